Background: an optimization exercise with open tools, aiming at small area, a short achievable clock period and few clock cycles. Do not read the settings as production practice.
Function was checked by simulation only, so behaviour that the tests miss may differ from the original.
Order is by start time. A run may have started before the one above it ended, and the first run may already hold edits.
Some runs may be left out. An edit can pass the tests and still lose a function that they never use.
No activity file was given, so power comes from the tool's default toggle rates.

$ cat flow/design.v
package rv_core_pkg;
    typedef logic [64-1:0] xlen_t;
    typedef logic [32-1:0] instr_t;
    typedef logic [5-1:0] reg_idx_t;
    typedef logic [6:0] opcode_t;
endpackage
`timescale 1ns/10ps
module ins_accept (
    input  logic                  c_clk,
    input  logic                  c_rst_n,
    input  logic                  ins_req_i,
    input  rv_core_pkg::instr_t   ins_i,
    output logic                  ins_ack_o,
    output logic                  s1_o,       
    output logic                  s2_o,       
    output rv_core_pkg::instr_t   ins_o,
    output rv_core_pkg::reg_idx_t idx_o,      
    output logic [63:2]           pc_o        
);
    logic ack;
    logic accept;
    assign accept    = ins_req_i && !ack;
    assign ins_ack_o = ack;
    always_ff @(posedge c_clk or negedge c_rst_n) begin
        if (!c_rst_n) begin
            ack  <= 1'b0;
            s1_o <= 1'b0;
            s2_o <= 1'b0;
            pc_o <= '0;
        end else begin
            ack  <= ins_req_i;
            s1_o <= accept;
            s2_o <= s1_o;
            if (s1_o) pc_o <= pc_o + 62'd1;
        end
    end
    always_ff @(posedge c_clk) begin
        if (accept) ins_o <= ins_i;
        idx_o <= accept ? ins_i[19:15] : ins_o[24:20];
    end
endmodule
`timescale 1ns/10ps
module regfile (
    input  logic                  c_clk,
    input  logic                  c_rst_n,
    input  rv_core_pkg::reg_idx_t rs_i,
    output rv_core_pkg::xlen_t    rs_data_o,
    input  logic                  we_i,
    input  rv_core_pkg::reg_idx_t rd_i,
    input  rv_core_pkg::xlen_t    rd_data_i
);
    rv_core_pkg::xlen_t regs [1:32-1];
    logic [32-1:1] vld;
    logic [32-1:0] vall;
    rv_core_pkg::xlen_t raw;
    always_comb begin
        raw = '0;
        for (int i = 1; i < 32; i++) begin
            if (rs_i == i) raw = regs[i];
        end
    end
    assign vall      = {vld, 1'b0};
    assign rs_data_o = vall[rs_i] ? raw : '0;
    always_ff @(posedge c_clk or negedge c_rst_n) begin
        if (!c_rst_n) begin
            vld <= '0;
        end else if (we_i && (rd_i != '0)) begin
            vld[rd_i] <= 1'b1;
        end
    end
    always_ff @(posedge c_clk) begin
        for (int i = 1; i < 32; i++) begin
            if (we_i && (rd_i == i)) regs[i] <= rd_data_i;
        end
    end
endmodule
`timescale 1ns/10ps
module decode_stage (
    input  logic                  c_clk,
    input  logic                  c_rst_n,
    input  logic                  s1_i,
    input  logic                  s2_i,
    input  rv_core_pkg::instr_t   ins_i,
    input  logic [63:2]           pc_i,
    input  rv_core_pkg::xlen_t    rs_data_i,
    input  logic                  x2_wr_i,
    input  rv_core_pkg::reg_idx_t x2_rd_i,
    input  rv_core_pkg::xlen_t    x2_res_i,
    output rv_core_pkg::xlen_t    x_a_o,
    output rv_core_pkg::xlen_t    x_b_o,
    output logic                  x_wr_o,     
    output rv_core_pkg::reg_idx_t x_rd_o,
    output logic [2:0]            x_f3_o,
    output logic                  x_sub_o,    
    output logic                  x_b30_o,
    output logic                  x_w_o
);
    rv_core_pkg::opcode_t  opcode;
    rv_core_pkg::reg_idx_t rs1, rs2, rd;
    logic fwd_a, fwd_b;
    rv_core_pkg::xlen_t rs_val;
    logic is_rr, is_w, is_upper, is_lui, is_auipc, supported;
    logic [2:0] f3;
    assign opcode   = ins_i[6:0];
    assign rd       = ins_i[11:7];
    assign rs1      = ins_i[19:15];
    assign rs2      = ins_i[24:20];
    assign is_lui   = (opcode == 7'b0110111);
    assign is_auipc = (opcode == 7'b0010111);
    assign is_upper = is_lui || is_auipc;
    assign is_rr    = (opcode == 7'b0110011) || (opcode == 7'b0111011);
    assign is_w     = (opcode == 7'b0011011) || (opcode == 7'b0111011);
    assign supported = is_rr || is_upper
                     || (opcode == 7'b0010011) || (opcode == 7'b0011011);
    assign f3       = is_upper ? 3'b000 : ins_i[14:12];
    assign fwd_a    = x2_wr_i && (x2_rd_i == rs1);
    assign fwd_b    = x2_wr_i && (x2_rd_i == rs2);
    always_ff @(posedge c_clk) begin
        if (s1_i) begin
            x_a_o <= is_lui   ? '0
                   : is_auipc ? {pc_i, 2'b00}
                   : fwd_a    ? x2_res_i
                   : rs_data_i;
        end else if (s2_i && fwd_a && !is_upper) begin
            x_a_o <= x2_res_i;
        end
        x_b_o   <= (is_rr && fwd_b) ? x2_res_i
                 : is_rr    ? rs_data_i
                 : is_upper ? {{32{ins_i[31]}}, ins_i[31:12], 12'b0}
                 : {{52{ins_i[31]}}, ins_i[31:20]};
        x_rd_o  <= rd;
        x_f3_o  <= f3;
        x_sub_o <= (f3 == 3'b010) || (f3 == 3'b011) || ((f3 == 3'b000) && is_rr && ins_i[30]);
        x_b30_o <= ins_i[30];
        x_w_o   <= is_w;
    end
    always_ff @(posedge c_clk or negedge c_rst_n) begin
        if (!c_rst_n) begin
            x_wr_o <= 1'b0;
        end else begin
            x_wr_o <= s2_i && supported && (rd != '0);
        end
    end
endmodule
`timescale 1ns/10ps
module execute_stage (
    input  logic                  c_clk,
    input  logic                  c_rst_n,
    input  rv_core_pkg::xlen_t    x_a_i,
    input  rv_core_pkg::xlen_t    x_b_i,
    input  logic                  x_wr_i,
    input  rv_core_pkg::reg_idx_t x_rd_i,
    input  logic [2:0]            x_f3_i,
    input  logic                  x_sub_i,
    input  logic                  x_b30_i,
    input  logic                  x_w_i,
    output logic                  rf_we_o,
    output rv_core_pkg::reg_idx_t rf_rd_o,
    output rv_core_pkg::xlen_t    rf_data_o,
    output logic                  x2_wr_o,
    output rv_core_pkg::reg_idx_t x2_rd_o,
    output logic                  wb_valid_o,
    output rv_core_pkg::reg_idx_t wb_rd_o,
    output rv_core_pkg::xlen_t    wb_data_o
);
    function automatic rv_core_pkg::xlen_t rev64(input rv_core_pkg::xlen_t v);
        for (int i = 0; i < 64; i++) rev64[i] = v[63-i];
    endfunction
    rv_core_pkg::xlen_t a, b, bx, sum, src, t;
    logic [64:0] sum65;
    logic        ltu, lts, left, fill;
    logic [5:0]  sh;
    rv_core_pkg::xlen_t p;
    assign a     = x_a_i;
    assign b     = x_b_i;
    assign bx    = x_sub_i ? ~b : b;
    assign sum65 = {1'b0, a} + {1'b0, bx} + {64'b0, x_sub_i};
    assign sum   = sum65[63:0];
    assign ltu   = !sum65[64];
    assign lts   = ltu ^ a[63] ^ b[63];
    assign left  = (x_f3_i == 3'b001);
    assign sh    = x_w_i ? {1'b0, b[4:0]} : b[5:0];
    assign src   = left  ? rev64(a)
                 : x_w_i ? {{32{x_b30_i & a[31]}}, a[31:0]}
                 : a;
    assign fill  = !left && x_b30_i && src[63];
    always_comb begin
        t = src;
        if (sh[5]) t = {{32{fill}}, t[63:32]};
        if (sh[4]) t = {{16{fill}}, t[63:16]};
        if (sh[3]) t = {{8{fill}},  t[63:8]};
    end
    always_comb begin
        case (x_f3_i)
            3'b001, 3'b101: p = t;
            3'b100:         p = a ^ b;
            3'b110:         p = a | b;
            3'b111:         p = a & b;
            default:        p = sum;
        endcase
    end
    rv_core_pkg::xlen_t p2, u, r, res;
    logic       x2_shift, x2_left, x2_fill, x2_slt, x2_lt, x2_w;
    logic [2:0] x2_sh;
    always_ff @(posedge c_clk) begin
        p2       <= p;
        x2_rd_o  <= x_rd_i;
        x2_shift <= (x_f3_i == 3'b001) || (x_f3_i == 3'b101);
        x2_left  <= left;
        x2_fill  <= fill;
        x2_sh    <= sh[2:0];
        x2_slt   <= (x_f3_i == 3'b010) || (x_f3_i == 3'b011);
        x2_lt    <= x_f3_i[0] ? ltu : lts;
        x2_w     <= x_w_i;
    end
    always_ff @(posedge c_clk or negedge c_rst_n) begin
        if (!c_rst_n) begin
            x2_wr_o <= 1'b0;
        end else begin
            x2_wr_o <= x_wr_i;
        end
    end
    always_comb begin
        u = p2;
        if (x2_sh[2]) u = {{4{x2_fill}}, u[63:4]};
        if (x2_sh[1]) u = {{2{x2_fill}}, u[63:2]};
        if (x2_sh[0]) u = {x2_fill, u[63:1]};
    end
    assign r   = x2_shift ? (x2_left ? rev64(u) : u)
               : x2_slt   ? {63'b0, x2_lt}
               : p2;
    assign res = x2_w ? {{32{r[31]}}, r[31:0]} : r;
    assign rf_we_o   = x2_wr_o;
    assign rf_rd_o   = x2_rd_o;
    assign rf_data_o = res;
    always_ff @(posedge c_clk or negedge c_rst_n) begin
        if (!c_rst_n) begin
            wb_valid_o <= 1'b0;
        end else begin
            wb_valid_o <= x2_wr_o;
        end
    end
    always_ff @(posedge c_clk) begin
        wb_rd_o   <= x2_rd_o;
        wb_data_o <= res;
    end
endmodule
`timescale 1ns/10ps
module rv_core (
    input  logic                  c_clk,
    input  logic                  c_rst_n,
    input  logic                  ins_req_i,
    input  rv_core_pkg::instr_t   ins_i,
    output logic                  ins_ack_o,
    output logic                  wb_valid_o,
    output rv_core_pkg::reg_idx_t wb_rd_o,
    output rv_core_pkg::xlen_t    wb_data_o
);
    logic                  s1, s2;
    rv_core_pkg::instr_t   ins;
    rv_core_pkg::reg_idx_t idx;
    logic [63:2]           pc;
    rv_core_pkg::xlen_t    rs_data;
    rv_core_pkg::xlen_t    x_a, x_b;
    logic                  x_wr, x_sub, x_b30, x_w;
    rv_core_pkg::reg_idx_t x_rd;
    logic [2:0]            x_f3;
    logic                  rf_we;
    rv_core_pkg::reg_idx_t rf_rd;
    rv_core_pkg::xlen_t    rf_data;
    logic                  x2_wr;
    rv_core_pkg::reg_idx_t x2_rd;
    ins_accept u_ins_accept (
        .c_clk      (c_clk),
        .c_rst_n    (c_rst_n),
        .ins_req_i  (ins_req_i),
        .ins_i      (ins_i),
        .ins_ack_o  (ins_ack_o),
        .s1_o       (s1),
        .s2_o       (s2),
        .ins_o      (ins),
        .idx_o      (idx),
        .pc_o       (pc)
    );
    regfile u_regfile (
        .c_clk      (c_clk),
        .c_rst_n    (c_rst_n),
        .rs_i       (idx),
        .rs_data_o  (rs_data),
        .we_i       (rf_we),
        .rd_i       (rf_rd),
        .rd_data_i  (rf_data)
    );
    decode_stage u_decode (
        .c_clk      (c_clk),
        .c_rst_n    (c_rst_n),
        .s1_i       (s1),
        .s2_i       (s2),
        .ins_i      (ins),
        .pc_i       (pc),
        .rs_data_i  (rs_data),
        .x2_wr_i    (x2_wr),
        .x2_rd_i    (x2_rd),
        .x2_res_i   (rf_data),
        .x_a_o      (x_a),
        .x_b_o      (x_b),
        .x_wr_o     (x_wr),
        .x_rd_o     (x_rd),
        .x_f3_o     (x_f3),
        .x_sub_o    (x_sub),
        .x_b30_o    (x_b30),
        .x_w_o      (x_w)
    );
    execute_stage u_execute (
        .c_clk      (c_clk),
        .c_rst_n    (c_rst_n),
        .x_a_i      (x_a),
        .x_b_i      (x_b),
        .x_wr_i     (x_wr),
        .x_rd_i     (x_rd),
        .x_f3_i     (x_f3),
        .x_sub_i    (x_sub),
        .x_b30_i    (x_b30),
        .x_w_i      (x_w),
        .rf_we_o    (rf_we),
        .rf_rd_o    (rf_rd),
        .rf_data_o  (rf_data),
        .x2_wr_o    (x2_wr),
        .x2_rd_o    (x2_rd),
        .wb_valid_o (wb_valid_o),
        .wb_rd_o    (wb_rd_o),
        .wb_data_o  (wb_data_o)
    );
endmodule
$ cat flow/run.sh
#!/bin/bash
# synth_recipe.tcl (not shown) runs the flow's synth.tcl, then flattens the netlist and writes it again
# the make line also repeats each setting of config.mk as NAME=value (left out here)
make -C /OpenROAD-flow-scripts/flow DESIGN_CONFIG=/design/flow/config.mk WORK_HOME=/design/flow/orfs CLKGATE_MAP_FILE= SYNTH_SCRIPT=/design/flow/synth_recipe.tcl finish
$ cat flow/config.mk
export PLATFORM = sky130hd
export DESIGN_NAME = rv_core
export DESIGN_NICKNAME = rv_core
export VERILOG_FILES = /design/flow/design.v
export SDC_FILE = /design/flow/constraint.sdc
export NUM_CORES = 4
export LEC_CHECK = 0
export CAP_MARGIN = 20
export CELL_PAD_IN_SITES_DETAIL_PLACEMENT = 1
export CELL_PAD_IN_SITES_GLOBAL_PLACEMENT = 2
export CORE_MARGIN = 2
export CORE_UTILIZATION = 30
export SETUP_SLACK_MARGIN = 3.2
export SLEW_MARGIN = 20
$ cat flow/constraint.sdc
create_clock -name core_clock -period 6.0 [get_ports {c_clk}]
set_input_delay 1.2000 -clock core_clock [delete_from_list [all_inputs] [get_ports {c_clk}]]
set_output_delay 1.2000 -clock core_clock [all_outputs]
set_load 0.01 [all_outputs]
==> out/results.txt, run 1 <==
Outcome - no timing/DRC/antenna violations
CP endpoint kind - flop
Leakage Power - 48.6 nW
Die area - 344000 µm²
Power Internal - 0.0310 W
WP data arrival - 4.56 ns
Worst-path fanout max - 7
Area of the core - 339000 µm²
Final Hold Viols - 0
Startpoint types - flop
CP Cell Sequence - buf_12 -> buf_12 -> xor2_2 -> ha_1 -> a21o_1 -> a211o_1 -> o21a_4 -> a211o_4 -> nand3_4 -> a21oi_2 -> or2_4 -> o31a_1 -> or4_1 -> nand3_1
Initial antenna violation count - 32
CTS tree - built
Mapped Cells - 7610
Mean Syn Cell Area - 13.4 µm²
Share of layout cells above drive strength 1 - 0.313
Router iterations before antenna repair - 6
Hold Crit Class - flop to flop
Ys Warns - 5
Final Cell Area - 139000 µm²
CP required - 6.81 ns
Clk pwr share - 0.390
IO buf count - 105
Register area share after synthesis - 0.682
Crit path time final - 3.75 ns
EDFF count, synth - 2080
Clk Latency, worst-skew pair - 0.93 ns
Fin crit share - 0.625
DRC errors left - 0
HPWL after detailed placement - 306 mm
Detailed Route WL - 532 mm
Hold_buf cts - 0
First-pass GRT wire length - 689 mm
Vias in the first global route - 77100
Die Y - 587 µm
Routed Antenna Nets - 0
Starting density of the core - 0.301
Final GP Congestion - 0.926
I/O pins - 106
Pin count of the biggest net entering global routing - 87
Gr usage total - 0.289
Final TNS setup - 0 ns
Clock-pin slew on the worst setup and hold paths - 0.07 ns
FF+latch count, synth - 2406
GRT overflow - 0
Slew @ Worst Pin - 1.31 ns
Via count - 79800
Total CTS buffers - 273
Synth Net Count - 7850
Most frequent CP cell - buf_12
Starting DRC count in detailed routing - 10600
CTS root buffer - clkbuf_16
Placed insts - 12100
WL/cell - 39.3 µm
Final setup viols - 0
Die width - 587 µm
Max-cap violations - 0
NetSw - 0.0122 W
Vias per inst - 5.89
Worst path slowest cell - a211o_4
Sw frac - 0.283
CP Class - flop to flop
Pwr Total - 0.0432 W
Synth Flop Type - edfxtp_1
Max-slew violations - 0
Netlist cell types - 85
FFs w/ async S/R, synth - 0.0411
Maximum clock rate - 267 MHz
Placed cell areas - 111000 µm²
Layout Skew - 0.0786 ns
CP peak stage delay - 0.41 ns
Synthesized cell area - 102000 µm²
Synthesis-to-layout area growth - 35.9%
Max-slew headroom - 0.127
Clk sinks - 2406
Power per cell area - 312 nW/µm²
H-tree Lvls - 5
Seq pwr share - 0.449
Row count - 214
Nets@finish - 9007
Logic pwr share - 0.161
CTS Buffer Depth - 4
Peak VDD IR - 0.000215 V
RSZ-0062 raised after global routing - true
Fin cells - 13600
what timing repair did:
item	in CTS	in global routing
endpoints found under the setup margin	3145	1660
pin swaps	448	441
cloned	49	37
setup buffers	510	296
gates resized for setup	1462	735
metrics by stage:
step,utilization,hold WS (ns),worst slack (ns)
after floorplan,-,0.310,2.76
after global placement,0.328,0.312,0.268
after detailed placement,0.328,0.313,0.778
after CTS,0.389,0.324,2.28
after global routing,0.409,0.329,2.16
final,0.409,0.322,2.25
worst max-delay path, delay by kind of cell (launching register included):
family / cells / cell delay [ns]
simple gates: 4 / 0.94
buf+inv: 2 / 0.31
fa+ha+maj: 1 / 0.34
compound gates: 6 / 1.49
xor+xnor: 1 / 0.14
flops: 1 / 0.37
layout make-up:
cell class | count | area [µm²]
antenna | 27 | 67.6
clock buffer | 369 | 7540
clock inverter | 127 | 1220
fill | 34400 | 200000
inverter | 225 | 965
multi-input combinational | 4501 | 36900
sequential | 2406 | 69600
tap | 4536 | 5680
timing repair buffer | 1357 | 16600
timing repair inverter | 3 | 32.5
cell families (layout without fill, tap and decap cells):
kind of cell / count (synthesis) / count (layout) / share of synthesized area
XOR/XNOR: 189 / 189 / 0.0162
multiplexers: 184 / 184 / 0.0245
other: 0 / 27 / 0
flip-flops: 2406 / 2406 / 0.682
AND/OR/NAND/NOR: 1660 / 1663 / 0.0740
adder cells (fa/ha/maj): 205 / 205 / 0.0252
AO/OA/AOI/OAI: 2254 / 2260 / 0.150
buffers and inverters: 712 / 2081 / 0.0279
final timing paths:
path                                    start                    end  slack (ns)  cells past startpoint
max                          u_decode.x_sub_o       u_execute.p2[63]        2.25                     14
min                        u_decode.x_rd_o[2]   u_execute.x2_rd_o[2]        0.32                      0
max reg2reg                  u_decode.x_sub_o       u_execute.p2[63]        2.25                     14
min reg2reg                u_decode.x_rd_o[2]   u_execute.x2_rd_o[2]        0.32                      0
max in group asynchronous             c_rst_n  u_ins_accept.pc_o[59]        4.25                      2
min in group asynchronous             c_rst_n       u_ins_accept.ack        0.35                      1
flip-flops by register name, indices dropped and copies added (netlist names), 3 cells and up:
name	flops
u_ins_accept.idx_o	5
u_regfile.regs	1984
u_decode.x_a_o	64
u_ins_accept.ins_o	32
u_execute.wb_rd_o	5
u_execute.x2_sh	3
u_execute.wb_data_o	64
u_decode.x_b_o	64
u_decode.x_rd_o	5
u_regfile.vld	31
u_execute.p2	64
u_execute.x2_rd_o	5
u_decode.x_f3_o	3
u_ins_accept.pc_o	62
power by group through the flow:
stage                     Clock (W)  Sequential, W  Combinational, W
after floorplan                   0         0.0195           0.00234
after global placement            0         0.0198           0.00466
after detailed placement          0         0.0198           0.00476
after CTS                    0.0170         0.0194           0.00592
after global routing         0.0176         0.0194           0.00716
final                        0.0169         0.0194           0.00694
cell usage in the layout (no fill, tap or decap), types with 248 or more instances in the layout:
master,instances
buf_12,252
buf_4,605
a22oi_1,518
edfxtp_1,2080
a21oi_1,323
clkbuf_16,310
buf_6,248
nor2_1,336
nand2_1,539
layer usage:
layer	up-vias	track usage	share of wire
li1	32000	-	-
met1	42200	0.373	0.38
met2	4498	0.466	0.46
met3	1158	0.0414	0.085
met4	8	0.162	0.073
met5	-	0	0.00011
Yosys cell counts, types with 77 or more instances:
cell / count / area (µm²)
a21oi_1: 481 / 2410
a221oi_1: 77 / 674
a222oi_1: 78 / 781
a22o_1: 102 / 893
a22oi_1: 594 / 4460
buf_1: 77 / 289
buf_2: 109 / 546
clkbuf_1: 294 / 1100
dfrtp_1: 99 / 2480
dfxtp_1: 227 / 4540
edfxtp_1: 2080 / 62500
ha_1: 204 / 2550
inv_1: 220 / 826
mux2i_1: 100 / 1000
nand2_1: 600 / 2250
nand3_1: 165 / 826
nand4_1: 100 / 626
nor2_1: 476 / 1790
o21ai_0: 407 / 2040
xor2_1: 115 / 1010
Testbench counts, summed over its fixed seeds: cycles 48,024.
==> run 2, diff against run 1 <==
--- a/flow/design.v
+++ b/flow/design.v
@@ -53,14 +53,14 @@
     logic [32-1:1] vld;
     logic [32-1:0] vall;
     rv_core_pkg::xlen_t raw;
+    logic [32-1:1] sel;
     always_comb begin
+        for (int i = 1; i < 32; i++) sel[i] = vld[i] && (rs_i == i);
         raw = '0;
-        for (int i = 1; i < 32; i++) begin
-            if (rs_i == i) raw = regs[i];
-        end
+        for (int i = 1; i < 32; i++) raw = raw | ({64{sel[i]}} & regs[i]);
     end
     assign vall      = {vld, 1'b0};
-    assign rs_data_o = vall[rs_i] ? raw : '0;
+    assign rs_data_o = raw;
     always_ff @(posedge c_clk or negedge c_rst_n) begin
         if (!c_rst_n) begin
             vld <= '0;
@@ -174,7 +174,24 @@
     assign a     = x_a_i;
     assign b     = x_b_i;
     assign bx    = x_sub_i ? ~b : b;
-    assign sum65 = {1'b0, a} + {1'b0, bx} + {64'b0, x_sub_i};
+    rv_core_pkg::xlen_t pg, gg;
+    assign pg    = a ^ bx;
+    assign gg    = a & bx;
+    rv_core_pkg::xlen_t cg, cp;
+    always_comb begin
+        cg    = gg;
+        cp    = pg;
+        cg[0] = gg[0] | (pg[0] & x_sub_i);
+        for (int l = 0; l < 6; l++) begin
+            for (int i = 0; i < 64; i++) begin
+                if (((i >> l) & 1) == 1) begin
+                    cg[i] = cg[i] | (cp[i] & cg[((i >> l) << l) - 1]);
+                    cp[i] = cp[i] & cp[((i >> l) << l) - 1];
+                end
+            end
+        end
+    end
+    assign sum65 = {cg[63], pg ^ {cg[62:0], x_sub_i}};
     assign sum   = sum65[63:0];
     assign ltu   = !sum65[64];
     assign lts   = ltu ^ a[63] ^ b[63];
@@ -193,9 +210,9 @@
     always_comb begin
         case (x_f3_i)
             3'b001, 3'b101: p = t;
-            3'b100:         p = a ^ b;
-            3'b110:         p = a | b;
-            3'b111:         p = a & b;
+            3'b100:         p = pg;
+            3'b110:         p = pg | gg;
+            3'b111:         p = gg;
             default:        p = sum;
         endcase
     end
==> flow/config.mk (replaced) <==
export PLATFORM = sky130hd
export DESIGN_NAME = rv_core
export DESIGN_NICKNAME = rv_core
export VERILOG_FILES = /design/flow/design.v
export SDC_FILE = /design/flow/constraint.sdc
export NUM_CORES = 4
export LEC_CHECK = 0
export CAP_MARGIN = 20
export CELL_PAD_IN_SITES_DETAIL_PLACEMENT = 0
export CELL_PAD_IN_SITES_GLOBAL_PLACEMENT = 1
export CORE_MARGIN = 2
export CORE_UTILIZATION = 55
export CTS_CLUSTER_DIAMETER = 60
export CTS_CLUSTER_SIZE = 30
export SETUP_SLACK_MARGIN = 3.2
export SLEW_MARGIN = 20
==> out/results.txt, run 2 <==
Outcome - no timing/DRC/antenna violations
Area of the core - 179000 µm²
Synthesis-to-layout area growth - 26.0%
Netlist cell types - 86
Final Cell Area - 125000 µm²
Most common cell after layout, fill and taps aside - edfxtp_1
Final worst slack - 2.52 ns
Die area - 183000 µm²
Hold_buf cts - 0
Row count - 155
Ys Warns - 5
Fillers - 11900
CP startpoint - u_decode.x_a_o[40]
Nets@finish - 7996
R2r endpoint - u_execute.p2[62]
Synth Net Count - 7126
Most flop-heavy register - u_regfile.regs
Hold Crit Endpoint - u_execute.x2_rd_o[4]
Synth top area cells - edfxtp_1 (63%), a22oi_1 (4.8%), dfxtp_1 (4.6%)
H-tree Lvls - 4
Via count - 76700
CP required - 6.67 ns
Vias per inst - 7.43
Mean Syn Cell Area - 14.3 µm²
Gr usage total - 0.493
Register area share after synthesis - 0.702
Clk Latency, worst-skew pair - 0.89 ns
First-pass GRT wire length - 608 mm
R2R Setup Slk - 2.52 ns
Maximum clock rate - 287 MHz
Hold Crit Class - flop to flop
Routed Antenna Nets - 0
Max-slew violations - 0
Total CTS buffers - 155
Final Hold Viols - 0
GRT overflow - 0
Starting DRC count in detailed routing - 14500
Clk pwr share - 0.341
Die width - 428 µm
Vias in the first global route - 69300
DRC errors left - 0
Pin count of the biggest net entering global routing - 88
WL/cell - 45.2 µm
Layout Skew - 0.0824 ns
CP Class - flop to flop
Final TNS setup - 0 ns
Placed insts - 9203
Synthesized cell area - 99000 µm²
NetSw - 0.00993 W
Fin crit share - 0.581
Power per cell area - 290 nW/µm²
Pwr Total - 0.0362 W
I/O pins - 106
CTS Buffer Depth - 3
Leading area contributor after synthesis - edfxtp_1
HPWL after detailed placement - 254 mm
Die Y - 428 µm
Max-slew headroom - 0.209
Synth Flop Type - edfxtp_1
Leakage Power - 44.0 nW
Cell count of the worst hold path - 0
Placed cell areas - 105000 µm²
Slew @ Worst Pin - 1.19 ns
Worst slack, placed - 1.56 ns
Synth top cells by count - edfxtp_1 (2080), a22oi_1 (627), nand2_1 (412)
Cell with the most instances after synthesis - edfxtp_1
RSZ-0062 raised after global routing - true
Startpoint types - flop
CP endpoint kind - flop
CTS tree - built
Detailed Route WL - 467 mm
Crit path time final - 3.48 ns
Worst-path fanout max - 4
Final GP Congestion - 0.996
WP data arrival - 4.15 ns
FFs w/ async S/R, synth - 0.0411
Max-cap violations - 0
IO buf count - 105
Power Internal - 0.0262 W
Seq pwr share - 0.538
Mapped Cells - 6944
Fin cells - 10300
CTS root buffer - clkbuf_16
Worst Hold Launch - u_decode.x_rd_o[4]
Sw frac - 0.275
Share of layout cells above drive strength 1 - 0.292
FF+latch count, synth - 2406
Clk sinks - 2406
Clock-pin slew on the worst setup and hold paths - 0.09 ns
Logic pwr share - 0.121
Initial antenna violation count - 33
Final setup viols - 0
Worst r2r src - u_decode.x_a_o[40]
Reg2Reg Depth - 12
Most frequent cells in the layout - edfxtp_1 (2080), a22oi_1 (570), buf_4 (507), nand2_1 (357), nor2_1 (293)
EDFF count, synth - 2080
Starting density of the core - 0.554
Share of the synthesized area in the top cell type - 0.631
Peak VDD IR - 0.000394 V
Largest register FFs - 1984
Router iterations before antenna repair - 9
-- run 2: changes by cell type after synthesis, moves of 50 or more --
cell      previous run  this run
a21oi_1            481       292
nand2_1            600       412
a22o_1             102       253
nor2_1             476       349
nand3_1            165       285
a221oi_1            77       160
o21ai_0            407       342
ha_1               204       141
or4_1                2        65
clkbuf_1           294       235
nand4_1            100        50
-- run 2: final cells by class --
| class | instances | area [µm²] | share of cell area |
|---|---|---|---|
| Timing Repair inverter | 40 | 300 | 0.00241 |
| Tap cell | 2355 | 2950 | 0.0236 |
| Sequential cell | 2406 | 69600 | 0.558 |
| Antenna cell | 29 | 72.6 | 0.000582 |
| Clock inverter | 123 | 1700 | 0.0136 |
| Multi-Input combinational cell | 3901 | 31900 | 0.256 |
| Clock buffer | 167 | 4040 | 0.0324 |
| Inverter | 194 | 842 | 0.00675 |
| Timing Repair Buffer | 1116 | 13400 | 0.107 |
-- run 2: through the flow --
stage          hold slack, ns   util
2_1_floorplan           0.309      -
3_3_place_gp            0.312  0.585
3_5_place_dp            0.314  0.585
4_1_cts                 0.330  0.676
5_1_grt                 0.339  0.698
6_report                0.327  0.699
-- run 2: logic make-up after synthesis --
family,Yosys count,synth area share
flip-flops,2406,0.702
XOR/XNOR,182,0.0161
AND/OR/NAND/NOR,1343,0.0637
buffers and inverters,661,0.0278
adder cells (fa/ha/maj),147,0.0190
AO/OA/AOI/OAI,2023,0.147
multiplexers,182,0.0253
-- run 2: power groups by stage --
stage	Clock (W)	Sequential, W	Combinational, W
2_1_floorplan	0	0.0195	0.00181
3_3_place_gp	0	0.0198	0.00311
3_5_place_dp	0	0.0198	0.00315
4_1_cts	0.0123	0.0194	0.00384
5_1_grt	0.0128	0.0194	0.00452
6_report	0.0123	0.0195	0.00438
-- run 2: routing by layer --
layer,wire length (µm),global-route usage
met5,194,0.000520
met4,46100,0.379
met3,77500,0.201
met2,195000,0.699
met1,148000,0.601
-- run 2: worst max path at each step --
stage	endpoint	slack [ns]
finish	u_execute.p2[62]	2.52
global route	u_execute.p2[62]	2.42
CTS	u_execute.x2_lt	2.56
detailed placement	u_execute.p2[62]	1.56
global placement	u_execute.p2[62]	1.57
floorplan	u_execute.p2[44]	2.71
-- run 2: timing repair --
action / 4_1_cts / 5_1_grt
setup buffers: 525 / 176
cloned: 87 / 21
resized for setup: 1155 / 463
pin swaps: 413 / 319
endpoints found under the setup margin: 3055 / 1480
-- run 2: worst max-delay path, stage by stage, from the launching register on --
cell and delay, ns:
edfxtp_1 0.92, inv_1 0.11, ha_1 0.43, nand2_1 0.14, nor3_4 0.28, and4_4 0.30, a21boi_2 0.08, a31oi_4 0.20
o211ai_4 0.15, o21a_4 0.25, o21ai_2 0.17, xnor2_1 0.14, o211ai_1 0.10
Testbench counts for the RTL of run 2, summed over its fixed seeds: cycles 48,024.
==> run 3, diff against run 2 <==
--- a/flow/design.v
+++ b/flow/design.v
@@ -14,13 +14,14 @@
     output logic                  s1_o,       
     output logic                  s2_o,       
     output rv_core_pkg::instr_t   ins_o,
-    output rv_core_pkg::reg_idx_t idx_o,      
+    output rv_core_pkg::reg_idx_t idx_next_o,  
     output logic [63:2]           pc_o        
 );
     logic ack;
     logic accept;
     assign accept    = ins_req_i && !ack;
     assign ins_ack_o = ack;
+    assign idx_next_o = accept ? ins_i[19:15] : ins_o[24:20];
     always_ff @(posedge c_clk or negedge c_rst_n) begin
         if (!c_rst_n) begin
             ack  <= 1'b0;
@@ -36,14 +37,13 @@
     end
     always_ff @(posedge c_clk) begin
         if (accept) ins_o <= ins_i;
-        idx_o <= accept ? ins_i[19:15] : ins_o[24:20];
     end
 endmodule
 `timescale 1ns/10ps
 module regfile (
     input  logic                  c_clk,
     input  logic                  c_rst_n,
-    input  rv_core_pkg::reg_idx_t rs_i,
+    input  rv_core_pkg::reg_idx_t rs_next_i,   
     output rv_core_pkg::xlen_t    rs_data_o,
     input  logic                  we_i,
     input  rv_core_pkg::reg_idx_t rd_i,
@@ -51,21 +51,25 @@
 );
     rv_core_pkg::xlen_t regs [1:32-1];
     logic [32-1:1] vld;
-    logic [32-1:0] vall;
     rv_core_pkg::xlen_t raw;
     logic [32-1:1] sel;
+    always_ff @(posedge c_clk) begin
+        for (int i = 1; i < 32; i++) begin
+            sel[i] <= (rs_next_i == i) && (vld[i] || (we_i && (rd_i == i)));
+        end
+    end
     always_comb begin
-        for (int i = 1; i < 32; i++) sel[i] = vld[i] && (rs_i == i);
         raw = '0;
         for (int i = 1; i < 32; i++) raw = raw | ({64{sel[i]}} & regs[i]);
     end
-    assign vall      = {vld, 1'b0};
     assign rs_data_o = raw;
     always_ff @(posedge c_clk or negedge c_rst_n) begin
         if (!c_rst_n) begin
             vld <= '0;
-        end else if (we_i && (rd_i != '0)) begin
-            vld[rd_i] <= 1'b1;
+        end else begin
+            for (int i = 1; i < 32; i++) begin
+                if (we_i && (rd_i == i)) vld[i] <= 1'b1;
+            end
         end
     end
     always_ff @(posedge c_clk) begin
@@ -87,7 +91,7 @@
     input  rv_core_pkg::reg_idx_t x2_rd_i,
     input  rv_core_pkg::xlen_t    x2_res_i,
     output rv_core_pkg::xlen_t    x_a_o,
-    output rv_core_pkg::xlen_t    x_b_o,
+    output rv_core_pkg::xlen_t    x_b_o,      
     output logic                  x_wr_o,     
     output rv_core_pkg::reg_idx_t x_rd_o,
     output logic [2:0]            x_f3_o,
@@ -101,6 +105,8 @@
     rv_core_pkg::xlen_t rs_val;
     logic is_rr, is_w, is_upper, is_lui, is_auipc, supported;
     logic [2:0] f3;
+    logic sub;
+    rv_core_pkg::xlen_t b_val;
     assign opcode   = ins_i[6:0];
     assign rd       = ins_i[11:7];
     assign rs1      = ins_i[19:15];
@@ -113,6 +119,11 @@
     assign supported = is_rr || is_upper
                      || (opcode == 7'b0010011) || (opcode == 7'b0011011);
     assign f3       = is_upper ? 3'b000 : ins_i[14:12];
+    assign sub      = (f3 == 3'b010) || (f3 == 3'b011) || ((f3 == 3'b000) && is_rr && ins_i[30]);
+    assign b_val    = (is_rr && fwd_b) ? x2_res_i
+                    : is_rr    ? rs_data_i
+                    : is_upper ? {{32{ins_i[31]}}, ins_i[31:12], 12'b0}
+                    : {{52{ins_i[31]}}, ins_i[31:20]};
     assign fwd_a    = x2_wr_i && (x2_rd_i == rs1);
     assign fwd_b    = x2_wr_i && (x2_rd_i == rs2);
     always_ff @(posedge c_clk) begin
@@ -124,13 +135,10 @@
         end else if (s2_i && fwd_a && !is_upper) begin
             x_a_o <= x2_res_i;
         end
-        x_b_o   <= (is_rr && fwd_b) ? x2_res_i
-                 : is_rr    ? rs_data_i
-                 : is_upper ? {{32{ins_i[31]}}, ins_i[31:12], 12'b0}
-                 : {{52{ins_i[31]}}, ins_i[31:20]};
+        x_b_o   <= b_val ^ {64{sub}};
         x_rd_o  <= rd;
         x_f3_o  <= f3;
-        x_sub_o <= (f3 == 3'b010) || (f3 == 3'b011) || ((f3 == 3'b000) && is_rr && ins_i[30]);
+        x_sub_o <= sub;
         x_b30_o <= ins_i[30];
         x_w_o   <= is_w;
     end
@@ -172,8 +180,8 @@
     logic [5:0]  sh;
     rv_core_pkg::xlen_t p;
     assign a     = x_a_i;
-    assign b     = x_b_i;
-    assign bx    = x_sub_i ? ~b : b;
+    assign bx    = x_b_i;
+    assign b     = bx;       
     rv_core_pkg::xlen_t pg, gg;
     assign pg    = a ^ bx;
     assign gg    = a & bx;
@@ -194,7 +202,7 @@
     assign sum65 = {cg[63], pg ^ {cg[62:0], x_sub_i}};
     assign sum   = sum65[63:0];
     assign ltu   = !sum65[64];
-    assign lts   = ltu ^ a[63] ^ b[63];
+    assign lts   = ltu ^ a[63] ^ bx[63] ^ x_sub_i;
     assign left  = (x_f3_i == 3'b001);
     assign sh    = x_w_i ? {1'b0, b[4:0]} : b[5:0];
     assign src   = left  ? rev64(a)
@@ -296,13 +304,13 @@
         .s1_o       (s1),
         .s2_o       (s2),
         .ins_o      (ins),
-        .idx_o      (idx),
+        .idx_next_o (idx),
         .pc_o       (pc)
     );
     regfile u_regfile (
         .c_clk      (c_clk),
         .c_rst_n    (c_rst_n),
-        .rs_i       (idx),
+        .rs_next_i  (idx),
         .rs_data_o  (rs_data),
         .we_i       (rf_we),
         .rd_i       (rf_rd),
==> out/results.txt, run 3 <==
Crit path time final - 3.60 ns
Register area share after synthesis - 0.711
Synth top area cells - edfxtp_1 (63%), a22oi_1 (5.2%), dfxtp_1 (5.1%)
Vias in the first global route - 66100
Router iterations before antenna repair - 7
Row count - 155
Power Internal - 0.0264 W
Gr usage total - 0.492
WHS - 0.329 ns
Most frequent cells in the layout - edfxtp_1 (2080), a22oi_1 (681), nand2_1 (318), buf_4 (317), a21oi_1 (296)
Routed Antenna Nets - 0
Hold Crit Class - flop to flop
Ys Warns - 5
CP endpoint kind - flop
Final TNS setup - 0 ns
Final Cell Area - 117000 µm²
Via count - 74500
CTS Buffer Depth - 3
Max-cap violations - 0
DRC errors left - 0
Nets@finish - 7450
GRT overflow - 0
Max-slew violations - 0
Final worst slack - 2.40 ns
Vias per inst - 7.61
Initial antenna violation count - 44
I/O pins - 106
Detailed Route WL - 460 mm
Die Y - 427 µm
Most flop-heavy register - u_regfile.regs
NetSw - 0.0100 W
FF+latch count, synth - 2432
Largest register FFs - 1984
CP Cell Sequence - ha_1 -> a21o_1 -> a211oi_1 -> o21ai_0 -> o2111a_1 -> a211o_1 -> and2_4 -> or3_4 -> a21oi_4 -> o21ba_4 -> mux2i_1 -> nand3_1
Synth Net Count - 7039
Synth Flop Type - edfxtp_1
Peak VDD IR - 0.000273 V
Share of layout cells above drive strength 1 - 0.202
Clk sinks - 2432
Final setup viols - 0
Worst slack, placed - 1.75 ns
Worst-path fanout max - 4
WL/cell - 46.9 µm
Mean Syn Cell Area - 14.3 µm²
EDFF count, synth - 2080
Pwr Total - 0.0364 W
Slew @ Worst Pin - 1.39 ns
Cell with the most instances after synthesis - edfxtp_1
Clock-pin slew on the worst setup and hold paths - 0.09 ns
Startpoint types - flop
Synth top cells by count - edfxtp_1 (2080), a22oi_1 (688), a21oi_1 (377)
Starting density of the core - 0.553
Netlist cell types - 80
Mapped Cells - 6868
First-pass GRT wire length - 596 mm
Total CTS buffers - 153
Synthesized cell area - 98500 µm²
Fin crit share - 0.600
H-tree Lvls - 4
Seq pwr share - 0.543
Logic pwr share - 0.122
Final GP Congestion - 1.05
Clk Latency, worst-skew pair - 0.89 ns
Die width - 427 µm
Synthesis-to-layout area growth - 18.8%
Leakage Power - 40.6 nW
CP required - 6.70 ns
Sw frac - 0.275
Final Hold Viols - 0
Pin count of the biggest net entering global routing - 83
RSZ-0062 raised after global routing - true
Leading area contributor after synthesis - edfxtp_1
Power per cell area - 311 nW/µm²
Starting DRC count in detailed routing - 15000
Max-slew headroom - 0.0743
IO buf count - 105
Fillers - 12700
CTS root buffer - clkbuf_16
Maximum clock rate - 278 MHz
Worst path slowest cell - edfxtp_1
CTS tree - built
Outcome - no timing/DRC/antenna violations
Clk pwr share - 0.335
CP peak stage delay - 0.65 ns
Most common cell after layout, fill and taps aside - edfxtp_1
HPWL after detailed placement - 230 mm
Area of the core - 178000 µm²
Layout Skew - 0.0603 ns
WP data arrival - 4.30 ns
FFs w/ async S/R, synth - 0.0407
Share of the synthesized area in the top cell type - 0.634
CP Class - flop to flop
Die area - 182000 µm²
Placed cell areas - 104000 µm²
==> run 3: cell count changes in the layout (fill, tap and decap cells not counted), moves of 63 or more <==
cell,before,now
a221oi_1,27,99
xnor2_1,58,121
buf_6,200,65
a22oi_1,570,681
buf_4,507,317
clkinvlp_4,74,8
a221oi_2,147,32
==> run 3: through the flow <==
stage           util  std cells
2_1_floorplan      -       6868
3_3_place_gp   0.583       9058
3_5_place_dp   0.583       9059
4_1_cts        0.639       9616
5_1_grt        0.656       9774
6_report       0.657       9800
==> run 3: routing by layer <==
layer	wire (µm)	vias up	global-route usage
li1	-	28100	-
met1	156000	37500	0.646
met2	188000	7495	0.682
met3	80100	1495	0.200
met4	35400	22	0.302
met5	156	-	0
==> run 3: path summary, 6_finish.rpt <==
| path | startpoint | to | depth (start not counted) | slack, ns |
|---|---|---|---|---|
| setup / recovery | u_decode.x_a_o[40] | u_execute.p2[58] | 12 | 2.40 |
| setup reg to reg | u_decode.x_a_o[40] | u_execute.p2[58] | 12 | 2.40 |
| hold / removal | u_decode.x_rd_o[4] | u_execute.x2_rd_o[4] | 0 | 0.33 |
| min in group asynchronous | c_rst_n | u_regfile.vld[23] | 1 | 0.44 |
| max in group asynchronous | c_rst_n | u_ins_accept.s1_o | 2 | 4.68 |
| hold reg to reg | u_decode.x_rd_o[4] | u_execute.x2_rd_o[4] | 0 | 0.33 |
==> run 3: area by class of cell <==
type / count / area, µm² / area share
repair buffers: 695 / 8530 / 0.0728
well taps: 2355 / 2950 / 0.0252
multi-input cells: 3827 / 29000 / 0.248
inverters: 169 / 657 / 0.00561
diodes: 33 / 82.6 / 0.000706
clock buffers: 166 / 3980 / 0.0340
flip-flops and latches: 2432 / 70200 / 0.600
repair inverters: 1 / 7.51 / 0.0000641
clock inverters: 122 / 1670 / 0.0143
==> run 3: what timing repair did <==
| item | 4_1_cts | 5_1_grt |
|---|---|---|
| setup buffers | 221 | 134 |
| gates cloned | 48 | 17 |
| gates resized for setup | 419 | 279 |
| endpoints found under the setup margin | 2998 | 918 |
| hold buffers | 0 | 0 |
| pin swaps | 120 | 153 |
==> run 3: cell families after synthesis <==
| logic type | count (synthesis) | synth area share |
|---|---|---|
| DFF | 2432 | 0.711 |
| buffers and inverters | 647 | 0.0256 |
| AOI/OAI and AO/OA | 2089 | 0.150 |
| muxes | 132 | 0.0188 |
| adders and majority gates | 136 | 0.0178 |
| xor gates and xnor gates | 185 | 0.0165 |
| and+or+nand+nor | 1247 | 0.0609 |
==> run 3: worst max-delay path, delay by kind of cell (launching register included) <==
family / cells / cell delay, ns
DFF: 1 / 0.65
AOI/OAI and AO/OA: 7 / 1.54
muxes: 1 / 0.17
adders and majority gates: 1 / 0.37
and+or+nand+nor: 3 / 0.70
==> run 3: power groups by stage <==
stage / Clock, W / Sequential [W] / Combinational [W]
after floorplan: 0 / 0.0198 / 0.00207
after global placement: 0 / 0.0201 / 0.00341
after detailed placement: 0 / 0.0201 / 0.00345
after CTS: 0.0122 / 0.0197 / 0.00388
after global routing: 0.0127 / 0.0197 / 0.00460
final: 0.0122 / 0.0198 / 0.00443
Testbench counts for the RTL of run 3, summed over its fixed seeds: cycles 48,024.
==> run 4, diff against run 3 <==
--- a/flow/config.mk
+++ b/flow/config.mk
@@ -14,3 +14,4 @@
 export CTS_CLUSTER_SIZE = 30
 export SETUP_SLACK_MARGIN = 3.2
 export SLEW_MARGIN = 20
+export TNS_END_PERCENT = 15
==> out/results.txt, run 4 <==
Die width - 427 µm
CP Class - flop to flop
WL/cell - 44.4 µm
R2r endpoint - u_execute.p2[58]
Pwr Total - 0.0357 W
FF+latch count, synth - 2432
Hold_buf cts - 0
Cell with the most instances after synthesis - edfxtp_1
Synth Net Count - 7039
Gr usage total - 0.451
Worst-path fanout max - 4
Detailed Route WL - 432 mm
Share of the synthesized area in the top cell type - 0.634
Maximum clock rate - 286 MHz
Layout Skew - 0.0747 ns
Worst r2r src - u_decode.x_a_o[36]
Mapped Cells - 6868
HPWL after detailed placement - 228 mm
Power per cell area - 311 nW/µm²
DRC errors left - 0
Register area share after synthesis - 0.711
CP endpoint kind - flop
Final TNS setup - 0 ns
CP required - 6.68 ns
Ys Warns - 5
CTS Buffer Depth - 3
Router iterations before antenna repair - 9
Final Hold Viols - 0
Share of layout cells above drive strength 1 - 0.179
Starting density of the core - 0.553
Max-slew headroom - 0.238
Leading area contributor after synthesis - edfxtp_1
Leakage Power - 39.6 nW
Clock-pin slew on the worst setup and hold paths - 0.10 ns
Vias in the first global route - 64200
Max-cap violations - 0
Clk Latency, worst-skew pair - 0.88 ns
CTS root buffer - clkbuf_16
First-pass GRT wire length - 555 mm
Max-slew violations - 0
Starting DRC count in detailed routing - 14200
RSZ-0062 raised after global routing - true
Mean Syn Cell Area - 14.3 µm²
Clk sinks - 2432
Fin crit share - 0.583
EDFF count, synth - 2080
Die Y - 427 µm
Final setup viols - 0
Synth top cells by count - edfxtp_1 (2080), a22oi_1 (688), a21oi_1 (377)
Nets@finish - 7405
Slew @ Worst Pin - 1.14 ns
Routed Antenna Nets - 0
Synth Flop Type - edfxtp_1
Vias per inst - 7.45
Crit path time final - 3.50 ns
Reg2Reg Depth - 14
Startpoint types - flop
Synthesis-to-layout area growth - 16.4%
IO buf count - 105
FFs w/ async S/R, synth - 0.0407
I/O pins - 106
Row count - 155
Peak VDD IR - 0.000292 V
Initial antenna violation count - 36
H-tree Lvls - 4
WP data arrival - 4.18 ns
Outcome - no timing/DRC/antenna violations
Largest register FFs - 1984
R2R Setup Slk - 2.50 ns
Most flop-heavy register - u_regfile.regs
Total CTS buffers - 155
Most common cell after layout, fill and taps aside - edfxtp_1
GRT overflow - 0
Hold Crit Class - primary input to asynchronous set/reset pin
Fin cells - 9730
Pin count of the biggest net entering global routing - 98
Most frequent cells in the layout - edfxtp_1 (2080), a22oi_1 (688), buf_4 (338), nand2_1 (321), a21oi_1 (318)
Synth top area cells - edfxtp_1 (63%), a22oi_1 (5.2%), dfxtp_1 (5.1%)
Final GP Congestion - 0.973
CP startpoint - u_decode.x_a_o[36]
CTS tree - built
Placed insts - 9059
Netlist cell types - 80
Via count - 72500
Area of the core - 178000 µm²
Die area - 182000 µm²
Synthesized cell area - 98500 µm²
[run 4: cell counts after synthesis]
No cell type changed its count.
[run 4: kinds of logic (layout without fill, tap and decap cells)]
family | after synthesis | in the layout | share of synthesized area
buf+inv | 647 | 1107 | 0.0256
xor+xnor | 185 | 185 | 0.0165
compound gates | 2089 | 2102 | 0.150
flops | 2432 | 2432 | 0.711
other cells | 0 | 10 | 0
mux | 132 | 132 | 0.0188
fa+ha+maj | 136 | 136 | 0.0178
simple gates | 1247 | 1271 | 0.0609
[run 4: per-stage QoR]
stage | worst slack, ns | utilization | hold WS, ns | instance area [µm²]
after global routing | 2.40 | 0.643 | 0.305 | 115000
after global placement | 1.47 | 0.581 | 0.310 | 104000
final | 2.50 | 0.643 | 0.285 | 115000
after detailed placement | 1.41 | 0.581 | 0.315 | 104000
after CTS | 2.40 | 0.627 | 0.273 | 112000
after floorplan | 2.82 | - | 0.310 | 98700
[run 4: power breakdown]
part	switching, W	total [W]	internal [W]
combinational	0.00274	0.00418	0.00144
clock	0.00635	0.0117	0.00536
sequential	0.000551	0.0198	0.0192
total	0.00964	0.0357	0.0260
[run 4: worst max path at each step]
stage	slack, ns	depth (start not counted)	end
floorplan	2.82	16	u_execute.p2[45]
global placement	1.47	13	u_execute.p2[57]
detailed placement	1.41	13	u_execute.p2[59]
CTS	2.40	16	u_execute.p2[22]
global route	2.40	17	u_execute.p2[58]
finish	2.50	14	u_execute.p2[58]
[run 4: per-layer routing]
layer,track usage,up-vias,part of all wire
li1,-,27900,-
met1,0.616,36500,0.35
met2,0.647,6723,0.42
met3,0.148,1314,0.16
met4,0.229,38,0.067
met5,0,-,0.00061
[run 4: critical path, stage by stage (launching register included)]
cell	delay [ns]
edfxtp_1	0.41
buf_6	0.18
buf_6	0.15
ha_4	0.17
a21o_1	0.14
a21o_1	0.16
a21o_1	0.18
a221o_1	0.32
a211o_1	0.33
and2_4	0.20
or3_4	0.42
a21oi_4	0.20
o21ba_4	0.17
mux2i_1	0.17
nand3_1	0.08
[run 4: final cells by class]
cell class	count	area, µm²
flip-flops and latches	2432	70200
fillers	13100	63600
multi-input cells	3826	28100
repair buffers	649	7380
clock buffers	175	4070
well taps	2355	2950
clock inverters	113	1240
inverters	169	651
diodes	10	25.0
repair inverters	1	5.00
[run 4: what timing repair did]
item,CTS,global route
gates resized for setup,198,253
gates cloned,38,17
setup endpoints to repair,3076,2149
pin swaps,85,77
setup buffers,149,169
==> run 5, diff against run 4 <==
--- a/flow/design.v
+++ b/flow/design.v
@@ -174,35 +174,37 @@
     function automatic rv_core_pkg::xlen_t rev64(input rv_core_pkg::xlen_t v);
         for (int i = 0; i < 64; i++) rev64[i] = v[63-i];
     endfunction
-    rv_core_pkg::xlen_t a, b, bx, sum, src, t;
-    logic [64:0] sum65;
-    logic        ltu, lts, left, fill;
+    rv_core_pkg::xlen_t a, b, bx, pg, gg, src, t, sres;
+    logic [32:0] sum_lo;
+    logic [31:0] hg, hp, ng, np, hi0, hi1;
+    logic        left, fill;
     logic [5:0]  sh;
     rv_core_pkg::xlen_t p;
-    assign a     = x_a_i;
-    assign bx    = x_b_i;
-    assign b     = bx;       
-    rv_core_pkg::xlen_t pg, gg;
-    assign pg    = a ^ bx;
-    assign gg    = a & bx;
-    rv_core_pkg::xlen_t cg, cp;
+    assign a      = x_a_i;
+    assign bx     = x_b_i;
+    assign b      = bx;       
+    assign pg     = a ^ bx;
+    assign gg     = a & bx;
+    assign sum_lo = {1'b0, a[31:0]} + {1'b0, bx[31:0]} + {32'b0, x_sub_i};
     always_comb begin
-        cg    = gg;
-        cp    = pg;
-        cg[0] = gg[0] | (pg[0] & x_sub_i);
-        for (int l = 0; l < 6; l++) begin
-            for (int i = 0; i < 64; i++) begin
-                if (((i >> l) & 1) == 1) begin
-                    cg[i] = cg[i] | (cp[i] & cg[((i >> l) << l) - 1]);
-                    cp[i] = cp[i] & cp[((i >> l) << l) - 1];
+        hg = gg[63:32];
+        hp = pg[63:32];
+        for (int l = 0; l < 5; l++) begin
+            for (int i = 0; i < 32; i++) begin
+                if (i >= (1 << l)) begin
+                    ng[i] = hg[i] | (hp[i] & hg[i - (1 << l)]);
+                    np[i] = hp[i] & hp[i - (1 << l)];
+                end else begin
+                    ng[i] = hg[i];
+                    np[i] = hp[i];
                 end
             end
+            hg = ng;
+            hp = np;
         end
     end
-    assign sum65 = {cg[63], pg ^ {cg[62:0], x_sub_i}};
-    assign sum   = sum65[63:0];
-    assign ltu   = !sum65[64];
-    assign lts   = ltu ^ a[63] ^ bx[63] ^ x_sub_i;
+    assign hi0 = pg[63:32] ^ {hg[30:0], 1'b0};
+    assign hi1 = pg[63:32] ^ {hg[30:0] | hp[30:0], 1'b1};
     assign left  = (x_f3_i == 3'b001);
     assign sh    = x_w_i ? {1'b0, b[4:0]} : b[5:0];
     assign src   = left  ? rev64(a)
@@ -214,28 +216,35 @@
         if (sh[5]) t = {{32{fill}}, t[63:32]};
         if (sh[4]) t = {{16{fill}}, t[63:16]};
         if (sh[3]) t = {{8{fill}},  t[63:8]};
+        if (sh[2]) t = {{4{fill}},  t[63:4]};
+        if (sh[1]) t = {{2{fill}},  t[63:2]};
+        if (sh[0]) t = {fill,       t[63:1]};
     end
+    assign sres = left ? rev64(t) : t;
     always_comb begin
         case (x_f3_i)
-            3'b001, 3'b101: p = t;
+            3'b001, 3'b101: p = sres;
             3'b100:         p = pg;
             3'b110:         p = pg | gg;
             3'b111:         p = gg;
-            default:        p = sum;
+            default:        p = {hi0, sum_lo[31:0]};
         endcase
     end
-    rv_core_pkg::xlen_t p2, u, r, res;
-    logic       x2_shift, x2_left, x2_fill, x2_slt, x2_lt, x2_w;
-    logic [2:0] x2_sh;
+    rv_core_pkg::xlen_t p2, r, res;
+    logic [31:0] p2_hi1;
+    logic        x2_add, x2_slt, x2_uns, x2_c32, x2_co0, x2_co1, x2_sgn, x2_w;
+    logic        ltu, lt;
     always_ff @(posedge c_clk) begin
         p2       <= p;
+        p2_hi1   <= hi1;
         x2_rd_o  <= x_rd_i;
-        x2_shift <= (x_f3_i == 3'b001) || (x_f3_i == 3'b101);
-        x2_left  <= left;
-        x2_fill  <= fill;
-        x2_sh    <= sh[2:0];
+        x2_add   <= (x_f3_i == 3'b000);
         x2_slt   <= (x_f3_i == 3'b010) || (x_f3_i == 3'b011);
-        x2_lt    <= x_f3_i[0] ? ltu : lts;
+        x2_uns   <= x_f3_i[0];
+        x2_c32   <= sum_lo[32];
+        x2_co0   <= hg[31];
+        x2_co1   <= hg[31] | hp[31];
+        x2_sgn   <= a[63] ^ bx[63] ^ x_sub_i;
         x2_w     <= x_w_i;
     end
     always_ff @(posedge c_clk or negedge c_rst_n) begin
@@ -245,15 +254,10 @@
             x2_wr_o <= x_wr_i;
         end
     end
-    always_comb begin
-        u = p2;
-        if (x2_sh[2]) u = {{4{x2_fill}}, u[63:4]};
-        if (x2_sh[1]) u = {{2{x2_fill}}, u[63:2]};
-        if (x2_sh[0]) u = {x2_fill, u[63:1]};
-    end
-    assign r   = x2_shift ? (x2_left ? rev64(u) : u)
-               : x2_slt   ? {63'b0, x2_lt}
-               : p2;
+    assign ltu = !(x2_c32 ? x2_co1 : x2_co0);
+    assign lt  = x2_uns ? ltu : (ltu ^ x2_sgn);
+    assign r   = x2_slt ? {63'b0, lt}
+               : {(x2_add && x2_c32) ? p2_hi1 : p2[63:32], p2[31:0]};
     assign res = x2_w ? {{32{r[31]}}, r[31:0]} : r;
     assign rf_we_o   = x2_wr_o;
     assign rf_rd_o   = x2_rd_o;
==> out/results.txt, run 5 <==
Outcome - no timing/DRC/antenna violations
Logic pwr share - 0.136
CP required - 6.74 ns
Placed insts - 9349
WL/cell - 42.7 µm
CTS tree - built
Nets@finish - 7615
Gr usage total - 0.450
FFs w/ async S/R, synth - 0.0402
Clk Latency, worst-skew pair - 0.89 ns
Max-slew violations - 0
Area of the core - 182000 µm²
Maximum clock rate - 298 MHz
Most frequent cells in the layout - edfxtp_1 (2080), a22oi_1 (656), buf_4 (376), o21ai_0 (362), nand2_1 (322)
Total CTS buffers - 156
Max-slew headroom - 0.209
Power per cell area - 314 nW/µm²
Synth top area cells - edfxtp_1 (62%), dfxtp_1 (5.6%), a22oi_1 (5.0%)
Slew @ Worst Pin - 1.18 ns
Fin crit share - 0.560
Row count - 157
Mapped Cells - 7120
Synth Net Count - 7287
NetSw - 0.0103 W
Starting DRC count in detailed routing - 12100
Startpoint types - flop
Router iterations before antenna repair - 7
Max-cap violations - 0
Mean Syn Cell Area - 14.2 µm²
Most flop-heavy register - u_regfile.regs
Synth top cells by count - edfxtp_1 (2080), a22oi_1 (670), o21ai_0 (438)
Final TNS setup - 0 ns
Clock-pin slew on the worst setup and hold paths - 0.08 ns
Synthesized cell area - 101000 µm²
Synth Flop Type - edfxtp_1
Final worst slack - 2.64 ns
FF+latch count, synth - 2463
EDFF count, synth - 2080
Leakage Power - 40.8 nW
Synthesis-to-layout area growth - 17.0%
WHS - 0.233 ns
Netlist cell types - 85
Initial antenna violation count - 20
Clk pwr share - 0.330
Pwr Total - 0.0370 W
Register area share after synthesis - 0.701
RSZ-0062 raised after global routing - true
Hold Crit Class - primary input to asynchronous set/reset pin
Vias per inst - 7.30
HPWL after detailed placement - 236 mm
Final setup viols - 0
Final Hold Viols - 0
Most common cell after layout, fill and taps aside - edfxtp_1
Share of the synthesized area in the top cell type - 0.620
CP Class - flop to flop
Routed Antenna Nets - 0
Via count - 72900
Fin cells - 9980
Peak VDD IR - 0.000263 V
IO buf count - 105
CTS root buffer - clkbuf_16
CP endpoint kind - flop
Crit path time final - 3.36 ns
Die area - 187000 µm²
Detailed Route WL - 427 mm
Seq pwr share - 0.534
Vias in the first global route - 67500
WP data arrival - 4.10 ns
Worst slack, placed - 1.32 ns
Final GP Congestion - 1.01
Reg2Reg Depth - 13
Die width - 432 µm
Leading area contributor after synthesis - edfxtp_1
Die Y - 432 µm
Largest register FFs - 1984
Hold_buf cts - 0
Worst-path fanout max - 6
Layout Skew - 0.0881 ns
Clk sinks - 2463
DRC errors left - 0
I/O pins - 106
Power Internal - 0.0268 W
Pin count of the biggest net entering global routing - 75
GRT overflow - 0
Cell with the most instances after synthesis - edfxtp_1
CTS Buffer Depth - 3
Ys Warns - 5
Starting density of the core - 0.552
Share of layout cells above drive strength 1 - 0.199
H-tree Lvls - 4
Sw frac - 0.277
First-pass GRT wire length - 570 mm
==> run 5: changes by cell type after synthesis, sizes merged, moves of 45 or more <==
cell and change:
a21oi -45, a22o -121, mux2i +103, nor2 -102
o21ai +133, xor2 +54
==> run 5: final timing paths <==
| check | from | endpoint | slack [ns] |
|---|---|---|---|
| min in group core_clock | u_decode.x_rd_o[2] | u_execute.x2_rd_o[2] | 0.33 |
| min reg2reg | u_decode.x_rd_o[2] | u_execute.x2_rd_o[2] | 0.33 |
| min | c_rst_n | u_ins_accept.pc_o[15] | 0.23 |
| max | u_decode.x_f3_o[1] | u_execute.p2[54] | 2.64 |
| max in group asynchronous | c_rst_n | u_ins_accept.pc_o[57] | 4.48 |
| max reg2reg | u_decode.x_f3_o[1] | u_execute.p2[54] | 2.64 |
==> run 5: power by group through the flow <==
stage	clock network [W]	logic (W)	registers [W]
3_5_place_dp	0	0.00398	0.0202
4_1_cts	0.0122	0.00465	0.0198
6_report	0.0122	0.00503	0.0198
3_3_place_gp	0	0.00395	0.0202
2_1_floorplan	0	0.00218	0.0201
5_1_grt	0.0128	0.00520	0.0198
==> run 5: layer usage <==
metal / GRT usage / routed length (µm) / share of wire / up-vias
li1: - / - / - / 28800
met1: 0.568 / 145000 / 0.34 / 37000
met2: 0.693 / 192000 / 0.45 / 5812
met3: 0.112 / 54600 / 0.13 / 1300
met4: 0.298 / 35100 / 0.082 / 14
met5: 0 / 103 / 0.00024 / -
==> run 5: per-stage QoR <==
| step | instance area [µm²] | util |
|---|---|---|
| final | 118000 | 0.646 |
| after global routing | 118000 | 0.646 |
| after CTS | 117000 | 0.640 |
| after detailed placement | 106000 | 0.580 |
| after global placement | 106000 | 0.580 |
| after floorplan | 101000 | - |
==> run 5: critical path, cell delays in order, from the launching register on <==
cell	delay, ns
dfxtp_4	0.41
or3b_4	0.46
buf_12	0.17
buf_12	0.12
buf_16	0.14
mux4_2	0.29
nor2_4	0.05
a21o_1	0.24
mux4_2	0.58
buf_6	0.16
mux2i_4	0.17
mux2i_2	0.12
nor2_1	0.15
a2bb2oi_1	0.17
==> run 5: kinds of logic (layout without fill, tap and decap cells) <==
| logic type | Yosys count | in the layout | share of synthesized area |
|---|---|---|---|
| muxes | 246 | 246 | 0.0294 |
| AOI/OAI and AO/OA | 2170 | 2171 | 0.149 |
| and+or+nand+nor | 1233 | 1244 | 0.0607 |
| xor gates and xnor gates | 214 | 214 | 0.0186 |
| other | 0 | 13 | 0 |
| DFF | 2463 | 2463 | 0.701 |
| buffers and inverters | 662 | 1112 | 0.0252 |
| adders and majority gates | 132 | 132 | 0.0166 |
==> run 5: layout make-up <==
type	instances	area [µm²]
antenna	13	32.5
clock buffer	164	4000
clock inverter	128	1680
fill	13200	64500
inverter	165	634
multi-input combinational	4007	30800
sequential	2463	70800
tap	2385	2980
timing repair buffer	654	7060
timing repair inverter	1	5.00
==> run 5: repair_timing <==
action	CTS	global route
gates cloned	23	0
gates resized for setup	518	146
setup buffers	243	59
pin swaps	132	112
endpoints found under the setup margin	1021	879
Testbench counts for the RTL of run 5, summed over its fixed seeds: cycles 48,024.
==> run 6, diff against run 5 <==
--- a/flow/design.v
+++ b/flow/design.v
@@ -97,7 +97,11 @@
     output logic [2:0]            x_f3_o,
     output logic                  x_sub_o,    
     output logic                  x_b30_o,
-    output logic                  x_w_o
+    output logic                  x_w_o,
+    output logic                  x_sl_o,     
+    output logic                  x_sw_o,     
+    output logic                  x_sa_o,     
+    output logic [5:0]            x_sh_o      
 );
     rv_core_pkg::opcode_t  opcode;
     rv_core_pkg::reg_idx_t rs1, rs2, rd;
@@ -141,6 +145,10 @@
         x_sub_o <= sub;
         x_b30_o <= ins_i[30];
         x_w_o   <= is_w;
+        x_sl_o  <= (f3 == 3'b001);
+        x_sw_o  <= is_w && (f3 == 3'b101);
+        x_sa_o  <= (f3 == 3'b101) && ins_i[30];
+        x_sh_o  <= {b_val[5] && !is_w, b_val[4:0]};
     end
     always_ff @(posedge c_clk or negedge c_rst_n) begin
         if (!c_rst_n) begin
@@ -162,6 +170,10 @@
     input  logic                  x_sub_i,
     input  logic                  x_b30_i,
     input  logic                  x_w_i,
+    input  logic                  x_sl_i,
+    input  logic                  x_sw_i,
+    input  logic                  x_sa_i,
+    input  logic [5:0]            x_sh_i,
     output logic                  rf_we_o,
     output rv_core_pkg::reg_idx_t rf_rd_o,
     output rv_core_pkg::xlen_t    rf_data_o,
@@ -174,15 +186,14 @@
     function automatic rv_core_pkg::xlen_t rev64(input rv_core_pkg::xlen_t v);
         for (int i = 0; i < 64; i++) rev64[i] = v[63-i];
     endfunction
-    rv_core_pkg::xlen_t a, b, bx, pg, gg, src, t, sres;
+    rv_core_pkg::xlen_t a, bx, pg, gg, src, t, sres;
     logic [32:0] sum_lo;
     logic [31:0] hg, hp, ng, np, hi0, hi1;
-    logic        left, fill;
+    logic        fill;
     logic [5:0]  sh;
     rv_core_pkg::xlen_t p;
     assign a      = x_a_i;
     assign bx     = x_b_i;
-    assign b      = bx;       
     assign pg     = a ^ bx;
     assign gg     = a & bx;
     assign sum_lo = {1'b0, a[31:0]} + {1'b0, bx[31:0]} + {32'b0, x_sub_i};
@@ -205,12 +216,11 @@
     end
     assign hi0 = pg[63:32] ^ {hg[30:0], 1'b0};
     assign hi1 = pg[63:32] ^ {hg[30:0] | hp[30:0], 1'b1};
-    assign left  = (x_f3_i == 3'b001);
-    assign sh    = x_w_i ? {1'b0, b[4:0]} : b[5:0];
-    assign src   = left  ? rev64(a)
-                 : x_w_i ? {{32{x_b30_i & a[31]}}, a[31:0]}
+    assign sh    = x_sh_i;
+    assign src   = x_sl_i ? rev64(a)
+                 : x_sw_i ? {{32{x_sa_i & a[31]}}, a[31:0]}
                  : a;
-    assign fill  = !left && x_b30_i && src[63];
+    assign fill  = x_sa_i && (x_sw_i ? a[31] : a[63]);
     always_comb begin
         t = src;
         if (sh[5]) t = {{32{fill}}, t[63:32]};
@@ -220,7 +230,7 @@
         if (sh[1]) t = {{2{fill}},  t[63:2]};
         if (sh[0]) t = {fill,       t[63:1]};
     end
-    assign sres = left ? rev64(t) : t;
+    assign sres = x_sl_i ? rev64(t) : t;
     always_comb begin
         case (x_f3_i)
             3'b001, 3'b101: p = sres;
@@ -291,7 +301,8 @@
     logic [63:2]           pc;
     rv_core_pkg::xlen_t    rs_data;
     rv_core_pkg::xlen_t    x_a, x_b;
-    logic                  x_wr, x_sub, x_b30, x_w;
+    logic                  x_wr, x_sub, x_b30, x_w, x_sl, x_sw, x_sa;
+    logic [5:0]            x_sh;
     rv_core_pkg::reg_idx_t x_rd;
     logic [2:0]            x_f3;
     logic                  rf_we;
@@ -338,7 +349,11 @@
         .x_f3_o     (x_f3),
         .x_sub_o    (x_sub),
         .x_b30_o    (x_b30),
-        .x_w_o      (x_w)
+        .x_w_o      (x_w),
+        .x_sl_o     (x_sl),
+        .x_sw_o     (x_sw),
+        .x_sa_o     (x_sa),
+        .x_sh_o     (x_sh)
     );
     execute_stage u_execute (
         .c_clk      (c_clk),
@@ -351,6 +366,10 @@
         .x_sub_i    (x_sub),
         .x_b30_i    (x_b30),
         .x_w_i      (x_w),
+        .x_sl_i     (x_sl),
+        .x_sw_i     (x_sw),
+        .x_sa_i     (x_sa),
+        .x_sh_i     (x_sh),
         .rf_we_o    (rf_we),
         .rf_rd_o    (rf_rd),
         .rf_data_o  (rf_data),
==> out/results.txt, run 6 <==
Outcome - no timing/DRC/antenna violations
Router iterations before antenna repair - 9
Gr usage total - 0.464
Power per cell area - 301 nW/µm²
Synth Flop Type - edfxtp_1
Leading area contributor after synthesis - edfxtp_1
Synthesized cell area - 102000 µm²
Final Hold Viols - 0
Most frequent cells in the layout - edfxtp_1 (2080), a22oi_1 (659), buf_4 (444), nand2_1 (358), o21ai_0 (318)
Pwr Total - 0.0363 W
Initial antenna violation count - 25
Die width - 434 µm
CP required - 6.78 ns
Cell with the most instances after synthesis - edfxtp_1
Mapped Cells - 7243
DRC errors left - 0
Sw frac - 0.271
Largest register FFs - 1984
Starting DRC count in detailed routing - 14800
Vias in the first global route - 69500
Fillers - 13000
IO buf count - 105
Netlist cell types - 85
Leakage Power - 41.4 nW
CP endpoint kind - flop
Max-slew violations - 0
Fin crit share - 0.571
RSZ-0062 raised after global routing - true
Pin count of the biggest net entering global routing - 77
Ys Warns - 5
Peak VDD IR - 0.000367 V
Mean Syn Cell Area - 14.1 µm²
Layout Skew - 0.0518 ns
Synth top area cells - edfxtp_1 (61%), dfxtp_1 (5.7%), a22oi_1 (4.9%)
CP Class - flop to flop
CTS tree - built
Die area - 189000 µm²
Nets@finish - 7833
Slew @ Worst Pin - 1.43 ns
Die Y - 434 µm
Routed Antenna Nets - 0
Maximum clock rate - 292 MHz
Share of layout cells above drive strength 1 - 0.219
Row count - 157
Clk pwr share - 0.330
Starting density of the core - 0.555
WL/cell - 43.9 µm
Vias per inst - 7.39
I/O pins - 106
HPWL after detailed placement - 261 mm
Clk sinks - 2471
Clock-pin slew on the worst setup and hold paths - 0.08 ns
Placed cell areas - 107000 µm²
Via count - 75900
Final setup viols - 0
Logic pwr share - 0.126
Share of the synthesized area in the top cell type - 0.613
Crit path time final - 3.43 ns
CTS Buffer Depth - 3
Final GP Congestion - 1.00
Most flop-heavy register - u_regfile.regs
Most common cell after layout, fill and taps aside - edfxtp_1
Final worst slack - 2.57 ns
Final TNS setup - 0 ns
EDFF count, synth - 2080
Synth top cells by count - edfxtp_1 (2080), a22oi_1 (664), o21ai_0 (426)
Detailed Route WL - 451 mm
Final Cell Area - 121000 µm²
First-pass GRT wire length - 590 mm
H-tree Lvls - 4
Total CTS buffers - 152
Startpoint types - flop
Seq pwr share - 0.543
FF+latch count, synth - 2471
CTS root buffer - clkbuf_16
Max-slew headroom - 0.0466
NetSw - 0.00982 W
Clk Latency, worst-skew pair - 0.89 ns
Register area share after synthesis - 0.695
Synth Net Count - 7410
Worst slack, placed - 1.48 ns
GRT overflow - 0
WP data arrival - 4.21 ns
Synthesis-to-layout area growth - 18.5%
Max-cap violations - 0
Hold Crit Class - flop to flop
Worst-path fanout max - 5
Area of the core - 183000 µm²
Power Internal - 0.0265 W
FFs w/ async S/R, synth - 0.0401
==> run 6: per-stage QoR <==
step / cells / hold slack (ns) / util
after global routing: 10300 / 0.333 / 0.658
after global placement: 9611 / 0.310 / 0.585
after CTS: 10200 / 0.327 / 0.647
after floorplan: 7243 / 0.310 / -
after detailed placement: 9612 / 0.315 / 0.586
final: 10300 / 0.325 / 0.658
==> run 6: area by class of cell <==
| cell class | count | area, µm² | share of cell area |
|---|---|---|---|
| Multi-Input combinational cell | 4099 | 32400 | 0.269 |
| Antenna cell | 17 | 42.5 | 0.000352 |
| Clock inverter | 109 | 1460 | 0.0121 |
| Sequential cell | 2471 | 71000 | 0.588 |
| Inverter | 195 | 779 | 0.00646 |
| Clock buffer | 173 | 4000 | 0.0331 |
| Timing Repair Buffer | 747 | 7980 | 0.0661 |
| Tap cell | 2464 | 3080 | 0.0255 |
==> run 6: what timing repair did <==
action,in CTS,in global routing
setup endpoints to repair,2537,1020
pin swaps,134,68
cloned,18,4
hold buffers,0,0
resized for setup,637,246
setup buffers,248,94
endpoints found under the hold margin,0,0
==> run 6: worst paths after layout <==
| path | start | to | depth (start not counted) | slack (ns) |
|---|---|---|---|---|
| max | u_decode.x_a_o[2] | u_execute.p2[25] | 14 | 2.57 |
| min | u_decode.x_rd_o[4] | u_execute.x2_rd_o[4] | 0 | 0.33 |
| max reg2reg | u_decode.x_a_o[2] | u_execute.p2[25] | 14 | 2.57 |
| min reg2reg | u_decode.x_rd_o[4] | u_execute.x2_rd_o[4] | 0 | 0.33 |
| max in group asynchronous | c_rst_n | u_ins_accept.pc_o[48] | 2 | 4.31 |
| min in group asynchronous | c_rst_n | u_execute.wb_valid_o | 1 | 0.41 |
==> run 6: kinds of logic (layout without fill, tap and decap cells) <==
| family | Yosys count | after routing | synth area share |
|---|---|---|---|
| flops | 2471 | 2471 | 0.695 |
| compound gates | 2203 | 2205 | 0.153 |
| simple gates | 1337 | 1346 | 0.0654 |
| buf+inv | 684 | 1224 | 0.0261 |
| mux | 216 | 216 | 0.0267 |
| xor+xnor | 200 | 200 | 0.0172 |
| fa+ha+maj | 132 | 132 | 0.0164 |
| other cells | 0 | 17 | 0 |
==> run 6: critical path, stage by stage (launching register included) <==
cell and delay [ns]:
edfxtp_1 0.44, inv_1 0.11, ha_1 0.39, o211ai_1 0.12, a21o_1 0.22, a21oi_2 0.21, a31oi_4 0.13, buf_6 0.16
o41a_1 0.46, buf_4 0.16, buf_6 0.11, xnor2_2 0.15, nor2_2 0.07, a221oi_4 0.42, a221o_1 0.20
==> run 6: per-layer routing <==
layer  GRT usage  share of wire
met1       0.581           0.33
met2       0.698           0.44
met3       0.128           0.14
met4       0.334          0.090
met5           0        0.00033
==> run 6: power by group through the flow <==
stage / clock [W] / combinational [W] / sequential [W]
after CTS: 0.0119 / 0.00425 / 0.0197
after global routing: 0.0125 / 0.00468 / 0.0197
final: 0.0120 / 0.00458 / 0.0197
after global placement: 0 / 0.00359 / 0.0201
after detailed placement: 0 / 0.00362 / 0.0201
after floorplan: 0 / 0.00187 / 0.0200
Testbench counts for the RTL of run 6, summed over its fixed seeds: cycles 48,024.
==> run 7, diff against run 6 <==
--- a/flow/design.v
+++ b/flow/design.v
@@ -45,8 +45,7 @@
     input  logic                  c_rst_n,
     input  rv_core_pkg::reg_idx_t rs_next_i,   
     output rv_core_pkg::xlen_t    rs_data_o,
-    input  logic                  we_i,
-    input  rv_core_pkg::reg_idx_t rd_i,
+    input  logic [32-1:1] we_i,      
     input  rv_core_pkg::xlen_t    rd_data_i
 );
     rv_core_pkg::xlen_t regs [1:32-1];
@@ -55,7 +54,7 @@
     logic [32-1:1] sel;
     always_ff @(posedge c_clk) begin
         for (int i = 1; i < 32; i++) begin
-            sel[i] <= (rs_next_i == i) && (vld[i] || (we_i && (rd_i == i)));
+            sel[i] <= (rs_next_i == i) && (vld[i] || we_i[i]);
         end
     end
     always_comb begin
@@ -67,14 +66,12 @@
         if (!c_rst_n) begin
             vld <= '0;
         end else begin
-            for (int i = 1; i < 32; i++) begin
-                if (we_i && (rd_i == i)) vld[i] <= 1'b1;
-            end
+            vld <= vld | we_i;
         end
     end
     always_ff @(posedge c_clk) begin
         for (int i = 1; i < 32; i++) begin
-            if (we_i && (rd_i == i)) regs[i] <= rd_data_i;
+            if (we_i[i]) regs[i] <= rd_data_i;
         end
     end
 endmodule
@@ -96,8 +93,8 @@
     output rv_core_pkg::reg_idx_t x_rd_o,
     output logic [2:0]            x_f3_o,
     output logic                  x_sub_o,    
-    output logic                  x_b30_o,
     output logic                  x_w_o,
+    output logic                  x_add_o,
     output logic                  x_sl_o,     
     output logic                  x_sw_o,     
     output logic                  x_sa_o,     
@@ -111,6 +108,7 @@
     logic [2:0] f3;
     logic sub;
     rv_core_pkg::xlen_t b_val;
+    rv_core_pkg::xlen_t a_hold;    
     assign opcode   = ins_i[6:0];
     assign rd       = ins_i[11:7];
     assign rs1      = ins_i[19:15];
@@ -132,19 +130,18 @@
     assign fwd_b    = x2_wr_i && (x2_rd_i == rs2);
     always_ff @(posedge c_clk) begin
         if (s1_i) begin
-            x_a_o <= is_lui   ? '0
-                   : is_auipc ? {pc_i, 2'b00}
-                   : fwd_a    ? x2_res_i
-                   : rs_data_i;
-        end else if (s2_i && fwd_a && !is_upper) begin
-            x_a_o <= x2_res_i;
+            a_hold <= is_lui   ? '0
+                    : is_auipc ? {pc_i, 2'b00}
+                    : fwd_a    ? x2_res_i
+                    : rs_data_i;
         end
+        x_a_o   <= (fwd_a && !is_upper) ? x2_res_i : a_hold;
         x_b_o   <= b_val ^ {64{sub}};
         x_rd_o  <= rd;
         x_f3_o  <= f3;
         x_sub_o <= sub;
-        x_b30_o <= ins_i[30];
         x_w_o   <= is_w;
+        x_add_o <= (f3 == 3'b000) || (f3 == 3'b010) || (f3 == 3'b011);
         x_sl_o  <= (f3 == 3'b001);
         x_sw_o  <= is_w && (f3 == 3'b101);
         x_sa_o  <= (f3 == 3'b101) && ins_i[30];
@@ -168,14 +165,13 @@
     input  rv_core_pkg::reg_idx_t x_rd_i,
     input  logic [2:0]            x_f3_i,
     input  logic                  x_sub_i,
-    input  logic                  x_b30_i,
     input  logic                  x_w_i,
+    input  logic                  x_add_i,    
     input  logic                  x_sl_i,
     input  logic                  x_sw_i,
     input  logic                  x_sa_i,
     input  logic [5:0]            x_sh_i,
-    output logic                  rf_we_o,
-    output rv_core_pkg::reg_idx_t rf_rd_o,
+    output logic [32-1:1] rf_we_o,    
     output rv_core_pkg::xlen_t    rf_data_o,
     output logic                  x2_wr_o,
     output rv_core_pkg::reg_idx_t x2_rd_o,
@@ -231,15 +227,17 @@
         if (sh[0]) t = {fill,       t[63:1]};
     end
     assign sres = x_sl_i ? rev64(t) : t;
+    rv_core_pkg::xlen_t oth;
     always_comb begin
         case (x_f3_i)
-            3'b001, 3'b101: p = sres;
-            3'b100:         p = pg;
-            3'b110:         p = pg | gg;
-            3'b111:         p = gg;
-            default:        p = {hi0, sum_lo[31:0]};
+            3'b001, 3'b101: oth = sres;
+            3'b100:         oth = pg;
+            3'b110:         oth = pg | gg;
+            3'b111:         oth = gg;
+            default:        oth = '0;
         endcase
     end
+    assign p = oth | ({64{x_add_i}} & {hi0, sum_lo[31:0]});
     rv_core_pkg::xlen_t p2, r, res;
     logic [31:0] p2_hi1;
     logic        x2_add, x2_slt, x2_uns, x2_c32, x2_co0, x2_co1, x2_sgn, x2_w;
@@ -269,8 +267,13 @@
     assign r   = x2_slt ? {63'b0, lt}
                : {(x2_add && x2_c32) ? p2_hi1 : p2[63:32], p2[31:0]};
     assign res = x2_w ? {{32{r[31]}}, r[31:0]} : r;
-    assign rf_we_o   = x2_wr_o;
-    assign rf_rd_o   = x2_rd_o;
+    always_ff @(posedge c_clk or negedge c_rst_n) begin
+        if (!c_rst_n) begin
+            rf_we_o <= '0;
+        end else begin
+            for (int i = 1; i < 32; i++) rf_we_o[i] <= x_wr_i && (x_rd_i == i);
+        end
+    end
     assign rf_data_o = res;
     always_ff @(posedge c_clk or negedge c_rst_n) begin
         if (!c_rst_n) begin
@@ -301,12 +304,11 @@
     logic [63:2]           pc;
     rv_core_pkg::xlen_t    rs_data;
     rv_core_pkg::xlen_t    x_a, x_b;
-    logic                  x_wr, x_sub, x_b30, x_w, x_sl, x_sw, x_sa;
+    logic                  x_wr, x_sub, x_w, x_add, x_sl, x_sw, x_sa;
     logic [5:0]            x_sh;
     rv_core_pkg::reg_idx_t x_rd;
     logic [2:0]            x_f3;
-    logic                  rf_we;
-    rv_core_pkg::reg_idx_t rf_rd;
+    logic [31:1]           rf_we;
     rv_core_pkg::xlen_t    rf_data;
     logic                  x2_wr;
     rv_core_pkg::reg_idx_t x2_rd;
@@ -328,7 +330,6 @@
         .rs_next_i  (idx),
         .rs_data_o  (rs_data),
         .we_i       (rf_we),
-        .rd_i       (rf_rd),
         .rd_data_i  (rf_data)
     );
     decode_stage u_decode (
@@ -348,8 +349,8 @@
         .x_rd_o     (x_rd),
         .x_f3_o     (x_f3),
         .x_sub_o    (x_sub),
-        .x_b30_o    (x_b30),
         .x_w_o      (x_w),
+        .x_add_o    (x_add),
         .x_sl_o     (x_sl),
         .x_sw_o     (x_sw),
         .x_sa_o     (x_sa),
@@ -364,14 +365,13 @@
         .x_rd_i     (x_rd),
         .x_f3_i     (x_f3),
         .x_sub_i    (x_sub),
-        .x_b30_i    (x_b30),
         .x_w_i      (x_w),
+        .x_add_i    (x_add),
         .x_sl_i     (x_sl),
         .x_sw_i     (x_sw),
         .x_sa_i     (x_sa),
         .x_sh_i     (x_sh),
         .rf_we_o    (rf_we),
-        .rf_rd_o    (rf_rd),
         .rf_data_o  (rf_data),
         .x2_wr_o    (x2_wr),
         .x2_rd_o    (x2_rd),
==> out/results.txt, run 7 <==
Outcome - no timing/DRC/antenna violations
Placed insts - 9613
Netlist cell types - 94
Vias in the first global route - 68600
RSZ-0062 raised after global routing - true
Leading area contributor after synthesis - edfxtp_1
Layout Skew - 0.0803 ns
H-tree Lvls - 4
Synthesized cell area - 105000 µm²
Clk Latency, worst-skew pair - 0.88 ns
Multi-input logic area - 32000 µm²
Synth Flop Type - edfxtp_1
Register area share after synthesis - 0.694
Synth top cells by count - edfxtp_1 (2080), a22oi_1 (705), dfxtp_1 (357)
Die area - 194000 µm²
Slew @ Worst Pin - 1.29 ns
Synthesis-to-layout area growth - 16.3%
Peak VDD IR - 0.000383 V
Worst slack, placed - 1.83 ns
IO buf count - 105
First-pass GRT wire length - 575 mm
CP bufs+invs - 2
CP peak stage delay - 0.50 ns
Kind of cell adding the most delay to the critical path - compound AO/OA/AOI/OAI gates
CP Class - flop to flop
FF+latch count, synth - 2567
Max-slew violations - 0
XOR/XNOR share of the synthesized area - 0.0171
Worst-path fanout max - 12
Row count - 160
Cell with the most instances after synthesis - edfxtp_1
CTS root buffer - clkbuf_16
Mean Syn Cell Area - 14.4 µm²
Synth top area cells - edfxtp_1 (60%), dfxtp_1 (6.8%), a22oi_1 (5.0%)
WP depth - 9
Initial antenna violation count - 31
Pwr Total - 0.0364 W
Max-slew headroom - 0.142
Startpoint types - flop
Clk sinks - 2567
Most flop-heavy register - u_regfile.regs
Router iterations before antenna repair - 8
Crit path time final - 3.15 ns
Adder-cell area share of the yosys netlist - 0.0160
Final core utilization - 0.643
Final setup viols - 0
Share of layout cells above drive strength 1 - 0.197
Compound-Gate Fraction of Synth Area - 0.144
Ys Warns - 5
Cell count of the worst hold path - 0
Final GP Congestion - 1.03
Most common cell after layout, fill and taps aside - edfxtp_1
Die width - 441 µm
CP Cell Sequence - buf_12 -> buf_16 -> o311ai_4 -> a31oi_4 -> mux2i_2 -> mux2i_1 -> mux4_2 -> a221oi_2 -> o211ai_1
Routed Antenna Nets - 0
HPWL after detailed placement - 253 mm
WL/cell - 43.2 µm
CP required - 6.72 ns
Starting DRC count in detailed routing - 13300
Final TNS setup - 0 ns
Via count - 75500
Largest register FFs - 1984
Mapped Cells - 7273
Detailed Route WL - 443 mm
Share of the synthesized area in the top cell type - 0.595
Mux share of post-synthesis cell area - 0.0372
Total CTS buffers - 159
Largest family of logic cells by synthesized area - compound AO/OA/AOI/OAI gates
CP endpoint kind - flop
I/O pins - 106
Register area - 73300 µm²
Fin cells - 10200
EDFF count, synth - 2080
Hold_buf cts - 0
Worst path slowest cell - mux4_2
Starting density of the core - 0.553
CTS tree - built
CTS Buffer Depth - 3
Maximum clock rate - 318 MHz
Pin count of the biggest net entering global routing - 145
Area of the core - 190000 µm²
GRT overflow - 0
Power per cell area - 299 nW/µm²
Hold Crit Class - flop to flop
Leakage Power - 42.3 nW
DRC errors left - 0
Vias per inst - 7.37
Final Hold Viols - 0
Max-cap violations - 0
WP data arrival - 3.86 ns
Synth Net Count - 7440
Fin crit share - 0.524
Clock-pin slew on the worst setup and hold paths - 0.09 ns
Gr usage total - 0.433
Fillers - 13700
Most frequent cells in the layout - edfxtp_1 (2080), a22oi_1 (699), buf_4 (356), nand2_1 (304), o21ai_0 (287)
Simple-gate portion of the synthesized area - 0.0644
Nets@finish - 7747
Die Y - 441 µm
FFs w/ async S/R, synth - 0.0506
Reg2Reg Depth - 9
Final worst slack - 2.85 ns
run 7: cell count changes after synthesis, sizes merged, moves of 41 or more:
cell    delta
nor2      -57
nand2     -53
a22o      +52
nand3b    +64
a22oi     +41
a21oi    -175
mux2i     +46
o21ai     -89
dfxtp     +65
o221ai    -41
run 7: stage by stage:
stage	area (µm²)	hold WS, ns
2_1_floorplan	105000	0.310
3_3_place_gp	109000	0.317
3_5_place_dp	109000	0.319
4_1_cts	119000	0.341
5_1_grt	122000	0.357
6_report	122000	0.338
run 7: layer usage:
layer  GRT usage  wire length (µm)  vias up  part of all wire
met5           0               274        -           0.00062
li1            -                 -    29500                 -
met3       0.105             59300     1265              0.13
met2       0.663            198000     6332              0.45
met4       0.232             30900       20             0.070
met1       0.575            154000    38300              0.35
run 7: timing repair:
action                                 4_1_cts  5_1_grt
cloned                                      17       12
pin swaps                                   70       68
resized for setup                          487      245
setup endpoints to repair                  438      426
endpoints found under the hold margin        0        0
setup buffers                              112      171
run 7: final timing paths:
check / from / endpoint / slack, ns
worst max-delay path: u_decode.x_sl_o / u_execute.p2[30] / 2.85
worst min-delay path: u_decode.x_w_o / u_execute.x2_w / 0.34
worst max register to register: u_decode.x_sl_o / u_execute.p2[30] / 2.85
worst min register to register: u_decode.x_w_o / u_execute.x2_w / 0.34
max in group asynchronous: c_rst_n / u_ins_accept.pc_o[57] / 4.19
min in group asynchronous: c_rst_n / u_execute.wb_valid_o / 0.37
run 7: report_power, final:
part | switching (W) | leakage [nW] | internal (W) | total, W
sequential | 0.000366 | 23.7 | 0.0199 | 0.0203
clock | 0.00690 | 2.82 | 0.00579 | 0.0127
combinational | 0.00233 | 15.7 | 0.00111 | 0.00344
run 7: worst reg2reg max path: cells and delay by family, from the launching register on:
kind | cells | cell delay (ns)
buffers and inverters | 2 | 0.37
DFF | 1 | 0.44
AOI/OAI and AO/OA | 4 | 1.15
muxes | 3 | 1.05
run 7: layout make-up:
class,count,share of cell area
antenna,22,0.000451
clock buffer,172,0.0340
clock inverter,125,0.0141
inverter,232,0.00717
multi-input combinational,3989,0.262
sequential,2567,0.600
tap,2511,0.0257
timing repair buffer,631,0.0562
run 7: cells by family after synthesis:
kind of cell | Yosys count
AOI/OAI and AO/OA | 2038
xor gates and xnor gates | 205
adders and majority gates | 132
buffers and inverters | 728
DFF | 2567
muxes | 313
and+or+nand+nor | 1290
Testbench counts for the RTL of run 7, summed over its fixed seeds: cycles 48,024.
==> run 8, diff against run 7 <==
--- a/flow/config.mk
+++ b/flow/config.mk
@@ -14,4 +14,4 @@
 export CTS_CLUSTER_SIZE = 30
 export SETUP_SLACK_MARGIN = 3.2
 export SLEW_MARGIN = 20
-export TNS_END_PERCENT = 15
+export TNS_END_PERCENT = 5
==> out/results.txt, run 8 <==
Outcome - no timing/DRC/antenna violations
Vias in the first global route - 68300
Mean Syn Cell Area - 14.4 µm²
Power per cell area - 303 nW/µm²
Clk sinks - 2567
Initial antenna violation count - 24
Die width - 441 µm
CP endpoint kind - flop
Startpoint types - flop
Final GP Congestion - 1.07
Slew @ Worst Pin - 1.27 ns
WP data arrival - 3.96 ns
Share of layout cells above drive strength 1 - 0.174
Leading area contributor after synthesis - edfxtp_1
Fin cells - 10100
Total CTS buffers - 156
Routed Antenna Nets - 0
Peak VDD IR - 0.000303 V
Register area share after synthesis - 0.694
Synth top cells by count - edfxtp_1 (2080), a22oi_1 (705), dfxtp_1 (357)
EDFF count, synth - 2080
Clk Latency, worst-skew pair - 0.89 ns
FF+latch count, synth - 2567
Pin count of the biggest net entering global routing - 95
Layout Skew - 0.0933 ns
Row count - 160
I/O pins - 106
CP required - 6.68 ns
Ys Warns - 5
Synth top area cells - edfxtp_1 (60%), dfxtp_1 (6.8%), a22oi_1 (5.0%)
Synthesized cell area - 105000 µm²
Max-slew violations - 0
Via count - 74400
Netlist cell types - 94
RSZ-0062 raised after global routing - true
CTS Buffer Depth - 3
CTS tree - built
Maximum clock rate - 305 MHz
Area of the core - 190000 µm²
Starting DRC count in detailed routing - 12700
DRC errors left - 0
Final core utilization - 0.632
GRT overflow - 0
Leakage Power - 41.3 nW
Most common cell after layout, fill and taps aside - edfxtp_1
Synth Net Count - 7440
Nets@finish - 7594
CTS root buffer - clkbuf_16
Router iterations before antenna repair - 9
Final TNS setup - 0 ns
Die Y - 441 µm
Crit path time final - 3.27 ns
Max-slew headroom - 0.150
Placed insts - 9589
Synth Flop Type - edfxtp_1
Largest register FFs - 1984
Clock-pin slew on the worst setup and hold paths - 0.09 ns
HPWL after detailed placement - 246 mm
Starting density of the core - 0.553
Share of the synthesized area in the top cell type - 0.595
First-pass GRT wire length - 579 mm
Synthesis-to-layout area growth - 14.3%
Die area - 194000 µm²
Vias per inst - 7.36
Detailed Route WL - 433 mm
WHS - 0.352 ns
Fin crit share - 0.546
Hold Crit Class - primary input to asynchronous set/reset pin
Most flop-heavy register - u_regfile.regs
Gr usage total - 0.439
Fillers - 14000
H-tree Lvls - 4
Final Hold Viols - 0
Max-cap violations - 0
IO buf count - 105
FFs w/ async S/R, synth - 0.0506
WL/cell - 42.8 µm
Cell with the most instances after synthesis - edfxtp_1
Final setup viols - 0
Mapped Cells - 7273
CP Class - flop to flop
Most frequent cells in the layout - edfxtp_1 (2080), a22oi_1 (697), nand2_1 (308), o21ai_0 (287), buf_4 (270)
Worst-path fanout max - 6
run 8: final timing paths:
path / startpoint / endpoint / slack (ns) / depth (start not counted)
hold reg to reg: u_ins_accept.ins_o[9] / u_decode.x_rd_o[2] / 0.37 / 0
min in group core_clock: u_ins_accept.ins_o[9] / u_decode.x_rd_o[2] / 0.37 / 0
max in group asynchronous: c_rst_n / u_ins_accept.pc_o[36] / 4.33 / 2
setup / recovery: u_decode.x_sw_o / u_execute.p2[32] / 2.73 / 9
setup reg to reg: u_decode.x_sw_o / u_execute.p2[32] / 2.73 / 9
hold / removal: c_rst_n / u_execute.x2_wr_o / 0.35 / 1
run 8: worst max-delay path, cell delays in order, from the launching register on:
cell and delay, ns:
dfxtp_4 0.46, buf_12 0.17, mux2_4 0.38, a21oi_4 0.30
buf_12 0.17, a31oi_4 0.08, mux4_2 0.59, mux4_2 0.55
a222oi_1 0.30, nand2_1 0.10
run 8: cell families (layout without fill, tap and decap cells):
logic type | Yosys count | after routing | synth area share
buf+inv | 728 | 1011 | 0.0272
flops | 2567 | 2567 | 0.694
simple gates | 1290 | 1296 | 0.0644
other cells | 0 | 26 | 0
xor+xnor | 205 | 205 | 0.0171
fa+ha+maj | 132 | 132 | 0.0160
mux | 313 | 313 | 0.0372
compound gates | 2038 | 2039 | 0.144
run 8: metal layers:
metal / vias up / GRT usage / share of wire
met2: 6204 / 0.651 / 0.44
li1: 29200 / - / -
met5: - / 0 / 0.00028
met3: 1303 / 0.110 / 0.13
met4: 18 / 0.254 / 0.074
met1: 37600 / 0.590 / 0.36
run 8: timing repair:
item,CTS,global route
pin swaps,56,47
hold buffers,0,0
gates cloned,15,8
resized for setup,424,167
setup buffers,115,49
endpoints found under the setup margin,1049,370
run 8: through the flow:
| step | power (W) | setup WS (ns) | instance area (µm²) |
|---|---|---|---|
| floorplan | 0.0221 | 3.00 | 105000 |
| global placement | 0.0236 | 1.70 | 109000 |
| detailed placement | 0.0237 | 1.66 | 109000 |
| CTS | 0.0360 | 2.84 | 118000 |
| global route | 0.0370 | 2.71 | 120000 |
| finish | 0.0363 | 2.73 | 120000 |
run 8: cell type report:
| cell class | instances | area, µm² | share of cell area |
|---|---|---|---|
| Inverter | 232 | 881 | 0.00735 |
| Multi-Input combinational cell | 3985 | 31600 | 0.264 |
| Antenna cell | 26 | 65.1 | 0.000543 |
| Tap cell | 2511 | 3140 | 0.0262 |
| Clock inverter | 127 | 1740 | 0.0145 |
| Clock buffer | 167 | 4090 | 0.0341 |
| Timing Repair Buffer | 484 | 5070 | 0.0423 |
| Sequential cell | 2567 | 73300 | 0.611 |
| Timing Repair inverter | 1 | 7.51 | 0.0000626 |
run 8: power by group:
group,total [W],internal [W],switching (W)
Sequential,0.0203,0.0199,0.000394
Combinational,0.00341,0.00107,0.00234
Clock,0.0126,0.00575,0.00681
==> run 9, diff against run 8 <==
--- a/flow/design.v
+++ b/flow/design.v
@@ -19,6 +19,33 @@
 );
     logic ack;
     logic accept;
+    logic [7:0]  grp_ones;      
+    logic [7:0]  cin_grp;       
+    logic [63:2] pc_inc;
+    always_comb begin
+        for (int k = 0; k < 8; k++) begin
+            grp_ones[k] = 1'b1;
+            for (int i = 0; i < 8; i++) begin
+                if (8 * k + i < 62) grp_ones[k] = grp_ones[k] & pc_o[2 + 8 * k + i];
+            end
+        end
+    end
+    always_ff @(posedge c_clk) begin
+        for (int k = 0; k < 8; k++) begin
+            cin_grp[k] <= 1'b1;
+            for (int j = 0; j < k; j++) begin
+                if (!grp_ones[j]) cin_grp[k] <= 1'b0;
+            end
+        end
+    end
+    always_comb begin
+        for (int i = 0; i < 62; i++) begin
+            logic c;
+            c = cin_grp[i / 8];
+            for (int j = 8 * (i / 8); j < i; j++) c = c & pc_o[2 + j];
+            pc_inc[2 + i] = pc_o[2 + i] ^ c;
+        end
+    end
     assign accept    = ins_req_i && !ack;
     assign ins_ack_o = ack;
     assign idx_next_o = accept ? ins_i[19:15] : ins_o[24:20];
@@ -32,7 +59,7 @@
             ack  <= ins_req_i;
             s1_o <= accept;
             s2_o <= s1_o;
-            if (s1_o) pc_o <= pc_o + 62'd1;
+            if (s1_o) pc_o <= pc_inc;
         end
     end
     always_ff @(posedge c_clk) begin
@@ -182,7 +209,7 @@
     function automatic rv_core_pkg::xlen_t rev64(input rv_core_pkg::xlen_t v);
         for (int i = 0; i < 64; i++) rev64[i] = v[63-i];
     endfunction
-    rv_core_pkg::xlen_t a, bx, pg, gg, src, t, sres;
+    rv_core_pkg::xlen_t a, bx, pg, gg, src, t;
     logic [32:0] sum_lo;
     logic [31:0] hg, hp, ng, np, hi0, hi1;
     logic        fill;
@@ -226,11 +253,10 @@
         if (sh[1]) t = {{2{fill}},  t[63:2]};
         if (sh[0]) t = {fill,       t[63:1]};
     end
-    assign sres = x_sl_i ? rev64(t) : t;
     rv_core_pkg::xlen_t oth;
     always_comb begin
         case (x_f3_i)
-            3'b001, 3'b101: oth = sres;
+            3'b001, 3'b101: oth = t;    
             3'b100:         oth = pg;
             3'b110:         oth = pg | gg;
             3'b111:         oth = gg;
@@ -240,12 +266,13 @@
     assign p = oth | ({64{x_add_i}} & {hi0, sum_lo[31:0]});
     rv_core_pkg::xlen_t p2, r, res;
     logic [31:0] p2_hi1;
-    logic        x2_add, x2_slt, x2_uns, x2_c32, x2_co0, x2_co1, x2_sgn, x2_w;
+    logic        x2_sl, x2_add, x2_slt, x2_uns, x2_c32, x2_co0, x2_co1, x2_sgn, x2_w;
     logic        ltu, lt;
     always_ff @(posedge c_clk) begin
         p2       <= p;
         p2_hi1   <= hi1;
         x2_rd_o  <= x_rd_i;
+        x2_sl    <= x_sl_i;
         x2_add   <= (x_f3_i == 3'b000);
         x2_slt   <= (x_f3_i == 3'b010) || (x_f3_i == 3'b011);
         x2_uns   <= x_f3_i[0];
@@ -265,6 +292,7 @@
     assign ltu = !(x2_c32 ? x2_co1 : x2_co0);
     assign lt  = x2_uns ? ltu : (ltu ^ x2_sgn);
     assign r   = x2_slt ? {63'b0, lt}
+               : x2_sl  ? rev64(p2)
                : {(x2_add && x2_c32) ? p2_hi1 : p2[63:32], p2[31:0]};
     assign res = x2_w ? {{32{r[31]}}, r[31:0]} : r;
     always_ff @(posedge c_clk or negedge c_rst_n) begin
--- a/flow/config.mk
+++ b/flow/config.mk
@@ -9,9 +9,9 @@
 export CELL_PAD_IN_SITES_DETAIL_PLACEMENT = 0
 export CELL_PAD_IN_SITES_GLOBAL_PLACEMENT = 1
 export CORE_MARGIN = 2
-export CORE_UTILIZATION = 55
+export CORE_UTILIZATION = 65
 export CTS_CLUSTER_DIAMETER = 60
 export CTS_CLUSTER_SIZE = 30
 export SETUP_SLACK_MARGIN = 3.2
 export SLEW_MARGIN = 20
-export TNS_END_PERCENT = 5
+export TNS_END_PERCENT = 15
==> out/results.txt, run 9 <==
Outcome - no timing/DRC/antenna violations
Mapped Cells - 7179
First-pass GRT wire length - 544 mm
RSZ-0062 raised after global routing - true
EDFF count, synth - 2080
Clk sinks - 2575
CP endpoint kind - flop
I/O pins - 106
CP required - 6.68 ns
Pin count of the biggest net entering global routing - 149
Routed Antenna Nets - 0
Synth Flop Type - edfxtp_1
CP startpoint - u_decode.x_sh_o[4]
WP depth - 9
CP Class - flop to flop
Startpoint types - flop
Layout Skew - 0.0936 ns
Worst path slowest cell - mux4_2
Row count - 147
Most flop-heavy register - u_regfile.regs
Vias per inst - 7.71
Register area share after synthesis - 0.699
FF+latch count, synth - 2575
Synthesized cell area - 104000 µm²
HPWL after detailed placement - 227 mm
Worst r2r src - u_decode.x_sh_o[4]
Peak VDD IR - 0.000429 V
Seq pwr share - 0.578
Synth Net Count - 7399
Worst slack, placed - 2.22 ns
Synth top cells by count - edfxtp_1 (2080), a22oi_1 (704), dfxtp_1 (365)
Ys Warns - 5
Synthesis-to-layout area growth - 12.4%
H-tree Lvls - 4
Synth top area cells - edfxtp_1 (60%), dfxtp_1 (7.0%), a22oi_1 (5.1%)
Slew @ Worst Pin - 1.28 ns
Leakage Power - 40.7 nW
Pwr Total - 0.0352 W
Starting DRC count in detailed routing - 15300
GRT overflow - 0
Area of the core - 160000 µm²
Gr usage total - 0.485
Final core utilization - 0.734
DRC errors left - 0
Cell with the most instances after synthesis - edfxtp_1
Share of the synthesized area in the top cell type - 0.598
Die Y - 405 µm
Clk pwr share - 0.330
Starting density of the core - 0.653
Largest register FFs - 1984
Final TNS setup - 0 ns
Reg2Reg Depth - 9
Leading area contributor after synthesis - edfxtp_1
Most frequent cells in the layout - edfxtp_1 (2080), a22oi_1 (701), dfxtp_1 (280), buf_4 (278), nand3_1 (253)
Router iterations before antenna repair - 9
Final GP Congestion - 1.06
CP endpoint - u_execute.p2[31]
CP Cell Sequence - buf_12 -> nor2_4 -> o211ai_1 -> o211a_1 -> mux4_2 -> mux2_4 -> a221oi_2 -> o21ai_1 -> a211o_1
Logic pwr share - 0.092
FFs w/ async S/R, synth - 0.0505
CTS root buffer - clkbuf_16
IO buf count - 105
Final Hold Viols - 0
Clk Latency, worst-skew pair - 0.88 ns
R2r endpoint - u_execute.p2[31]
Hold Crit Class - flop to flop
Hold_buf cts - 0
Die area - 164000 µm²
WP data arrival - 3.77 ns
Max-cap violations - 0
Fin crit share - 0.516
Initial antenna violation count - 30
NetSw - 0.00895 W
Final worst slack - 2.90 ns
CTS Buffer Depth - 3
Crit path time final - 3.10 ns
WL/cell - 42.1 µm
Total CTS buffers - 146
CP bufs+invs - 1
Max-slew violations - 0
Die width - 405 µm
Share of layout cells above drive strength 1 - 0.173
Clock-pin slew on the worst setup and hold paths - 0.11 ns
Maximum clock rate - 323 MHz
CTS tree - built
Mean Syn Cell Area - 14.6 µm²
Final setup viols - 0
R2R Setup Slk - 2.90 ns
Vias in the first global route - 68800
Nets@finish - 7531
CP peak stage delay - 0.53 ns
Most common cell after layout, fill and taps aside - edfxtp_1
Kind of cell adding the most delay to the critical path - compound AO/OA/AOI/OAI gates
Sw frac - 0.254
Netlist cell types - 86
Power Internal - 0.0263 W
Worst-path fanout max - 38
Max-slew headroom - 0.142
Detailed Route WL - 401 mm
Power per cell area - 300 nW/µm²
Via count - 73500
-- run 9: how the worst min path moves through the flow --
| stage | from | end | slack, ns | cells past startpoint |
|---|---|---|---|---|
| after global routing | u_ins_accept.ins_o[10] | u_decode.x_rd_o[3] | 0.38 | 0 |
| after detailed placement | u_decode.x_w_o | u_execute.x2_w | 0.31 | 0 |
| after global placement | u_decode.x_w_o | u_execute.x2_w | 0.31 | 0 |
| final | u_ins_accept.ins_o[10] | u_decode.x_rd_o[3] | 0.36 | 0 |
| after CTS | u_ins_accept.ins_o[10] | u_decode.x_rd_o[3] | 0.36 | 0 |
| after floorplan | u_decode.x_w_o | u_execute.x2_w | 0.31 | 0 |
-- run 9: per-layer routing --
metal / wire, µm / up-vias / part of all wire / GRT usage
met5: 314 / - / 0.00078 / 0
met4: 34400 / 22 / 0.086 / 0.330
met3: 68200 / 1682 / 0.17 / 0.173
met2: 168000 / 7524 / 0.42 / 0.683
met1: 130000 / 35700 / 0.32 / 0.632
li1: - / 28600 / - / -
-- run 9: cell families (layout without fill, tap and decap cells) --
kind of cell / count (synthesis) / after routing / synth area share
other cells: 0 / 17 / 0
flops: 2575 / 2575 / 0.699
mux: 393 / 393 / 0.0443
buf+inv: 686 / 935 / 0.0253
fa+ha+maj: 185 / 185 / 0.0224
compound gates: 1950 / 1950 / 0.135
xor+xnor: 158 / 158 / 0.0132
simple gates: 1232 / 1240 / 0.0613
-- run 9: power by group through the flow --
stage / registers, W / clock network (W) / logic (W)
finish: 0.0203 / 0.0116 / 0.00326
global route: 0.0203 / 0.0121 / 0.00340
CTS: 0.0203 / 0.0115 / 0.00306
detailed placement: 0.0207 / 0 / 0.00289
global placement: 0.0207 / 0 / 0.00286
floorplan: 0.0206 / 0 / 0.00155
-- run 9: stage by stage --
step           instance area, µm²  cells  hold WS [ns]
2_1_floorplan              104000   7179         0.310
3_3_place_gp               108000   9063         0.314
3_5_place_dp               108000   9063         0.312
4_1_cts                    117000   9479         0.360
5_1_grt                    117000   9522         0.376
6_report                   117000   9539         0.356
-- run 9: layout make-up --
type	instances	area (µm²)
antenna	17	42.5
clock buffer	170	3820
clock inverter	103	1310
fill	9899	42600
inverter	183	701
multi-input combinational	3926	30600
sequential	2575	73400
tap	2086	2610
timing repair buffer	477	4960
timing repair inverter	2	15.0
-- run 9: timing repair --
action / in CTS / in global routing
setup buffers: 126 / 40
resized for setup: 337 / 108
setup endpoints to repair: 683 / 453
pin swaps: 49 / 20
gates cloned: 17 / 3
-- run 9: worst reg2reg max path: cells and delay by family (launching register included) --
family	cells	cell delay (ns)
muxes	2	0.84
buffers and inverters	1	0.20
DFF	1	0.34
and+or+nand+nor	1	0.54
AOI/OAI and AO/OA	5	1.07
==> run 10, diff against run 9 <==
--- a/flow/design.v
+++ b/flow/design.v
@@ -168,7 +168,7 @@
         x_f3_o  <= f3;
         x_sub_o <= sub;
         x_w_o   <= is_w;
-        x_add_o <= (f3 == 3'b000) || (f3 == 3'b010) || (f3 == 3'b011);
+        x_add_o <= (f3 == 3'b000);
         x_sl_o  <= (f3 == 3'b001);
         x_sw_o  <= is_w && (f3 == 3'b101);
         x_sa_o  <= (f3 == 3'b101) && ins_i[30];
@@ -291,9 +291,8 @@
     end
     assign ltu = !(x2_c32 ? x2_co1 : x2_co0);
     assign lt  = x2_uns ? ltu : (ltu ^ x2_sgn);
-    assign r   = x2_slt ? {63'b0, lt}
-               : x2_sl  ? rev64(p2)
-               : {(x2_add && x2_c32) ? p2_hi1 : p2[63:32], p2[31:0]};
+    assign r   = x2_sl  ? rev64(p2)
+               : {(x2_add && x2_c32) ? p2_hi1 : p2[63:32], p2[31:1], p2[0] | (x2_slt && lt)};
     assign res = x2_w ? {{32{r[31]}}, r[31:0]} : r;
     always_ff @(posedge c_clk or negedge c_rst_n) begin
         if (!c_rst_n) begin
--- a/flow/config.mk
+++ b/flow/config.mk
@@ -14,4 +14,4 @@
 export CTS_CLUSTER_SIZE = 30
 export SETUP_SLACK_MARGIN = 3.2
 export SLEW_MARGIN = 20
-export TNS_END_PERCENT = 15
+export TNS_END_PERCENT = 40
==> out/results.txt, run 10 <==
Outcome - no timing/DRC/antenna violations
EDFF count, synth - 2080
Worst-path fanout max - 3
Max-cap violations - 0
Via count - 74100
Routed Antenna Nets - 0
Hold Crit Class - flop to flop
Final setup viols - 0
HPWL after detailed placement - 223 mm
Power per cell area - 295 nW/µm²
Ys Warns - 5
Netlist cell types - 85
CTS root buffer - clkbuf_16
Synthesis-to-layout area growth - 14.1%
Gr usage total - 0.482
Hold_buf cts - 0
GR Util met3 - 0.162
Placed cell areas - 108000 µm²
Pwr Total - 0.0351 W
CP Cell Sequence - fa_2 -> inv_2 -> fa_2 -> nand2b_4 -> a31oi_4 -> o31ai_4 -> a2111oi_4 -> o32a_1 -> buf_6 -> a2111oi_4 -> o31ai_2 -> xor2_1 -> a221o_1
Register area share after synthesis - 0.700
Die Y - 405 µm
Synth top cells by count - edfxtp_1 (2080), a22oi_1 (690), nand2_1 (471)
Most common cell after layout, fill and taps aside - edfxtp_1
Cell count of the worst hold path - 0
FF+latch count, synth - 2575
Share of the synthesized area in the top cell type - 0.599
GR Util met1 - 0.581
Cell with the most instances after synthesis - edfxtp_1
CP peak stage delay - 0.40 ns
IO buf count - 105
Layout Skew - 0.0749 ns
Multi-input logic area - 31000 µm²
Fin crit share - 0.537
CTS Buffer Depth - 3
WP data arrival - 3.92 ns
GRT overflow - 0
Router iterations before antenna repair - 7
Startpoint types - flop
Most flop-heavy register - u_regfile.regs
Clk sinks - 2575
Max-slew violations - 0
GR Layer Usage met2 - 0.727
Worst slack, placed - 2.14 ns
Register area - 73500 µm²
Area of the core - 160000 µm²
Most frequent cells in the layout - edfxtp_1 (2080), a22oi_1 (687), nand2_1 (456), o21ai_0 (313), buf_4 (293)
Final Cell Area - 119000 µm²
Maximum clock rate - 311 MHz
Worst path slowest cell - fa_2
CTS tree - built
Nets@finish - 7726
DRC errors left - 0
WL/cell - 41.5 µm
Mapped Cells - 7331
Reg2Reg Depth - 13
Starting DRC count in detailed routing - 14500
Starting density of the core - 0.652
Fillers - 9689
Final worst slack - 2.78 ns
I/O pins - 106
CP endpoint kind - flop
Share of layout cells above drive strength 1 - 0.184
Kind of cell adding the most delay to the critical path - compound AO/OA/AOI/OAI gates
Final core utilization - 0.744
Detailed Route WL - 404 mm
Max-slew headroom - 0.181
Vias per inst - 7.61
Final Hold Viols - 0
WP depth - 13
Peak VDD IR - 0.000431 V
Synthesized cell area - 104000 µm²
Total CTS buffers - 145
Initial antenna violation count - 32
Mean Syn Cell Area - 14.2 µm²
Final GP Congestion - 1.01
CP required - 6.70 ns
FFs w/ async S/R, synth - 0.0505
CP Class - flop to flop
Final TNS setup - 0 ns
Leakage Power - 41.9 nW
Largest register FFs - 1984
Clk Latency, worst-skew pair - 0.87 ns
Vias in the first global route - 68800
H-tree Lvls - 4
Die area - 164000 µm²
Leading area contributor after synthesis - edfxtp_1
Clock-pin slew on the worst setup and hold paths - 0.09 ns
Slew @ Worst Pin - 1.23 ns
First-pass GRT wire length - 541 mm
Synth Flop Type - edfxtp_1
Crit path time final - 3.22 ns
Die width - 405 µm
Synth Net Count - 7551
CP bufs+invs - 2
Synth top area cells - edfxtp_1 (60%), dfxtp_1 (7.0%), a22oi_1 (5.0%)
Row count - 147
Pin count of the biggest net entering global routing - 128
Top Usage Layer GRT - met2
RSZ-0062 raised after global routing - true
-- run 10: cell types whose count changed after synthesis, sizes merged, moves of 26 or more --
cell	change
nor2	-58
inv	+31
mux2	-58
o21ai	+105
nand2	+216
xnor2	+30
mux2i	-59
xor2	-26
a211oi	+27
-- run 10: worst register-to-register path, delay by kind of cell, from the launching register on --
family | cells | cell delay (ns)
flops | 1 | 0.33
xor+xnor | 1 | 0.15
buf+inv | 2 | 0.21
compound gates | 7 | 1.68
fa+ha+maj | 2 | 0.60
simple gates | 1 | 0.14
-- run 10: what timing repair did --
action                                  CTS  global route
resized for setup                       466           307
cloned                                   15            14
setup endpoints to repair              1597           381
endpoints found under the hold margin     0             0
pin swaps                                78            75
setup buffers                           143            79
-- run 10: logic make-up after synthesis --
family,Yosys count,share of synthesized area
XOR/XNOR,162,0.0136
flip-flops,2575,0.700
AO/OA/AOI/OAI,2024,0.138
multiplexers,273,0.0318
buffers and inverters,729,0.0273
AND/OR/NAND/NOR,1383,0.0665
adder cells (fa/ha/maj),185,0.0224
-- run 10: worst paths after layout --
path	slack, ns	endpoint	start
setup / recovery	2.78	u_execute.p2[30]	u_decode.x_b_o[0]
hold / removal	0.31	u_execute.x2_w	u_decode.x_w_o
setup reg to reg	2.78	u_execute.p2[30]	u_decode.x_b_o[0]
hold reg to reg	0.31	u_execute.x2_w	u_decode.x_w_o
max in group asynchronous	4.34	u_ins_accept.pc_o[55]	c_rst_n
min in group asynchronous	0.43	u_ins_accept.s2_o	c_rst_n
-- run 10: routing by layer --
layer | vias up | routed length, µm
met5 | - | 344
met4 | 28 | 39500
met3 | 1875 | 63200
met2 | 7252 | 176000
met1 | 35900 | 124000
li1 | 29100 | -
-- run 10: where the power goes --
part           switching, W  internal [W]  total (W)
registers          0.000328        0.0199     0.0203
clock network       0.00638       0.00531     0.0117
logic               0.00215       0.00103    0.00317
total               0.00885        0.0263     0.0351
-- run 10: final cells by class --
class	count	area share
clock inverter	105	0.0121
clock buffer	159	0.0314
multi-input combinational	4036	0.261
timing repair inverter	3	0.000147
antenna	25	0.000526
tap	2086	0.0219
sequential	2575	0.617
timing repair buffer	532	0.0491
inverter	213	0.00702
-- run 10: metrics by stage --
stage                     hold WS (ns)  cells
after floorplan                  0.310   7331
after global placement           0.315   9190
after detailed placement         0.313   9191
after CTS                        0.308   9613
after global routing             0.308   9710
final                            0.308   9734
Testbench counts for the RTL of run 10, summed over its fixed seeds: cycles 48,024.
==> run 11, diff against run 10 <==
==> flow/flow/run.sh (new file) <==
#!/bin/bash
# The standard layout, with the port buffers that placement inserts on every input and
# output made sky130_fd_sc_hd__buf_4 cells (the platform's MIN_BUF_CELL) instead of the
# delay cell buffer_ports picks by itself. Everything else is standard.sh unchanged.
set -euo pipefail
export BUFFER_PORTS_ARGS="-buffer_cell sky130_fd_sc_hd__buf_4"
bash standard.sh > standard_sh.log 2>&1
==> flow/standard.sh (new file) <==
#!/bin/bash
# synth_recipe.tcl (not shown) runs the flow's synth.tcl, then flattens the netlist and writes it again
# the make line also repeats each setting of config.mk as NAME=value (left out here)
make -C /OpenROAD-flow-scripts/flow DESIGN_CONFIG=/design/flow/config.mk WORK_HOME=/design/flow/orfs CLKGATE_MAP_FILE= SYNTH_SCRIPT=/design/flow/synth_recipe.tcl "${@:-finish}"
removed: flow/run.sh
==> out/results.txt, run 11 <==
Outcome - no timing/DRC/antenna violations
Die Y - 405 µm
Vias per inst - 7.59
Mean Syn Cell Area - 14.2 µm²
Clk pwr share - 0.335
Peak VDD IR - 0.000345 V
CP required - 6.72 ns
IO buf count - 105
Router iterations before antenna repair - 7
Clk sinks - 2575
WL/cell - 41.2 µm
CTS Buffer Depth - 3
Synth top area cells - edfxtp_1 (60%), dfxtp_1 (7.0%), a22oi_1 (5.0%)
GR Util met3 - 0.155
Leakage Power - 41.4 nW
Clock-pin slew on the worst setup and hold paths - 0.10 ns
Leading area contributor after synthesis - edfxtp_1
GRT overflow - 0
Startpoint types - flop
Cell with the most instances after synthesis - edfxtp_1
Synth Flop Type - edfxtp_1
Clk Latency, worst-skew pair - 0.86 ns
Reg2Reg Depth - 12
Logic pwr share - 0.090
Vias in the first global route - 68900
Via count - 73900
Worst r2r src - u_decode.x_a_o[0]
Seq pwr share - 0.575
Worst-path fanout max - 3
Mapped Cells - 7331
NetSw - 0.00880 W
Max-slew violations - 0
R2R Setup Slk - 2.80 ns
Total CTS buffers - 146
Pin count of the biggest net entering global routing - 149
Die width - 405 µm
Row count - 147
CTS root buffer - clkbuf_16
Gr usage total - 0.482
Hold Crit Class - primary input to asynchronous set/reset pin
Max-cap violations - 0
Max-slew headroom - 0.179
Pwr Total - 0.0352 W
Share of layout cells above drive strength 1 - 0.195
Starting density of the core - 0.652
Starting DRC count in detailed routing - 14200
Most common cell after layout, fill and taps aside - edfxtp_1
Synthesis-to-layout area growth - 13.6%
FFs w/ async S/R, synth - 0.0505
Layout Skew - 0.0628 ns
Largest register FFs - 1984
HPWL after detailed placement - 221 mm
Area of the core - 160000 µm²
Ys Warns - 5
CTS tree - built
DRC errors left - 0
Most flop-heavy register - u_regfile.regs
Detailed Route WL - 401 mm
Final GP Congestion - 1.03
Nets@finish - 7723
Register area - 73400 µm²
I/O pins - 106
Top Usage Layer GRT - met2
Sw frac - 0.250
Fillers - 9955
Hold_buf cts - 0
Initial antenna violation count - 36
FF+latch count, synth - 2575
Final setup viols - 0
Fin crit share - 0.533
Register area share after synthesis - 0.700
Share of the synthesized area in the top cell type - 0.599
Netlist cell types - 85
Final Hold Viols - 0
R2r endpoint - u_execute.p2[30]
Synthesized cell area - 104000 µm²
WP data arrival - 3.91 ns
EDFF count, synth - 2080
Multi-input logic area - 31000 µm²
Maximum clock rate - 313 MHz
Slew @ Worst Pin - 1.23 ns
Power Internal - 0.0264 W
Final TNS setup - 0 ns
Synth top cells by count - edfxtp_1 (2080), a22oi_1 (690), nand2_1 (471)
CP endpoint kind - flop
Synth Net Count - 7551
GR Util met1 - 0.582
RSZ-0062 raised after global routing - true
Crit path time final - 3.20 ns
H-tree Lvls - 4
Power per cell area - 297 nW/µm²
CP Class - flop to flop
Die area - 164000 µm²
Most frequent cells in the layout - edfxtp_1 (2080), a22oi_1 (686), nand2_1 (454), buf_4 (401), o21ai_0 (314)
GR Layer Usage met2 - 0.718
First-pass GRT wire length - 540 mm
Routed Antenna Nets - 0
run 11: routing by layer:
layer	wire, µm	share of wire
met5	547	0.0014
met1	124000	0.31
met2	176000	0.44
met4	38400	0.096
met3	61800	0.15
run 11: logic make-up (layout without fill, tap and decap cells):
logic type / count (synthesis) / after routing / share of synthesized area
compound gates: 2024 / 2025 / 0.138
mux: 273 / 273 / 0.0318
simple gates: 1383 / 1385 / 0.0665
fa+ha+maj: 185 / 185 / 0.0224
buf+inv: 729 / 1020 / 0.0273
other cells: 0 / 24 / 0
xor+xnor: 162 / 162 / 0.0136
flops: 2575 / 2575 / 0.700
run 11: what timing repair did:
item / CTS / global route
endpoints found under the setup margin: 1703 / 817
resized for setup: 415 / 298
pin swaps: 58 / 84
setup buffers: 144 / 80
gates cloned: 11 / 8
run 11: metrics by stage:
step | utilization | worst slack [ns] | hold slack, ns | cells | area [µm²]
6_report | 0.741 | 2.80 | 0.210 | 9735 | 118000
3_5_place_dp | 0.673 | 2.09 | 0.324 | 9196 | 108000
4_1_cts | 0.727 | 2.76 | 0.180 | 9621 | 116000
5_1_grt | 0.740 | 2.68 | 0.217 | 9713 | 118000
3_3_place_gp | 0.673 | 1.96 | 0.325 | 9196 | 108000
2_1_floorplan | - | 2.89 | 0.310 | 7331 | 104000
run 11: cell type report:
class	count	area share
timing repair buffer	529	0.0445
clock inverter	103	0.0116
timing repair inverter	8	0.000422
sequential	2575	0.619
inverter	213	0.00733
multi-input combinational	4030	0.262
antenna	24	0.000507
clock buffer	167	0.0325
tap	2086	0.0220
run 11: how the worst max path moves through the flow:
stage | from | endpoint | slack, ns
floorplan | u_decode.x_sub_o | u_execute.p2[30] | 2.89
CTS | u_decode.x_a_o[0] | u_execute.p2[30] | 2.76
detailed placement | u_decode.x_a_o[0] | u_execute.p2[30] | 2.09
finish | u_decode.x_a_o[0] | u_execute.p2[30] | 2.80
global route | u_decode.x_a_o[0] | u_execute.p2[30] | 2.68
global placement | u_decode.x_a_o[0] | u_execute.p2[30] | 1.96
run 11: critical path: stages, from the launching register on:
cell       delay (ns)
dfxtp_4          0.35
fa_2             0.39
inv_2            0.07
fa_2             0.21
nand2b_4         0.14
a31oi_4          0.11
o31ai_4          0.30
a2111oi_4        0.14
o32a_1           0.40
a2111oi_4        0.38
o31ai_2          0.15
xor2_1           0.16
a221o_1          0.30
run 11: power groups by stage:
stage	clock (W)	sequential, W	combinational, W
6_report	0.0118	0.0203	0.00315
5_1_grt	0.0123	0.0203	0.00330
4_1_cts	0.0117	0.0202	0.00287
3_5_place_dp	0	0.0207	0.00264
3_3_place_gp	0	0.0207	0.00259
2_1_floorplan	0	0.0205	0.00147
==> run 12, diff against run 11 <==
--- a/flow/design.v
+++ b/flow/design.v
@@ -210,7 +210,8 @@
         for (int i = 0; i < 64; i++) rev64[i] = v[63-i];
     endfunction
     rv_core_pkg::xlen_t a, bx, pg, gg, src, t;
-    logic [32:0] sum_lo;
+    logic [16:0] sum_lo;
+    logic [15:0] mg, mp, mng, mnp, mid0, mid1;
     logic [31:0] hg, hp, ng, np, hi0, hi1;
     logic        fill;
     logic [5:0]  sh;
@@ -219,8 +220,23 @@
     assign bx     = x_b_i;
     assign pg     = a ^ bx;
     assign gg     = a & bx;
-    assign sum_lo = {1'b0, a[31:0]} + {1'b0, bx[31:0]} + {32'b0, x_sub_i};
+    assign sum_lo = {1'b0, a[15:0]} + {1'b0, bx[15:0]} + {16'b0, x_sub_i};
     always_comb begin
+        mg = gg[31:16];
+        mp = pg[31:16];
+        for (int l = 0; l < 4; l++) begin
+            for (int i = 0; i < 16; i++) begin
+                if (i >= (1 << l)) begin
+                    mng[i] = mg[i] | (mp[i] & mg[i - (1 << l)]);
+                    mnp[i] = mp[i] & mp[i - (1 << l)];
+                end else begin
+                    mng[i] = mg[i];
+                    mnp[i] = mp[i];
+                end
+            end
+            mg = mng;
+            mp = mnp;
+        end
         hg = gg[63:32];
         hp = pg[63:32];
         for (int l = 0; l < 5; l++) begin
@@ -237,8 +253,10 @@
             hp = np;
         end
     end
-    assign hi0 = pg[63:32] ^ {hg[30:0], 1'b0};
-    assign hi1 = pg[63:32] ^ {hg[30:0] | hp[30:0], 1'b1};
+    assign mid0 = pg[31:16] ^ {mg[14:0], 1'b0};
+    assign mid1 = pg[31:16] ^ {mg[14:0] | mp[14:0], 1'b1};
+    assign hi0  = pg[63:32] ^ {hg[30:0], 1'b0};
+    assign hi1  = pg[63:32] ^ {hg[30:0] | hp[30:0], 1'b1};
     assign sh    = x_sh_i;
     assign src   = x_sl_i ? rev64(a)
                  : x_sw_i ? {{32{x_sa_i & a[31]}}, a[31:0]}
@@ -263,20 +281,24 @@
             default:        oth = '0;
         endcase
     end
-    assign p = oth | ({64{x_add_i}} & {hi0, sum_lo[31:0]});
+    assign p = oth | ({64{x_add_i}} & {hi0, mid0, sum_lo[15:0]});
     rv_core_pkg::xlen_t p2, r, res;
+    logic [15:0] p2_mid1;
     logic [31:0] p2_hi1;
-    logic        x2_sl, x2_add, x2_slt, x2_uns, x2_c32, x2_co0, x2_co1, x2_sgn, x2_w;
-    logic        ltu, lt;
+    logic        x2_sl, x2_add, x2_slt, x2_uns, x2_c16, x2_cm0, x2_cm1, x2_co0, x2_co1, x2_sgn, x2_w;
+    logic        c32, ltu, lt;
     always_ff @(posedge c_clk) begin
         p2       <= p;
+        p2_mid1  <= mid1;
         p2_hi1   <= hi1;
         x2_rd_o  <= x_rd_i;
         x2_sl    <= x_sl_i;
         x2_add   <= (x_f3_i == 3'b000);
         x2_slt   <= (x_f3_i == 3'b010) || (x_f3_i == 3'b011);
         x2_uns   <= x_f3_i[0];
-        x2_c32   <= sum_lo[32];
+        x2_c16   <= sum_lo[16];
+        x2_cm0   <= mg[15];
+        x2_cm1   <= mg[15] | mp[15];
         x2_co0   <= hg[31];
         x2_co1   <= hg[31] | hp[31];
         x2_sgn   <= a[63] ^ bx[63] ^ x_sub_i;
@@ -289,10 +311,13 @@
             x2_wr_o <= x_wr_i;
         end
     end
-    assign ltu = !(x2_c32 ? x2_co1 : x2_co0);
+    assign c32 = x2_c16 ? x2_cm1 : x2_cm0;
+    assign ltu = !(c32 ? x2_co1 : x2_co0);
     assign lt  = x2_uns ? ltu : (ltu ^ x2_sgn);
     assign r   = x2_sl  ? rev64(p2)
-               : {(x2_add && x2_c32) ? p2_hi1 : p2[63:32], p2[31:1], p2[0] | (x2_slt && lt)};
+               : {(x2_add && c32) ? p2_hi1 : p2[63:32],
+                  (x2_add && x2_c16) ? p2_mid1 : p2[31:16],
+                  p2[15:1], p2[0] | (x2_slt && lt)};
     assign res = x2_w ? {{32{r[31]}}, r[31:0]} : r;
     always_ff @(posedge c_clk or negedge c_rst_n) begin
         if (!c_rst_n) begin
==> flow/run.sh (new file) <==
#!/bin/bash
# synth_recipe.tcl (not shown) runs the flow's synth.tcl, then flattens the netlist and writes it again
# the make line also repeats each setting of config.mk as NAME=value (left out here)
make -C /OpenROAD-flow-scripts/flow DESIGN_CONFIG=/design/flow/config.mk WORK_HOME=/design/flow/orfs CLKGATE_MAP_FILE= SYNTH_SCRIPT=/design/flow/synth_recipe.tcl finish
--- a/flow/config.mk
+++ b/flow/config.mk
@@ -14,4 +14,4 @@
 export CTS_CLUSTER_SIZE = 30
 export SETUP_SLACK_MARGIN = 3.2
 export SLEW_MARGIN = 20
-export TNS_END_PERCENT = 40
+export TNS_END_PERCENT = 15
removed: flow/flow/run.sh
removed: flow/standard.sh
==> out/results.txt, run 12 <==
Die width - 408 µm
First-pass GRT wire length - 567 mm
Power Internal - 0.0263 W
Max-cap violations - 0
Register area - 73800 µm²
Kind of cell adding the most delay to the critical path - buffers and inverters
Most frequent cells in the layout - edfxtp_1 (2080), a22oi_1 (676), nand2_1 (328), dfxtp_1 (286), o21ai_0 (278)
CP endpoint kind - output port
Final TNS setup - 0 ns
FFs w/ async S/R, synth - 0.0501
NetSw - 0.00918 W
Synthesized cell area - 106000 µm²
Die area - 166000 µm²
Synthesis-to-layout area growth - 12.2%
Starting density of the core - 0.653
Fillers - 10200
Mapped Cells - 7415
CP bufs+invs - 1
Final setup viols - 0
Pin count of the biggest net entering global routing - 119
Max-slew violations - 0
Die Y - 408 µm
CP peak stage delay - 0.60 ns
Most flop-heavy register - u_regfile.regs
GRT overflow - 0
Share of the synthesized area in the top cell type - 0.590
Starting DRC count in detailed routing - 16200
Logic pwr share - 0.092
Register area share after synthesis - 0.693
Synth top area cells - edfxtp_1 (59%), dfxtp_1 (7.2%), a22oi_1 (4.8%)
Total CTS buffers - 143
Worst path slowest cell - clkdlybuf4s50_1
Worst slack, placed - 2.17 ns
Largest register FFs - 1984
Final Cell Area - 119000 µm²
Maximum clock rate - 319 MHz
Max-slew headroom - 0.119
Slew @ Worst Pin - 1.32 ns
H-tree Lvls - 4
Layout Skew - 0.0651 ns
Detailed Route WL - 429 mm
Final worst slack - 2.86 ns
EDFF count, synth - 2080
RSZ-0062 raised after global routing - true
Nets@finish - 7729
Pwr Total - 0.0355 W
CTS Buffer Depth - 3
Leading area contributor after synthesis - edfxtp_1
WHS - 0.345 ns
Share of layout cells above drive strength 1 - 0.159
Ys Warns - 5
CP required - 4.80 ns
Area of the core - 162000 µm²
Final GP Congestion - 1.07
HPWL after detailed placement - 244 mm
Routed Antenna Nets - 0
Initial antenna violation count - 41
FF+latch count, synth - 2593
Seq pwr share - 0.578
Via count - 77500
Leakage Power - 41.3 nW
Peak VDD IR - 0.000328 V
Multi-input logic area - 31400 µm²
WP data arrival - 1.94 ns
Gr usage total - 0.497
Clock-pin slew on the worst setup and hold paths - 0.10 ns
CP Cell Sequence - clkdlybuf4s50_1
Hold Crit Class - flop to flop
Clk pwr share - 0.330
Worst-path fanout max - 1
Clk Latency, worst-skew pair - 0.88 ns
Row count - 148
Synth Flop Type - edfxtp_1
CP Class - flop to output port
Most common cell after layout, fill and taps aside - edfxtp_1
Router iterations before antenna repair - 7
Crit path time final - 3.14 ns
Clk sinks - 2593
Placed cell areas - 109000 µm²
Final Hold Viols - 0
Netlist cell types - 88
Fin crit share - 0.523
Sw frac - 0.259
Power per cell area - 299 nW/µm²
CTS tree - built
DRC errors left - 0
WL/cell - 43.6 µm
Synth Net Count - 7636
Mean Syn Cell Area - 14.3 µm²
Hold_buf cts - 0
IO buf count - 105
CTS root buffer - clkbuf_16
I/O pins - 106
Synth top cells by count - edfxtp_1 (2080), a22oi_1 (680), dfxtp_1 (383)
Startpoint types - flop
Outcome - no timing/DRC/antenna violations
Vias in the first global route - 70500
Cell with the most instances after synthesis - edfxtp_1
Vias per inst - 7.87
-- run 12: final timing paths --
kind / start / to / slack (ns) / cells past startpoint
max: u_execute.wb_data_o[57] / wb_data_o[57] / 2.86 / 1
min: u_decode.x_w_o / u_execute.x2_w / 0.34 / 0
max reg2reg: u_execute.x2_c16 / u_regfile.regs[24][51] / 2.90 / 8
min reg2reg: u_decode.x_w_o / u_execute.x2_w / 0.34 / 0
max in group asynchronous: c_rst_n / u_ins_accept.pc_o[44] / 4.24 / 2
min in group asynchronous: c_rst_n / u_ins_accept.ack / 0.43 / 1
-- run 12: logic make-up after synthesis --
logic type	synth area share
fa+ha+maj	0.0223
xor+xnor	0.0141
flops	0.693
mux	0.0313
simple gates	0.0637
buf+inv	0.0272
compound gates	0.149
-- run 12: area by class of cell --
type	instances	share of cell area
Clock buffer	156	0.0317
Multi-Input combinational cell	4096	0.264
Inverter	212	0.00779
Timing Repair inverter	31	0.00196
Tap cell	2175	0.0229
Timing Repair Buffer	431	0.0388
Clock inverter	110	0.0117
Sequential cell	2593	0.620
Antenna cell	36	0.000758
-- run 12: power groups by stage --
stage	logic (W)	clock network [W]	registers (W)
floorplan	0.00158	0	0.0207
global placement	0.00270	0	0.0209
detailed placement	0.00274	0	0.0209
CTS	0.00291	0.0116	0.0205
global route	0.00338	0.0122	0.0205
finish	0.00326	0.0117	0.0205
-- run 12: routing by layer --
layer / vias up / GRT usage / routed length [µm]
li1: 29600 / - / -
met1: 37700 / 0.632 / 135000
met2: 8143 / 0.714 / 180000
met3: 1897 / 0.188 / 76500
met4: 40 / 0.328 / 37100
met5: - / 0 / 305
-- run 12: what timing repair did --
item,in CTS,in global routing
setup buffers,46,116
setup endpoints to repair,1526,1453
gates resized for setup,184,388
pin swaps,11,46
gates cloned,29,18
-- run 12: through the flow --
step,util,std cells
finish,0.733,9840
global route,0.732,9806
detailed placement,0.674,9328
global placement,0.674,9327
floorplan,-,7415
CTS,0.715,9669
Testbench counts for the RTL of run 12, summed over its fixed seeds: cycles 48,024.
==> run 13, diff against run 12 <==
==> flow/flow/run.sh (new file) <==
#!/bin/bash
# The standard layout, with the port buffers that placement inserts on every input and
# output made sky130_fd_sc_hd__buf_4 cells (the platform's MIN_BUF_CELL) instead of the
# delay cell buffer_ports picks by itself. Everything else is standard.sh unchanged.
set -euo pipefail
export BUFFER_PORTS_ARGS="-buffer_cell sky130_fd_sc_hd__buf_4"
bash standard.sh > standard_sh.log 2>&1
==> flow/standard.sh (new file) <==
#!/bin/bash
# synth_recipe.tcl (not shown) runs the flow's synth.tcl, then flattens the netlist and writes it again
# the make line also repeats each setting of config.mk as NAME=value (left out here)
make -C /OpenROAD-flow-scripts/flow DESIGN_CONFIG=/design/flow/config.mk WORK_HOME=/design/flow/orfs CLKGATE_MAP_FILE= SYNTH_SCRIPT=/design/flow/synth_recipe.tcl "${@:-finish}"
removed: flow/run.sh
==> out/results.txt, run 13 <==
Placed cell areas - 109000 µm²
Total CTS buffers - 145
Starting DRC count in detailed routing - 17300
Ys Warns - 5
Startpoint types - flop
Crit path time final - 3.07 ns
CP required - 6.74 ns
Vias in the first global route - 71500
Starting density of the core - 0.653
Max-cap violations - 0
Mapped Cells - 7415
Hold Crit Class - flop to flop
Max-slew violations - 0
RSZ-0062 raised after global routing - true
Max-slew headroom - 0.186
Final worst slack - 2.93 ns
Worst r2r src - u_regfile.sel[3]
R2r endpoint - u_decode.x_b_o[4]
Die area - 166000 µm²
IO buf count - 105
EDFF count, synth - 2080
Area of the core - 162000 µm²
Most flop-heavy register - u_regfile.regs
Leading area contributor after synthesis - edfxtp_1
Share of the synthesized area in the top cell type - 0.590
Hold_buf cts - 0
Hold Crit Endpoint - u_execute.x2_w
Layout Skew - 0.0896 ns
Gr usage total - 0.508
WP data arrival - 3.81 ns
Most frequent cells in the layout - edfxtp_1 (2080), a22oi_1 (673), buf_4 (386), nand2_1 (328), dfxtp_1 (288)
Leakage Power - 42.0 nW
Reg2Reg Depth - 7
Die Y - 408 µm
Final TNS setup - 0 ns
Via count - 78800
Maximum clock rate - 326 MHz
Initial antenna violation count - 40
Final GP Congestion - 1.07
Most common cell after layout, fill and taps aside - edfxtp_1
Outcome - no timing/DRC/antenna violations
CP Class - flop to flop
HPWL after detailed placement - 245 mm
CP endpoint kind - flop
H-tree Lvls - 4
Clk Latency, worst-skew pair - 0.88 ns
Worst slack, placed - 1.82 ns
I/O pins - 106
Final Cell Area - 120000 µm²
GRT overflow - 0
Routed Antenna Nets - 0
Die width - 408 µm
Mean Syn Cell Area - 14.3 µm²
R2R Setup Slk - 2.93 ns
Cell count of the worst hold path - 0
First-pass GRT wire length - 579 mm
Slew @ Worst Pin - 1.22 ns
Final Hold Viols - 0
Fin crit share - 0.511
Peak VDD IR - 0.000346 V
Clk sinks - 2593
Row count - 148
Nets@finish - 7823
Synthesized cell area - 106000 µm²
Final setup viols - 0
Pin count of the biggest net entering global routing - 147
Router iterations before antenna repair - 9
Clock-pin slew on the worst setup and hold paths - 0.11 ns
Cell with the most instances after synthesis - edfxtp_1
Worst Hold Launch - u_decode.x_w_o
Netlist cell types - 88
CTS root buffer - clkbuf_16
DRC errors left - 0
Synth Flop Type - edfxtp_1
Pwr Total - 0.0357 W
FFs w/ async S/R, synth - 0.0501
WL/cell - 44.1 µm
Synth Net Count - 7636
Synth top area cells - edfxtp_1 (59%), dfxtp_1 (7.2%), a22oi_1 (4.8%)
CTS tree - built
Synth top cells by count - edfxtp_1 (2080), a22oi_1 (680), dfxtp_1 (383)
Share of layout cells above drive strength 1 - 0.192
Register area share after synthesis - 0.693
Power per cell area - 297 nW/µm²
Vias per inst - 7.94
FF+latch count, synth - 2593
Worst-path fanout max - 29
Synthesis-to-layout area growth - 13.5%
Detailed Route WL - 438 mm
CTS Buffer Depth - 3
Largest register FFs - 1984
run 13: cell counts after synthesis:
No cell type changed its count.
run 13: report_power, final:
| part | total [W] | switching [W] | internal [W] |
|---|---|---|---|
| Clock | 0.0117 | 0.00656 | 0.00511 |
| Combinational | 0.00346 | 0.00239 | 0.00107 |
| Sequential | 0.0206 | 0.000464 | 0.0201 |
| Total | 0.0357 | 0.00942 | 0.0263 |
run 13: repair_timing:
item | 4_1_cts | 5_1_grt
pin swaps | 33 | 57
setup endpoints to repair | 1423 | 1283
gates cloned | 34 | 20
gates resized for setup | 345 | 364
setup buffers | 93 | 148
hold endpoints to repair | 0 | 0
run 13: cell families after synthesis:
kind of cell             after synthesis  synth area share
XOR/XNOR                             171            0.0141
AND/OR/NAND/NOR                     1303            0.0637
adder cells (fa/ha/maj)              186            0.0223
buffers and inverters                735            0.0272
AO/OA/AOI/OAI                       2136             0.149
flip-flops                          2593             0.693
multiplexers                         291            0.0313
run 13: worst max path at each step:
stage,startpoint,depth (start not counted),slack (ns),end
after floorplan,u_execute.x2_c16,6,2.80,u_decode.x_b_o[27]
after global placement,u_execute.x2_c16,8,1.91,u_regfile.regs[31][55]
after detailed placement,u_execute.x2_c16,8,1.82,u_regfile.regs[3][55]
after global routing,u_execute.x2_sl,5,2.98,u_decode.x_b_o[4]
after CTS,u_decode.x_sh_o[5],10,2.98,u_execute.p2[7]
final,u_regfile.sel[3],7,2.93,u_decode.x_b_o[4]
run 13: critical path, stage by stage, from the launching register on:
cell and delay, ns:
dfxtp_4 0.53, buf_8 0.33, a222oi_1 0.44, nand3_1 0.15, or4_1 0.71, a21oi_1 0.26, a21oi_1 0.25, xnor2_1 0.21
run 13: per-stage QoR:
stage	cells	hold slack [ns]	util
after floorplan	7415	0.310	-
after global placement	9332	0.337	0.672
after detailed placement	9334	0.335	0.672
after CTS	9731	0.354	0.721
after global routing	9904	0.365	0.741
final	9931	0.358	0.741
run 13: area by class of cell:
class                           instances  area, µm²
Sequential cell                      2593      73800
Inverter                              212        936
Clock inverter                         98       1350
Fill cell                            9790      42000
Clock buffer                          172       3820
Timing Repair inverter                 34        255
Multi-Input combinational cell       4097      32000
Antenna cell                           31       77.6
Timing Repair Buffer                  519       5320
Tap cell                             2175       2720
run 13: metal layers:
metal  wire length, µm  part of all wire  GRT usage
met1            134000              0.30      0.628
met5               218           0.00050          0
met2            182000              0.41      0.721
met4             41100             0.094      0.366
met3             81700              0.19      0.212

## re-timing with driven ports
Ports are ideal in the flow. The routed layouts listed here were re-timed in OpenROAD.
Step 1, drivers: a clkbuf_16 drives c_clk and a buf_2 each remaining input, both assumed.
Step 2 also shifts input and output timing later by t, the mid clock arrival at the registers, as if the neighbouring blocks saw the same clock.
Three values: ideal, step 1, step 2; two values: the first two.
run	t (ns)	setup slack, ns	worst hold slack (ns)	worst setup path after step 2
run 1	1.000	2.250 / 2.250 / 2.250	0.322 / 0.273 / 0.322	register to register
run 2	0.942	2.517 / 2.517 / 2.517	0.327 / 0.275 / 0.327	register to register
run 3	0.944	2.399 / 2.399 / 2.399	0.329 / 0.329 / 0.329	register to register
run 4	0.931	2.504 / 2.504 / 2.445	0.285 / 0.221 / 0.323	input to register
run 5	0.929	2.641 / 2.641 / 2.153	0.233 / 0.172 / 0.334	input to register
run 6	0.958	2.571 / 2.571 / 2.242	0.325 / 0.325 / 0.325	input to register
run 7	0.939	2.854 / 2.841 / 2.463	0.338 / 0.322 / 0.338	input to register
run 8	0.945	2.725 / 2.725 / 2.205	0.352 / 0.298 / 0.367	input to register
run 9	0.921	2.904 / 2.866 / 2.186	0.356 / 0.356 / 0.356	input to register
run 10	0.918	2.779 / 2.779 / 2.356	0.308 / 0.308 / 0.308	input to register
run 11	0.916	2.802 / 2.802 / 2.749	0.210 / 0.277 / 0.349	input to register
run 12	0.940	2.861 / 2.766 / 2.101	0.345 / 0.345 / 0.345	input to register
run 13	0.927	2.932 / 2.865 / 2.573	0.358 / 0.324 / 0.358	input to register
After both steps every run listed still meets setup and hold. For run 12, which loses most, drivers alone change the setup slack by -0.095 ns; drivers and shift together by -0.760 ns.
